This is an optimization exercise on Yosys and OpenROAD, whose aim is small area, not a production implementation. In this exercise RTL edits were held to simulation tests only and were not proved equivalent to the original. The runs stand in the order in which they began. Some may have run side by side, so a run need not build on the results above it, and the first need not be the original design. Not every run is shown, and edits may drop behaviour that the tests do not exercise. Power figures rest on the tool's default switching activity, not on a simulated workload.

## design/flow/flow/run.sh

```bash
#!/bin/bash
# Own flow: the standard layout (standard.sh), except that synthesis runs own_synth.tcl,
# which is synth_recipe.tcl with Yosys's abc pass given abc_area.script. Registers, their names
# and cell types are those of the standard synthesis (ABC maps only the combinational logic).
# Each step's full output goes to a log file of its own in the work folder.
set -euo pipefail
W=$PWD
bash standard.sh SYNTH_SCRIPT="$W/flow/own_synth.tcl" synth > "$W/own_synth.log" 2>&1
bash standard.sh finish > "$W/own_layout.log" 2>&1
```

## design/flow/flow/abc_area.script

```
strash
balance
rewrite
refactor
balance
rewrite
rewrite -z
balance
refactor -z
rewrite -z
balance
dch -f
amap
topo
```

## design/flow/flow/own_synth.tcl

```tcl
set own_abc_script [file join [file dirname [file normalize [info script]]] abc_area.script]
proc synth {args} { yosys synth -nofsm -noshare {*}$args }
proc abc {args} {
  set i [lsearch -exact $args -script]
  if {$i >= 0} { lset args [expr {$i + 1}] $::own_abc_script }
  yosys abc {*}$args
}
source $::env(SCRIPTS_DIR)/synth.tcl
# left out here: clear keep_hierarchy, flatten, clean up, hide names made inside functions, write 1_2_yosys.v
```

## design/flow/standard.sh

```bash
#!/bin/bash
# synth_recipe.tcl (not shown) runs the flow's synth.tcl, then flattens the netlist and writes it again
# the make line also repeats each setting of config.mk as NAME=value (left out here)
make -C /OpenROAD-flow-scripts/flow DESIGN_CONFIG=/design/flow/config.mk WORK_HOME=/design/flow/orfs CLKGATE_MAP_FILE= SYNTH_SCRIPT=/design/flow/synth_recipe.tcl "${@:-finish}"
```

## design/flow/config.mk

```make
export PLATFORM = sky130hd
export DESIGN_NAME = aes_word_enc_core
export DESIGN_NICKNAME = aes_word_enc_core
export VERILOG_FILES = /design/flow/design.v
export SDC_FILE = /design/flow/constraint.sdc
export NUM_CORES = 4
export LEC_CHECK = 0
export CAP_MARGIN = 20
export CORE_MARGIN = 2
export CORE_UTILIZATION = 40
export SLEW_MARGIN = 20
```

## design/flow/constraint.sdc

```tcl
create_clock -name core_clock -period 25.0 [get_ports {clk}]
set_input_delay 5.0000 -clock core_clock [delete_from_list [all_inputs] [get_ports {clk}]]
set_output_delay 5.0000 -clock core_clock [all_outputs]
set_load 0.01 [all_outputs]
```

## design/flow/design.v

```verilog
package aes_enc_pkg;
   localparam logic [6:0] CNT_START = 7'd56;
endpackage
module aes_sbox
(
   input  logic [7:0] i_byte,
   output logic [7:0] o_byte
);
   logic U0, U1, U2, U3, U4, U5, U6, U7;
   logic T1, T2, T3, T4, T5, T6, T7, T8, T9, T10;
   logic T11, T12, T13, T14, T15, T16, T17, T18, T19, T20;
   logic T21, T22, T23, T24, T25, T26, T27, M1, M2, M3;
   logic M4, M5, M6, M7, M8, M9, M10, M11, M12, M13;
   logic M14, M15, M16, M17, M18, M19, M20, M21, M22, M23;
   logic M24, M25, M26, M27, M28, M29, M30, M31, M32, M33;
   logic M34, M35, M36, M37, M38, M39, M40, M41, M42, M43;
   logic M44, M45, M46, M47, M48, M49, M50, M51, M52, M53;
   logic M54, M55, M56, M57, M58, M59, M60, M61, M62, M63;
   logic L0, L1, L2, L3, L4, L5, L6, L7, L8, L9;
   logic L10, L11, L12, L13, L14, L15, L16, L17, L18, L19;
   logic L20, L21, L22, L23, L24, L25, L26, L27, L28, L29;
   logic S0, S1, S2, S3, S4, S5, S6, S7;
   assign {U0, U1, U2, U3, U4, U5, U6, U7} = i_byte;
   assign T1 = U0 ^ U3;
   assign T2 = U0 ^ U5;
   assign T3 = U0 ^ U6;
   assign T4 = U3 ^ U5;
   assign T5 = U4 ^ U6;
   assign T6 = T1 ^ T5;
   assign T7 = U1 ^ U2;
   assign T8 = U7 ^ T6;
   assign T9 = U7 ^ T7;
   assign T10 = T6 ^ T7;
   assign T11 = U1 ^ U5;
   assign T12 = U2 ^ U5;
   assign T13 = T3 ^ T4;
   assign T14 = T6 ^ T11;
   assign T15 = T5 ^ T11;
   assign T16 = T5 ^ T12;
   assign T17 = T9 ^ T16;
   assign T18 = U3 ^ U7;
   assign T19 = T7 ^ T18;
   assign T20 = T1 ^ T19;
   assign T21 = U6 ^ U7;
   assign T22 = T7 ^ T21;
   assign T23 = T2 ^ T22;
   assign T24 = T2 ^ T10;
   assign T25 = T20 ^ T17;
   assign T26 = T3 ^ T16;
   assign T27 = T1 ^ T12;
   assign M1 = T13 & T6;
   assign M2 = T23 & T8;
   assign M3 = T14 ^ M1;
   assign M4 = T19 & U7;
   assign M5 = M4 ^ M1;
   assign M6 = T3 & T16;
   assign M7 = T22 & T9;
   assign M8 = T26 ^ M6;
   assign M9 = T20 & T17;
   assign M10 = M9 ^ M6;
   assign M11 = T1 & T15;
   assign M12 = T4 & T27;
   assign M13 = M12 ^ M11;
   assign M14 = T2 & T10;
   assign M15 = M14 ^ M11;
   assign M16 = M3 ^ M2;
   assign M17 = M5 ^ T24;
   assign M18 = M8 ^ M7;
   assign M19 = M10 ^ M15;
   assign M20 = M16 ^ M13;
   assign M21 = M17 ^ M15;
   assign M22 = M18 ^ M13;
   assign M23 = M19 ^ T25;
   assign M24 = M22 ^ M23;
   assign M25 = M22 & M20;
   assign M26 = M21 ^ M25;
   assign M27 = M20 ^ M21;
   assign M28 = M23 ^ M25;
   assign M29 = M28 & M27;
   assign M30 = M26 & M24;
   assign M31 = M20 & M23;
   assign M32 = M27 & M31;
   assign M33 = M27 ^ M25;
   assign M34 = M21 & M22;
   assign M35 = M24 & M34;
   assign M36 = M24 ^ M25;
   assign M37 = M21 ^ M29;
   assign M38 = M32 ^ M33;
   assign M39 = M23 ^ M30;
   assign M40 = M35 ^ M36;
   assign M41 = M38 ^ M40;
   assign M42 = M37 ^ M39;
   assign M43 = M37 ^ M38;
   assign M44 = M39 ^ M40;
   assign M45 = M42 ^ M41;
   assign M46 = M44 & T6;
   assign M47 = M40 & T8;
   assign M48 = M39 & U7;
   assign M49 = M43 & T16;
   assign M50 = M38 & T9;
   assign M51 = M37 & T17;
   assign M52 = M42 & T15;
   assign M53 = M45 & T27;
   assign M54 = M41 & T10;
   assign M55 = M44 & T13;
   assign M56 = M40 & T23;
   assign M57 = M39 & T19;
   assign M58 = M43 & T3;
   assign M59 = M38 & T22;
   assign M60 = M37 & T20;
   assign M61 = M42 & T1;
   assign M62 = M45 & T4;
   assign M63 = M41 & T2;
   assign L0 = M61 ^ M62;
   assign L1 = M50 ^ M56;
   assign L2 = M46 ^ M48;
   assign L3 = M47 ^ M55;
   assign L4 = M54 ^ M58;
   assign L5 = M49 ^ M61;
   assign L6 = M62 ^ L5;
   assign L7 = M46 ^ L3;
   assign L8 = M51 ^ M59;
   assign L9 = M52 ^ M53;
   assign L10 = M53 ^ L4;
   assign L11 = M60 ^ L2;
   assign L12 = M48 ^ M51;
   assign L13 = M50 ^ L0;
   assign L14 = M52 ^ M61;
   assign L15 = M55 ^ L1;
   assign L16 = M56 ^ L0;
   assign L17 = M57 ^ L1;
   assign L18 = M58 ^ L8;
   assign L19 = M63 ^ L4;
   assign L20 = L0 ^ L1;
   assign L21 = L1 ^ L7;
   assign L22 = L3 ^ L12;
   assign L23 = L18 ^ L2;
   assign L24 = L15 ^ L9;
   assign L25 = L6 ^ L10;
   assign L26 = L7 ^ L9;
   assign L27 = L8 ^ L10;
   assign L28 = L11 ^ L14;
   assign L29 = L11 ^ L17;
   assign S0 = L6 ^ L24;
   assign S1 = ~(L16 ^ L26);
   assign S2 = ~(L19 ^ L28);
   assign S3 = L6 ^ L21;
   assign S4 = L20 ^ L22;
   assign S5 = L25 ^ L29;
   assign S6 = ~(L13 ^ L27);
   assign S7 = ~(L6 ^ L23);
   assign o_byte = {S0, S1, S2, S3, S4, S5, S6, S7};
endmodule
import aes_enc_pkg::*;
module aes_word_enc_core
(
   input  logic         clk,
   input  logic         reset,
   input  logic         start,
   input  logic         selEncDec,
   input  logic [127:0] key_in,
   input  logic [31:0]  data_in,
   output logic [31:0]  data_out,
   output logic [6:0]   signals
);
   function automatic logic [7:0] xtime(input logic [7:0] b);
      xtime = {b[6:0], 1'b0} ^ (b[7] ? 8'h1b : 8'h00);
   endfunction
   logic [6:0]   r_cnt;
   logic [31:0]  r_k0, r_k1, r_k2, r_k3, r_k4;
   logic [39:0]  r_s0;
   logic [31:0]  r_s1, r_s2, r_s3;
   logic [31:0]  r_dout;
   logic         w_idle;
   logic [6:0]   w_e;        
   logic [6:0]   w_t;        
   logic         w_ksel;     
   logic         w_wr;       
   logic         w_load;     
   logic         w_last;     
   logic         w_kplain;   
   logic         w_dld;      
   logic [7:0]   w_rcon;
   logic [3:0]   w_rnd;
   logic [7:0]   w_sbi [4];
   logic [7:0]   w_a   [4];
   logic [7:0]   w_tt;
   logic [31:0]  w_mix;
   logic [31:0]  w_wd;
   logic [31:0]  w_kx;
   assign w_idle = (r_cnt == 7'd0) || (r_cnt == 7'd127);
   assign w_e    = r_cnt - 7'd55;
   assign w_t    = r_cnt - 7'd56;
   always_comb begin
      w_ksel = 1'b0;
      w_rcon = 8'h00;
      for (int k = 1; k <= 10; k++) begin
         if (w_e == 7'(2 + 5 * k)) begin
            w_ksel = 1'b1;
            w_rcon = (k == 9) ? 8'h1b : (k == 10) ? 8'h36 : 8'(1 << (k - 1));
         end
      end
   end
   assign w_wr     = !w_idle && w_e >= 7'd3 && w_e <= 7'd56 && !w_ksel;
   assign w_load   = !w_idle && w_e >= 7'd3 && w_e <= 7'd6;
   assign w_last   = w_e >= 7'd53;
   assign w_kplain = !w_idle && w_e <= 7'd5;
   assign w_dld    = !w_idle && w_e >= 7'd68 && w_e <= 7'd71;
   always_comb begin
      w_rnd = 4'd0;
      for (int k = 1; k <= 10; k++)
         if (w_t >= 7'(6 * k) && w_t < 7'(6 * k + 6)) w_rnd = 4'(k);
   end
   assign signals  = {r_cnt >= 7'd124, r_cnt >= 7'd123, w_rnd, r_cnt >= 7'd57};
   assign data_out = r_dout;
   assign w_sbi[0] = w_ksel ? r_k3[23:16] : r_s0[7:0];
   assign w_sbi[1] = w_ksel ? r_k3[15:8]  : r_s1[7:0];
   assign w_sbi[2] = w_ksel ? r_k3[7:0]   : r_s2[7:0];
   assign w_sbi[3] = w_ksel ? r_k3[31:24] : r_s3[7:0];
   for (genvar g = 0; g < 4; g++) begin : g_sbox
      aes_sbox u_sbox (
         .i_byte (w_sbi[g]),
         .o_byte (w_a[g])
      );
   end
   assign w_tt = w_a[0] ^ w_a[1] ^ w_a[2] ^ w_a[3];
   always_comb begin
      for (int r = 0; r < 4; r++)
         w_mix[8 * (3 - r) +: 8] = w_a[r] ^ ({8{!w_last}} & (w_tt ^ xtime(w_a[r] ^ w_a[(r + 1) % 4])));
   end
   assign w_wd = (w_load ? data_in : w_mix) ^ r_k4;
   assign w_kx = w_ksel   ? ({w_a[0], w_a[1], w_a[2], w_a[3]} ^ {w_rcon, 24'h000000}) :
                 w_kplain ? 32'h00000000 : r_k4;
   always_ff @(posedge clk) begin
      if (reset)          r_cnt <= 7'd0;
      else if (w_idle) begin
         r_cnt <= (start && !selEncDec) ? CNT_START : 7'd0;
      end else            r_cnt <= r_cnt + 7'd1;
   end
   always_ff @(posedge clk) begin
      r_k0 <= r_k1;
      if (w_idle) begin
         {r_k1, r_k2, r_k3, r_k4} <= key_in;
      end else begin
         r_k1 <= r_k2;
         r_k2 <= r_k3;
         r_k3 <= r_k4;
         r_k4 <= r_k0 ^ w_kx;
      end
   end
   always_ff @(posedge clk) begin
      r_s0 <= {(w_wr ? w_wd[31:24] : r_s0[7:0]), r_s0[39:8]};
      r_s1 <= {(w_wr ? w_wd[23:16] : r_s1[7:0]), r_s1[31:8]};
      if (w_ksel) r_s2 <= {r_s2[15:0], r_s2[31:16]};
      else        r_s2 <= {(w_wr ? w_wd[15:8] : r_s2[7:0]), r_s2[31:8]};
      if (w_ksel) r_s3 <= {r_s3[23:0], r_s3[31:24]};
      else        r_s3 <= {(w_wr ? w_wd[7:0] : r_s3[7:0]), r_s3[31:8]};
   end
   always_ff @(posedge clk) begin
      if (reset)      r_dout <= 32'h00000000;
      else if (w_dld) r_dout <= {r_s0[7:0], r_s1[15:8], r_s2[15:8], r_s3[15:8]};
   end
endmodule
```

==> flow_summary.ini, run 1 <==
[global_routing]
gr-total-overflow = 0
antenna_found_initial = 0
grt_pass1_wl_mm = 87.76
grt_max_degree = 88
grt_pass1_vias = 15150
grt.total_usage = 0.2710

[timing]
hold_viol_final = 0
slew_viol_final = 0
period_share = 0.5743
clock_skew_ns = 0.01508
tns_ns = 0
setup_violations = 0
min_period_ns = 14.36
rsz0062_at_grt = false
fin_ws_ns = 10.64
relSlewSlack = 0.3512
worst_pin_slew_ns = 0.9631
fmax_ghz = 0.06965

[synth]
synthArstFlopShare = 0
synthFlopType = dfxtp_1
syn_inst = 2170
syn_area_per_cell_um2 = 7.533
syn_area_um2 = 16350
ys_warn_count = 4
ys_types = 38
synth-edff-count = 0
ys_seq_elements = 335
ys_seq_area_frac = 0.4103
synthesis.nets = 2355

[setup_path]
worstPathMaxFanout = 55
r2r_setup_slack_ns = 10.64
ff2ff_path_depth = 49
end_kind = flop
crit_top_cell = clkinv_1
worstSetupStartpointType = flop
worstReg2RegEnd = r_s2[31]$_DFF_P_
path_class = reg -> reg
worstPathRequired_ns = 25.41
cpPeakStageDelay_ns = 0.73
critPathArrivalTime_ns = 14.77
crit_slowest_cell = o311ai_0
reg2reg_from = r_cnt[2]$_SDFF_PP0_

[cts]
cts-root-buf = clkbuf_16
post_cts_buffers = 0
ctsLongestPathBuffers = 3
clk_pin_slew_ns = 0.06
holdBufCountCts = 0
cts_buffers = 37
post_cts_resized = 0
htreeDepth = 2
numClockSinks = 335
cts_tree = built
insertion_delay_ns = 0.55

[hold_path]
worstHoldPathType = reg -> reg
hold_path_end = r_s0[17]$_DFF_P_
min_from = r_s0[25]$_DFF_P_
hold_path_depth = 0

[routing]
wl_per_cell_um = 19.54
vias = 16470
drt_iter0_drc = 1194
drt-total-wl_mm = 58.30
drc_errors = 0
drt-vias-per-instance = 5.519
drt_first_pass_iters = 6
antenna_left = 0

[floorplanning]
num_rows = 74
die_y_um = 206.2
placeableCoreArea_um2 = 40550
start_util = 0.4031
die-area_um2 = 42500
die_w_um = 206.2
ioPinCount = 203

[cells_and_area]
drive_above_1_share = 0.03222
antenna_cells = 0
nFillCells = 3992
num-nets-final = 2613
stdcell_area_um2 = 20370
layout.cells.non_filler = 2984
area_growth_pct = 24.63

[place]
pre_cts_ws_ns = 10.94
place_congestion = 0.9715
port-buffer-count = 202
hpwlAfterDp_mm = 43.65
dp.cells = 2921
placed_cell_area_um2 = 19210

[status]
status = no timing/DRC/antenna violations

[flow_run]
cap_violations = 0
-- cell families (layout without fill, tap and decap cells) --
family,after synthesis,after routing,share of synthesized area
AND/OR/NAND/NOR,591,591,0.1427
AO/OA/AOI/OAI,910,910,0.3551
flip-flops,335,335,0.4103
buffers and inverters,300,582,0.06889
XOR/XNOR,13,13,0.006966
adder cells (fa/ha/maj),21,21,0.01607
-- cells in the mapped netlist (9+ instances only) --
master	count	area share
a22o_1	32	0.017
nor2b_1	13	0.0050
o221ai_1	9	0.0048
o22a_1	95	0.051
a211oi_1	11	0.0051
o221a_1	30	0.021
a22oi_1	15	0.0069
clkinv_1	300	0.069
dfxtp_1	335	0.41
ha_1	21	0.016
nor3_1	20	0.0061
nand2_1	130	0.030
o22ai_1	254	0.097
nor2_1	403	0.093
a21oi_1	258	0.079
o21ai_0	153	0.047
-- worst max-delay path, delay by kind of cell, from the launching register on --
kind | cells | cell delay (ns)
buf+inv | 14 | 3.92
compound gates | 23 | 7.35
simple gates | 11 | 2.06
fa+ha+maj | 1 | 0.28
flops | 1 | 0.59
-- flip-flops by register name (all words and copies together) (netlist names) --
signal and count:
r_cnt 7, r_dout 32, r_k0 32, r_k1 32
r_k2 32, r_k3 32, r_k4 32, r_s0 40
r_s1 32, r_s2 32, r_s3 32
-- cell type report --
type,count,area (um2),area share
clock buffer,53,1046,0.05134
multi-input combinational,1535,8563,0.4203
timing repair buffer,219,2150,0.1055
tap,532,665.6,0.03267
clock inverter,10,112.6,0.005528
sequential,335,6706,0.3292
inverter,300,1129,0.05540
-- per-stage QoR --
stage                     hold WS (ns)    util
final                           0.3238  0.5023
after floorplan                 0.3096       -
after CTS                       0.3243  0.5023
after global placement          0.3095  0.4738
after detailed placement        0.3121  0.4738
after global routing            0.3281  0.5023
-- placed cells by master, fill, tap and decap left out, types with 13 or more instances in the layout --
cell type        netlist  routed
a21oi_1              258     258
a22o_1                32      32
a22oi_1               15      15
buf_4                  0      17
clkbuf_16              0      37
clkdlybuf4s50_1        0     202
clkinv_1             300     296
dfxtp_1              335     335
ha_1                  21      21
nand2_1              130     130
nor2_1               403     403
nor2b_1               13      13
nor3_1                20      19
o21ai_0              153     153
o221a_1               30      30
o22a_1                95      95
o22ai_1              254     253
-- worst max-delay path by stage --
stage | from | to | slack (ns) | depth (start not counted)
6_report | r_cnt[2]$_SDFF_PP0_ | r_s2[31]$_DFF_P_ | 10.64 | 49
5_1_grt | r_cnt[2]$_SDFF_PP0_ | r_s2[28]$_DFF_P_ | 9.11 | 53
4_1_cts | r_cnt[2]$_SDFF_PP0_ | r_s2[31]$_DFF_P_ | 10.94 | 50
3_5_place_dp | r_cnt[2]$_SDFF_PP0_ | r_s2[31]$_DFF_P_ | 10.94 | 49
3_3_place_gp | r_cnt[2]$_SDFF_PP0_ | r_s2[28]$_DFF_P_ | 11.42 | 53
2_1_floorplan | r_cnt[0]$_SDFF_PP0_ | r_s2[31]$_DFF_P_ | 9.80 | 48
-- per-layer routing --
layer  track usage  routed length (um)  part of all wire  vias up
li1              -                   -                 -     8437
met1        0.3751               27180              0.47     7429
met2        0.4358               26080              0.45      527
met3       0.03769                3531             0.061       76
met4       0.08495                1501             0.026        0
met5             0                   0                 0        -
Power of run 1 is left out: the tool's default activity adds up to more than one toggle a clock period on the data nets, which glitch-free logic cannot reach.
==> inputs of run 2 (changes only) <==
==> design/flow/run.sh (new file) <==
#!/bin/bash
# synth_recipe.tcl (not shown) runs the flow's synth.tcl, then flattens the netlist and writes it again
# the make line also repeats each setting of config.mk as NAME=value (left out here)
make -C /OpenROAD-flow-scripts/flow DESIGN_CONFIG=/design/flow/config.mk WORK_HOME=/design/flow/orfs CLKGATE_MAP_FILE= SYNTH_SCRIPT=/design/flow/synth_recipe.tcl finish
--- a/design/flow/config.mk
+++ b/design/flow/config.mk
@@ -6,4 +6,5 @@
 export NUM_CORES = 4
 export LEC_CHECK = 0
+export ABC_AREA = 1
 export CAP_MARGIN = 20
 export CORE_MARGIN = 2
removed: design/flow/flow/run.sh
removed: design/flow/flow/abc_area.script
removed: design/flow/flow/own_synth.tcl
removed: design/flow/standard.sh
==> run 2 against run 1 <==
Effect of this change:
- sequential share of layout area shrank 7.8 points
- register-to-register slack gained 5.5 ns
- critical endpoint is now r_s2[26]$_DFF_P_
- die area grew 39%
- global-route usage shrank 0.12 points
- via count grew 49%
- wire length grew 39%
- count of clock-buffer cells in the layout is the same
==> flow_summary.ini, run 2 <==
[timing]
whs_ns = 0.3067
tns_ns = 0
hold_viol_final = 0
worst_pin_slew_ns = 1.036
min_period_ns = 8.843
clock_skew_ns = 0.03074
setup_violations = 0
slew_viol_final = 0
rsz0062_at_grt = false
fmax_ghz = 0.1131
relSlewSlack = 0.3095
period_share = 0.3537

[cells_and_area]
largest-register = r_s0
drive_above_1_share = 0.09957
largest_register_ffs = 40
antenna_cells = 0
area_growth_pct = 16.96
layout_commonest_cell = nand2_1
stdcell_area_um2 = 26650
seqCellArea_um2 = 6706
final_cell_mix = nand2_1, nand3_1, dfxtp_1
nFillCells = 6053
layout.cells.non_filler = 4753
multi_input_area_um2 = 14400
num-nets-final = 4154

[cts]
numClockSinks = 335
cts_buffers = 38
htreeDepth = 2
cts_tree = built
holdBufCountCts = 0
post_cts_buffers = 0
clk_pin_slew_ns = 0.06
post_cts_resized = 0
cts-root-buf = clkbuf_16
insertion_delay_ns = 0.57
ctsLongestPathBuffers = 3

[hold_path]
min_from = r_k1[20]$_DFF_P_
worstHoldPathType = reg -> reg
hold_path_depth = 0
hold_path_end = r_k0[20]$_DFF_P_

[setup_path]
cp_num_cells = 49
path_class = reg -> reg
worstReg2RegEnd = r_s2[26]$_DFF_P_
r2r_setup_slack_ns = 16.16
worstPathMaxFanout = 141
ff2ff_path_depth = 49
end_kind = flop
worstSetupStartpointType = flop
reg2reg_from = r_cnt[0]$_SDFF_PP0_
path_buf_inv = 5
cpPeakStageDelay_ns = 0.73
critPathArrivalTime_ns = 9.28
worstPathRequired_ns = 25.44
crit_top_cell = nand2_1
crit_family = simple AND/OR/NAND/NOR gates
crit_slowest_cell = nand2_8

[synth]
yosys.area.top_type = dfxtp_1
ys_types = 55
synth_commonest_cells = nand2_1, nand3_1, dfxtp_1, inv_1, o21ai_0
synth-edff-count = 0
synthFlopType = dfxtp_1
ys_seq_elements = 335
netlist_top_cells_area = dfxtp_1, nand2_1, nand3_1
ys_seq_area_frac = 0.2943
yosysMostFrequentCell = nand2_1
syn_area_um2 = 22780
synthArstFlopShare = 0
synthesis.nets = 3992
yosys.area.top_type_share = 0.2943
ys_warn_count = 4
syn_inst = 3807
syn_area_per_cell_um2 = 5.985

[flow_run]
cap_violations = 0

[floorplanning]
die-area_um2 = 58890
die_w_um = 242.7
placeableCoreArea_um2 = 56390
num_rows = 87
ioPinCount = 203
die_y_um = 242.7
start_util = 0.4041

[global_routing]
grt.total_usage = 0.2699
grt_pass1_wl_mm = 125.4
antenna_found_initial = 2
grt_max_degree = 142
grt_pass1_vias = 22390
gr-total-overflow = 0

[routing]
drt_first_pass_iters = 6
drt_iter0_drc = 2184
wl_per_cell_um = 17.09
antenna_left = 0
drt-vias-per-instance = 5.163
drc_errors = 0
drt-total-wl_mm = 81.23
vias = 24540

[place]
port-buffer-count = 202
placed_cell_area_um2 = 25350
hpwlAfterDp_mm = 63.11
place_congestion = 0.9775
dp.cells = 4685

[status]
status = no timing/DRC/antenna violations
==> run 2: area by class of cell <==
cell class | count | share of cell area
clock buffers | 53 | 0.04198
inverters | 312 | 0.04409
flip-flops and latches | 335 | 0.2517
repair buffers | 215 | 0.07954
multi-input cells | 3067 | 0.5404
clock inverters | 15 | 0.006855
well taps | 756 | 0.03550
==> run 2: through the flow <==
step                worst slack [ns]  utilization
global route                   15.39       0.4726
finish                         16.16       0.4726
detailed placement             16.45       0.4495
global placement               16.60       0.4495
CTS                            16.40       0.4726
floorplan                      18.08            -
==> run 2: kinds of logic (layout without fill, tap and decap cells) <==
kind of cell / Yosys count / after routing / synth area share
flip-flops: 335 / 335 / 0.2943
buffers and inverters: 405 / 595 / 0.07501
AND/OR/NAND/NOR: 2676 / 2676 / 0.5139
XOR/XNOR: 92 / 92 / 0.03833
adder cells (fa/ha/maj): 21 / 21 / 0.01153
AO/OA/AOI/OAI: 278 / 278 / 0.06689
==> run 2: how the worst max path moves through the flow <==
stage                                    from                to  slack (ns)
after floorplan           r_cnt[4]$_SDFF_PP0_        signals[3]       18.08
after global placement    r_cnt[0]$_SDFF_PP0_  r_s3[27]$_DFF_P_       16.60
after detailed placement  r_cnt[0]$_SDFF_PP0_  r_s3[27]$_DFF_P_       16.45
after CTS                 r_cnt[0]$_SDFF_PP0_  r_s3[27]$_DFF_P_       16.40
after global routing      r_cnt[0]$_SDFF_PP0_  r_s2[26]$_DFF_P_       15.39
final                     r_cnt[0]$_SDFF_PP0_  r_s2[26]$_DFF_P_       16.16
==> run 2: per-layer routing <==
metal  GRT usage  share of wire  vias to the layer above
met5           0        0.00020                        -
met1      0.3669           0.45                    11070
li1            -              -                    12460
met4      0.1142          0.044                        2
met2      0.4247           0.43                      847
met3     0.04146          0.073                      156
==> run 2: worst reg2reg max path, delay by kind of cell, from the launching register on <==
| family | cells | cell delay (ns) |
|---|---|---|
| DFF | 1 | 0.61 |
| adders and majority gates | 2 | 0.62 |
| and+or+nand+nor | 39 | 5.84 |
| buffers and inverters | 5 | 1.06 |
| xor gates and xnor gates | 3 | 0.60 |
Power of run 2 is left out for the same reason.
==> inputs of run 3 (changes only) <==
--- a/design/flow/design.v
+++ b/design/flow/design.v
@@ -1,5 +1,101 @@
 package aes_enc_pkg;
    localparam logic [6:0] CNT_START = 7'd56;
+   localparam logic [6:0] CNT_LAST  = 7'd127;
 endpackage
+module aes_enc_sched
+(
+   input  logic [6:0] i_cnt,
+   output logic       o_ksel,     
+   output logic [7:0] o_rcon,     
+   output logic       o_wr,       
+   output logic       o_load,     
+   output logic       o_last,     
+   output logic       o_kplain,   
+   output logic       o_dld,      
+   output logic       o_kv,
+   output logic       o_done,
+   output logic       o_ov,
+   output logic [3:0] o_rnd
+);
+   always_comb begin
+      o_ksel = 1'b0; o_rcon = 8'h00; o_wr = 1'b0; o_load = 1'b0; o_last = 1'b0;
+      o_kplain = 1'b0; o_dld = 1'b0; o_kv = 1'b0; o_done = 1'b0; o_ov = 1'b0; o_rnd = 4'd0;
+      case (i_cnt)
+         7'd56: begin o_kplain = 1'b1; end
+         7'd57: begin o_kplain = 1'b1; o_kv = 1'b1; end
+         7'd58: begin o_wr = 1'b1; o_load = 1'b1; o_kplain = 1'b1; o_kv = 1'b1; end
+         7'd59: begin o_wr = 1'b1; o_load = 1'b1; o_kplain = 1'b1; o_kv = 1'b1; end
+         7'd60: begin o_wr = 1'b1; o_load = 1'b1; o_kplain = 1'b1; o_kv = 1'b1; end
+         7'd61: begin o_wr = 1'b1; o_load = 1'b1; o_kv = 1'b1; end
+         7'd62: begin o_ksel = 1'b1; o_kv = 1'b1; o_rcon = 8'h01; o_rnd = 4'd1; end
+         7'd63: begin o_wr = 1'b1; o_kv = 1'b1; o_rnd = 4'd1; end
+         7'd64: begin o_wr = 1'b1; o_kv = 1'b1; o_rnd = 4'd1; end
+         7'd65: begin o_wr = 1'b1; o_kv = 1'b1; o_rnd = 4'd1; end
+         7'd66: begin o_wr = 1'b1; o_kv = 1'b1; o_rnd = 4'd1; end
+         7'd67: begin o_ksel = 1'b1; o_kv = 1'b1; o_rcon = 8'h02; o_rnd = 4'd1; end
+         7'd68: begin o_wr = 1'b1; o_kv = 1'b1; o_rnd = 4'd2; end
+         7'd69: begin o_wr = 1'b1; o_kv = 1'b1; o_rnd = 4'd2; end
+         7'd70: begin o_wr = 1'b1; o_kv = 1'b1; o_rnd = 4'd2; end
+         7'd71: begin o_wr = 1'b1; o_kv = 1'b1; o_rnd = 4'd2; end
+         7'd72: begin o_ksel = 1'b1; o_kv = 1'b1; o_rcon = 8'h04; o_rnd = 4'd2; end
+         7'd73: begin o_wr = 1'b1; o_kv = 1'b1; o_rnd = 4'd2; end
+         7'd74: begin o_wr = 1'b1; o_kv = 1'b1; o_rnd = 4'd3; end
+         7'd75: begin o_wr = 1'b1; o_kv = 1'b1; o_rnd = 4'd3; end
+         7'd76: begin o_wr = 1'b1; o_kv = 1'b1; o_rnd = 4'd3; end
+         7'd77: begin o_ksel = 1'b1; o_kv = 1'b1; o_rcon = 8'h08; o_rnd = 4'd3; end
+         7'd78: begin o_wr = 1'b1; o_kv = 1'b1; o_rnd = 4'd3; end
+         7'd79: begin o_wr = 1'b1; o_kv = 1'b1; o_rnd = 4'd3; end
+         7'd80: begin o_wr = 1'b1; o_kv = 1'b1; o_rnd = 4'd4; end
+         7'd81: begin o_wr = 1'b1; o_kv = 1'b1; o_rnd = 4'd4; end
+         7'd82: begin o_ksel = 1'b1; o_kv = 1'b1; o_rcon = 8'h10; o_rnd = 4'd4; end
+         7'd83: begin o_wr = 1'b1; o_kv = 1'b1; o_rnd = 4'd4; end
+         7'd84: begin o_wr = 1'b1; o_kv = 1'b1; o_rnd = 4'd4; end
+         7'd85: begin o_wr = 1'b1; o_kv = 1'b1; o_rnd = 4'd4; end
+         7'd86: begin o_wr = 1'b1; o_kv = 1'b1; o_rnd = 4'd5; end
+         7'd87: begin o_ksel = 1'b1; o_kv = 1'b1; o_rcon = 8'h20; o_rnd = 4'd5; end
+         7'd88: begin o_wr = 1'b1; o_kv = 1'b1; o_rnd = 4'd5; end
+         7'd89: begin o_wr = 1'b1; o_kv = 1'b1; o_rnd = 4'd5; end
+         7'd90: begin o_wr = 1'b1; o_kv = 1'b1; o_rnd = 4'd5; end
+         7'd91: begin o_wr = 1'b1; o_kv = 1'b1; o_rnd = 4'd5; end
+         7'd92: begin o_ksel = 1'b1; o_kv = 1'b1; o_rcon = 8'h40; o_rnd = 4'd6; end
+         7'd93: begin o_wr = 1'b1; o_kv = 1'b1; o_rnd = 4'd6; end
+         7'd94: begin o_wr = 1'b1; o_kv = 1'b1; o_rnd = 4'd6; end
+         7'd95: begin o_wr = 1'b1; o_kv = 1'b1; o_rnd = 4'd6; end
+         7'd96: begin o_wr = 1'b1; o_kv = 1'b1; o_rnd = 4'd6; end
+         7'd97: begin o_ksel = 1'b1; o_kv = 1'b1; o_rcon = 8'h80; o_rnd = 4'd6; end
+         7'd98: begin o_wr = 1'b1; o_kv = 1'b1; o_rnd = 4'd7; end
+         7'd99: begin o_wr = 1'b1; o_kv = 1'b1; o_rnd = 4'd7; end
+         7'd100: begin o_wr = 1'b1; o_kv = 1'b1; o_rnd = 4'd7; end
+         7'd101: begin o_wr = 1'b1; o_kv = 1'b1; o_rnd = 4'd7; end
+         7'd102: begin o_ksel = 1'b1; o_kv = 1'b1; o_rcon = 8'h1b; o_rnd = 4'd7; end
+         7'd103: begin o_wr = 1'b1; o_kv = 1'b1; o_rnd = 4'd7; end
+         7'd104: begin o_wr = 1'b1; o_kv = 1'b1; o_rnd = 4'd8; end
+         7'd105: begin o_wr = 1'b1; o_kv = 1'b1; o_rnd = 4'd8; end
+         7'd106: begin o_wr = 1'b1; o_kv = 1'b1; o_rnd = 4'd8; end
+         7'd107: begin o_ksel = 1'b1; o_kv = 1'b1; o_rcon = 8'h36; o_rnd = 4'd8; end
+         7'd108: begin o_wr = 1'b1; o_last = 1'b1; o_kv = 1'b1; o_rnd = 4'd8; end
+         7'd109: begin o_wr = 1'b1; o_last = 1'b1; o_kv = 1'b1; o_rnd = 4'd8; end
+         7'd110: begin o_wr = 1'b1; o_last = 1'b1; o_kv = 1'b1; o_rnd = 4'd9; end
+         7'd111: begin o_wr = 1'b1; o_last = 1'b1; o_kv = 1'b1; o_rnd = 4'd9; end
+         7'd112: begin o_kv = 1'b1; o_rnd = 4'd9; end
+         7'd113: begin o_kv = 1'b1; o_rnd = 4'd9; end
+         7'd114: begin o_kv = 1'b1; o_rnd = 4'd9; end
+         7'd115: begin o_kv = 1'b1; o_rnd = 4'd9; end
+         7'd116: begin o_kv = 1'b1; o_rnd = 4'd10; end
+         7'd117: begin o_kv = 1'b1; o_rnd = 4'd10; end
+         7'd118: begin o_kv = 1'b1; o_rnd = 4'd10; end
+         7'd119: begin o_kv = 1'b1; o_rnd = 4'd10; end
+         7'd120: begin o_kv = 1'b1; o_rnd = 4'd10; end
+         7'd121: begin o_kv = 1'b1; o_rnd = 4'd10; end
+         7'd122: begin o_kv = 1'b1; end
+         7'd123: begin o_dld = 1'b1; o_kv = 1'b1; o_done = 1'b1; end
+         7'd124: begin o_dld = 1'b1; o_kv = 1'b1; o_done = 1'b1; o_ov = 1'b1; end
+         7'd125: begin o_dld = 1'b1; o_kv = 1'b1; o_done = 1'b1; o_ov = 1'b1; end
+         7'd126: begin o_dld = 1'b1; o_kv = 1'b1; o_done = 1'b1; o_ov = 1'b1; end
+         7'd127: begin o_kv = 1'b1; o_done = 1'b1; o_ov = 1'b1; end
+         default: ;
+      endcase
+   end
+endmodule
 module aes_sbox
 (
@@ -173,6 +269,4 @@
    logic [31:0]  r_dout;
    logic         w_idle;
-   logic [6:0]   w_e;        
-   logic [6:0]   w_t;        
    logic         w_ksel;     
    logic         w_wr;       
@@ -181,36 +275,28 @@
    logic         w_kplain;   
    logic         w_dld;      
+   logic         w_kv, w_done, w_ov;
    logic [7:0]   w_rcon;
    logic [3:0]   w_rnd;
    logic [7:0]   w_sbi [4];
    logic [7:0]   w_a   [4];
-   logic [7:0]   w_tt;
    logic [31:0]  w_mix;
    logic [31:0]  w_wd;
    logic [31:0]  w_kx;
-   assign w_idle = (r_cnt == 7'd0) || (r_cnt == 7'd127);
-   assign w_e    = r_cnt - 7'd55;
-   assign w_t    = r_cnt - 7'd56;
-   always_comb begin
-      w_ksel = 1'b0;
-      w_rcon = 8'h00;
-      for (int k = 1; k <= 10; k++) begin
-         if (w_e == 7'(2 + 5 * k)) begin
-            w_ksel = 1'b1;
-            w_rcon = (k == 9) ? 8'h1b : (k == 10) ? 8'h36 : 8'(1 << (k - 1));
-         end
-      end
-   end
-   assign w_wr     = !w_idle && w_e >= 7'd3 && w_e <= 7'd56 && !w_ksel;
-   assign w_load   = !w_idle && w_e >= 7'd3 && w_e <= 7'd6;
-   assign w_last   = w_e >= 7'd53;
-   assign w_kplain = !w_idle && w_e <= 7'd5;
-   assign w_dld    = !w_idle && w_e >= 7'd68 && w_e <= 7'd71;
-   always_comb begin
-      w_rnd = 4'd0;
-      for (int k = 1; k <= 10; k++)
-         if (w_t >= 7'(6 * k) && w_t < 7'(6 * k + 6)) w_rnd = 4'(k);
-   end
-   assign signals  = {r_cnt >= 7'd124, r_cnt >= 7'd123, w_rnd, r_cnt >= 7'd57};
+   assign w_idle = (r_cnt == 7'd0) || (r_cnt == CNT_LAST);
+   aes_enc_sched u_sched (
+      .i_cnt    (r_cnt),
+      .o_ksel   (w_ksel),
+      .o_rcon   (w_rcon),
+      .o_wr     (w_wr),
+      .o_load   (w_load),
+      .o_last   (w_last),
+      .o_kplain (w_kplain),
+      .o_dld    (w_dld),
+      .o_kv     (w_kv),
+      .o_done   (w_done),
+      .o_ov     (w_ov),
+      .o_rnd    (w_rnd)
+   );
+   assign signals  = {w_ov, w_done, w_rnd, w_kv};
    assign data_out = r_dout;
    assign w_sbi[0] = w_ksel ? r_k3[23:16] : r_s0[7:0];
@@ -224,4 +310,5 @@
       );
    end
+   logic [7:0] w_tt;
    assign w_tt = w_a[0] ^ w_a[1] ^ w_a[2] ^ w_a[3];
    always_comb begin
==> design/flow/flow/run.sh (new file) <==
#!/bin/bash
# Own flow: the standard layout (standard.sh), except that synthesis runs own_synth.tcl,
# which is synth_recipe.tcl with Yosys's abc pass given abc_area.script, and the port buffers are
# the smallest buffer cell. Registers, their names
# and cell types are those of the standard synthesis (ABC maps only the combinational logic).
# Each step's full output goes to a log file of its own in the work folder.
set -euo pipefail
W=$PWD
bash standard.sh SYNTH_SCRIPT="$W/flow/own_synth.tcl" synth > "$W/own_synth.log" 2>&1
# Ports are buffered as in the standard flow, with the smallest buffer instead of ORFS's pick.
bash standard.sh BUFFER_PORTS_ARGS="-buffer_cell sky130_fd_sc_hd__buf_1" finish > "$W/own_layout.log" 2>&1
==> design/flow/flow/abc_area.script (new file) <==
strash
balance
rewrite
refactor
balance
rewrite
rewrite -z
balance
refactor -z
rewrite -z
balance
dch -f
amap
topo
==> design/flow/flow/own_synth.tcl (new file) <==
set own_abc_script [file join [file dirname [file normalize [info script]]] abc_area.script]
proc synth {args} { yosys synth -nofsm -noshare {*}$args }
proc abc {args} {
  set i [lsearch -exact $args -script]
  if {$i >= 0} { lset args [expr {$i + 1}] $::own_abc_script }
  yosys abc {*}$args
}
source $::env(SCRIPTS_DIR)/synth.tcl
# left out here: clear keep_hierarchy, flatten, clean up, hide names made inside functions, write 1_2_yosys.v
==> design/flow/standard.sh (new file) <==
#!/bin/bash
# synth_recipe.tcl (not shown) runs the flow's synth.tcl, then flattens the netlist and writes it again
# the make line also repeats each setting of config.mk as NAME=value (left out here)
make -C /OpenROAD-flow-scripts/flow DESIGN_CONFIG=/design/flow/config.mk WORK_HOME=/design/flow/orfs CLKGATE_MAP_FILE= SYNTH_SCRIPT=/design/flow/synth_recipe.tcl "${@:-finish}"
--- a/design/flow/config.mk
+++ b/design/flow/config.mk
@@ -6,5 +6,4 @@
 export NUM_CORES = 4
 export LEC_CHECK = 0
-export ABC_AREA = 1
 export CAP_MARGIN = 20
 export CORE_MARGIN = 2
removed: design/flow/run.sh
==> run 3 against run 2 <==
Effect of this change:
- still clean
- global-route usage up 0.54 points
- utilization up 0.72 points
- synthesized cell count down 44%
- first-iteration DRC count down 42%
- count of clock-buffer cells in the layout unchanged
- worst hold slack better by 0.014 ns
- clock skew up 0.0012 ns
==> flow_summary.ini, run 3 <==
[global_routing]
grt_pass1_wl_mm = 88.41
grt_pass1_vias = 15260
grt_max_degree = 87
gr-total-overflow = 0
antenna_found_initial = 0
grt.total_usage = 0.2753

[cells_and_area]
area_growth_pct = 18.13
layout_commonest_cell = nor2_1
largest-register = r_s0
seqCellArea_um2 = 6706
largest_register_ffs = 40
num-nets-final = 2562
antenna_cells = 0
stdcell_area_um2 = 19150
nFillCells = 3977
final_util = 0.4798
final_cell_mix = nor2_1, dfxtp_1, clkinv_1
multi_input_area_um2 = 8439
layout.cells.non_filler = 2928
drive_above_1_share = 0.03870

[timing]
worst_pin_slew_ns = 1.004
clock_skew_ns = 0.03193
hold_viol_final = 0
tns_ns = 0
min_period_ns = 12.91
rsz0062_at_grt = false
relSlewSlack = 0.3308
fmax_ghz = 0.07746
slew_viol_final = 0
setup_violations = 0
period_share = 0.5164

[synth]
synthFlopType = dfxtp_1
synthArstFlopShare = 0
yosys.area.top_type_share = 0.4136
syn_area_per_cell_um2 = 7.666
ys_seq_elements = 335
syn_inst = 2115
synth-edff-count = 0
netlist_top_cells_area = dfxtp_1, o22ai_1, nor2_1
ys_types = 37
synthesis.nets = 2300
ys_warn_count = 5
syn_area_um2 = 16210
yosys.area.top_type = dfxtp_1
yosysMostFrequentCell = nor2_1
ys_seq_area_frac = 0.4136
synth_commonest_cells = nor2_1, dfxtp_1, clkinv_1, o22ai_1, a21oi_1

[place]
hpwlAfterDp_mm = 42.84
place_congestion = 0.9369
port-buffer-count = 202
placed_cell_area_um2 = 17850
dp.cells = 2862

[cts]
holdBufCountCts = 0
post_cts_resized = 0
post_cts_buffers = 0
cts-root-buf = clkbuf_16
htreeDepth = 2
ctsLongestPathBuffers = 3
clk_pin_slew_ns = 0.06
numClockSinks = 335
insertion_delay_ns = 0.56
cts_tree = built
cts_buffers = 38

[routing]
drt-vias-per-instance = 5.624
drt_first_pass_iters = 7
vias = 16470
drt_iter0_drc = 1273
wl_per_cell_um = 20.04
drc_errors = 0
drt-total-wl_mm = 58.66
antenna_left = 0

[setup_path]
worstPathRequired_ns = 25.38
end_kind = flop
crit_slowest_cell = o311ai_0
path_class = reg -> reg
critPathArrivalTime_ns = 13.29
worstSetupStartpointType = flop
cpPeakStageDelay_ns = 0.82
worstPathMaxFanout = 66

[floorplanning]
start_util = 0.4062
die_w_um = 205.3
ioPinCount = 203
die_y_um = 205.3
num_rows = 73
die-area_um2 = 42160
placeableCoreArea_um2 = 39910

[flow_run]
cap_violations = 0

[status]
status = no timing/DRC/antenna violations

[hold_path]
worstHoldPathType = reg -> reg
==> run 3: per-layer routing <==
metal | vias up | global-route usage | routed length (um)
li1 | 8296 | - | -
met1 | 7511 | 0.3767 | 26970
met2 | 545 | 0.4446 | 26270
met3 | 114 | 0.03928 | 3640
met4 | 0 | 0.09198 | 1778
met5 | - | 0 | 0
==> run 3: final timing paths <==
check	from	endpoint	slack, ns	depth (start not counted)
setup reg to reg	r_cnt[3]$_SDFF_PP0_	r_s3[31]$_DFF_P_	12.09	46
hold reg to reg	r_s0[37]$_DFF_P_	r_s0[29]$_DFF_P_	0.32	0
setup / recovery	r_cnt[3]$_SDFF_PP0_	r_s3[31]$_DFF_P_	12.09	46
hold / removal	r_s0[37]$_DFF_P_	r_s0[29]$_DFF_P_	0.32	0
==> run 3: cell type report <==
cell class                      instances  share of cell area
Multi-Input combinational cell       1482              0.4406
Sequential cell                       335              0.3502
Clock buffer                           53             0.05906
Inverter                              295             0.05808
Timing Repair Buffer                  225             0.04861
Tap cell                              525             0.03430
Clock inverter                         13            0.009146
==> run 3: through the flow <==
step | hold slack [ns] | setup slack, ns
6_report | 0.3212 | 12.09
3_3_place_gp | 0.3097 | 12.64
2_1_floorplan | 0.3096 | 9.462
4_1_cts | 0.3232 | 12.40
5_1_grt | 0.3265 | 10.86
3_5_place_dp | 0.3121 | 12.45
==> run 3: cells by family after synthesis <==
logic type	synth area share
AOI/OAI and AO/OA	0.3577
adders and majority gates	0.01621
DFF	0.4136
buffers and inverters	0.06969
xor gates and xnor gates	0.005942
and+or+nand+nor	0.1368
==> run 3: worst max-delay path: cells and delay by family (launching register included) <==
kind	cells	cell delay [ns]
adders and majority gates	1	0.29
and+or+nand+nor	10	1.27
DFF	1	0.62
xor gates and xnor gates	1	0.18
AOI/OAI and AO/OA	22	7.16
buffers and inverters	12	3.22
Power of run 3 is not shown: the default activity estimate is doubtful for this run.
==> inputs of run 4 (changes only) <==
--- a/design/flow/config.mk
+++ b/design/flow/config.mk
@@ -9,3 +9,4 @@
 export CORE_MARGIN = 2
 export CORE_UTILIZATION = 40
+export CTS_BUF_LIST = sky130_fd_sc_hd__clkbuf_4
 export SLEW_MARGIN = 20
==> run 4 against run 3 <==
Effect of this change:
- still clean
- global-route usage is 0.21 points higher
- maximum frequency rose by 0.22%
- utilization is 0.55 points lower
- sequential share of layout area rose by 0.41 points
- first-iteration DRC count decreased by 7.5%
- count of clock-buffer cells in the layout is 70 higher
- critical path type unchanged
- largest cell class unchanged
==> flow_summary.ini, run 4 <==
[synth]
syn_area_um2 = 16210
yosys.area.top_type_share = 0.4136
synthFlopType = dfxtp_1
synthesis.nets = 2300
ys_seq_elements = 335
yosys.area.top_type = dfxtp_1
yosysMostFrequentCell = nor2_1
ys_seq_area_frac = 0.4136
synthArstFlopShare = 0
synth-edff-count = 0
ys_warn_count = 5
netlist_top_cells_area = dfxtp_1, o22ai_1, nor2_1
syn_inst = 2115
ys_types = 37
syn_area_per_cell_um2 = 7.666
synth_commonest_cells = nor2_1, dfxtp_1, clkinv_1, o22ai_1, a21oi_1

[global_routing]
grt_pass1_vias = 15650
grt.total_usage = 0.2773
use_met3 = 0.04720
grt_max_degree = 87
grt_busiest_layer = met2
grtUsageMet2 = 0.4467
grt_pass1_wl_mm = 89.26
grt_use_met1 = 0.3753
antenna_found_initial = 2
gr-total-overflow = 0

[setup_path]
worstSetupStartpointType = flop
cpPeakStageDelay_ns = 0.81
worstPathMaxFanout = 66
ff2ff_path_depth = 46
crit_slowest_cell = o311ai_0
path_class = reg -> reg
end_kind = flop
critPathArrivalTime_ns = 13.50
worstPathRequired_ns = 25.62

[timing]
setup_violations = 0
tns_ns = 0
worst_pin_slew_ns = 0.9948
fmax_ghz = 0.07763
rsz0062_at_grt = false
clock_skew_ns = 0.03834
min_period_ns = 12.88
relSlewSlack = 0.3368
hold_viol_final = 0
slew_viol_final = 0
period_share = 0.5153

[cells_and_area]
seqCellArea_um2 = 6706
largest-register = r_s0
area_growth_pct = 16.77
nFillCells = 4041
layout_commonest_cell = nor2_1
num-nets-final = 2612
drive_above_1_share = 0.06481
largest_register_ffs = 40
final_cell_mix = nor2_1, dfxtp_1, clkinv_1
multi_input_area_um2 = 8439

[flow_run]
cap_violations = 0

[floorplanning]
num_rows = 73
die-area_um2 = 42160
start_util = 0.4062
ioPinCount = 203
die_y_um = 205.3
placeableCoreArea_um2 = 39910
die_w_um = 205.3

[hold_path]
worstHoldPathType = reg -> reg
hold_path_depth = 0

[routing]
vias = 16780
drt_iter0_drc = 1177
drt-total-wl_mm = 58.97
wl_per_cell_um = 19.56
drc_errors = 0
antenna_left = 0
drt-vias-per-instance = 5.567
drt_first_pass_iters = 6

[cts]
holdBufCountCts = 0
post_cts_resized = 0
htreeDepth = 3
ctsLongestPathBuffers = 3
cts-root-buf = clkbuf_4
clk_pin_slew_ns = 0.06
cts_tree = built
numClockSinks = 335
cts_buffers = 88
post_cts_buffers = 0
insertion_delay_ns = 0.81

[place]
place_congestion = 0.9369
port-buffer-count = 202
hpwlAfterDp_mm = 42.84

[status]
status = no timing/DRC/antenna violations
run 4: final cells by class:
cell class	count	share of cell area
Antenna cell	5	0.0006609
Timing Repair Buffer	225	0.04917
Clock buffer	123	0.04877
Multi-Input combinational cell	1482	0.4458
Inverter	295	0.05875
Clock inverter	24	0.007931
Tap cell	525	0.03470
Sequential cell	335	0.3542
run 4: routing by layer:
layer | part of all wire | vias to the layer above
met1 | 0.46 | 7611
met3 | 0.066 | 105
met5 | 0 | -
met4 | 0.026 | 0
li1 | - | 8459
met2 | 0.45 | 605
run 4: logic make-up after synthesis:
| group | count (synthesis) | share of synthesized area |
|---|---|---|
| and+or+nand+nor | 560 | 0.1368 |
| AOI/OAI and AO/OA | 890 | 0.3577 |
| DFF | 335 | 0.4136 |
| buffers and inverters | 298 | 0.06969 |
| adders and majority gates | 21 | 0.01621 |
| xor gates and xnor gates | 11 | 0.005942 |
run 4: worst max-delay path, delay by kind of cell (launching register included):
family                   cells  cell delay (ns)
AO/OA/AOI/OAI               22             7.11
AND/OR/NAND/NOR             10             1.27
buffers and inverters       12             3.16
flip-flops                   1             0.63
adder cells (fa/ha/maj)      1             0.29
XOR/XNOR                     1             0.18
run 4: metrics by stage:
step,worst slack [ns],area (um2),hold WS [ns],instances,utilization
after floorplan,9.462,16210,0.3096,2115,-
after global placement,12.64,17850,0.3097,2862,0.4471
after detailed placement,12.45,17850,0.3121,2862,0.4471
after CTS,12.40,18920,0.3079,3009,0.4740
after global routing,10.88,18930,0.3241,3014,0.4743
final,12.12,18930,0.3016,3014,0.4743
run 4: path summary, 6_finish.rpt:
path	start	endpoint	slack (ns)
max	r_cnt[3]$_SDFF_PP0_	r_s3[31]$_DFF_P_	12.12
min	r_s1[28]$_DFF_P_	r_s1[20]$_DFF_P_	0.30
max reg2reg	r_cnt[3]$_SDFF_PP0_	r_s3[31]$_DFF_P_	12.12
min reg2reg	r_s1[28]$_DFF_P_	r_s1[20]$_DFF_P_	0.30
Power of run 4 is not shown: the default activity estimate is doubtful for this run.
==> inputs of run 5 (changes only) <==
--- a/design/flow/flow/run.sh
+++ b/design/flow/flow/run.sh
@@ -9,3 +9,5 @@
 bash standard.sh SYNTH_SCRIPT="$W/flow/own_synth.tcl" synth > "$W/own_synth.log" 2>&1
 # Ports are buffered as in the standard flow, with the smallest buffer instead of ORFS's pick.
-bash standard.sh BUFFER_PORTS_ARGS="-buffer_cell sky130_fd_sc_hd__buf_1" finish > "$W/own_layout.log" 2>&1
+# Clock tree: bigger sink clusters and no dummy loads, to use fewer clock buffers.
+bash standard.sh BUFFER_PORTS_ARGS="-buffer_cell sky130_fd_sc_hd__buf_1" \
+   CTS_ARGS="$(cat "$W/flow/cts_args")" finish > "$W/own_layout.log" 2>&1
==> design/flow/flow/cts_args (new file) <==
-sink_clustering_enable -repair_clock_nets -dont_use_dummy_load -buf_list sky130_fd_sc_hd__clkbuf_16 -sink_clustering_size 30 -sink_clustering_max_diameter 200
--- a/design/flow/flow/own_synth.tcl
+++ b/design/flow/flow/own_synth.tcl
@@ -6,4 +6,5 @@
   yosys abc {*}$args
 }
+unset -nocomplain ::env(ADDER_MAP_FILE)
 source $::env(SCRIPTS_DIR)/synth.tcl
 # left out here: clear keep_hierarchy, flatten, clean up, hide names made inside functions, write 1_2_yosys.v
--- a/design/flow/config.mk
+++ b/design/flow/config.mk
@@ -9,4 +9,3 @@
 export CORE_MARGIN = 2
 export CORE_UTILIZATION = 40
-export CTS_BUF_LIST = sky130_fd_sc_hd__clkbuf_4
 export SLEW_MARGIN = 20
==> run 5 against run 4 <==
Effect of this change:
- cell count decreased by 5.3%
- synthesized cell count down 0.66%
- worst hold slack gained 0.010 ns
- maximum frequency down 1.4%
- still clean on timing, DRC and antenna
- register-to-register slack got worse by 0.18 ns
- design area is 6.0% lower
==> flow_summary.ini, run 5 <==
[routing]
drt-vias-per-instance = 5.545
wl_per_cell_um = 18.98
vias = 15820
antenna_left = 0
drt_first_pass_iters = 6
drc_errors = 0
drt_iter0_drc = 1255
drt-total-wl_mm = 54.14

[status]
status = no timing/DRC/antenna violations

[setup_path]
cpPeakStageDelay_ns = 0.82
crit_slowest_cell = clkinv_2
reg2reg_from = r_cnt[2]$_SDFF_PP0_
ff2ff_path_depth = 47
crit_top_cell = o22ai_1
worstReg2RegEnd = r_s3[31]$_DFF_P_
worstSetupStartpointType = flop
r2r_setup_slack_ns = 11.94
worstPathRequired_ns = 25.40
critPathArrivalTime_ns = 13.46
path_class = reg -> reg
worstPathMaxFanout = 60
end_kind = flop

[timing]
hold_viol_final = 0
relSlewSlack = 0.2960
clock_skew_ns = 0.07430
tns_ns = 0
setup_violations = 0
min_period_ns = 13.06
worst_pin_slew_ns = 1.053
period_share = 0.5224
rsz0062_at_grt = false
slew_viol_final = 0
fmax_ghz = 0.07657

[global_routing]
grt_use_met1 = 0.3541
grt_busiest_layer = met2
grt_pass1_vias = 14550
antenna_found_initial = 0
grt.total_usage = 0.2568
use_met3 = 0.03242
grt_pass1_wl_mm = 82.54
grtUsageMet2 = 0.4211
gr-total-overflow = 0
grt_max_degree = 92

[floorplanning]
num_rows = 72
start_util = 0.4079
placeableCoreArea_um2 = 38830
die-area_um2 = 41200
die_y_um = 203.0
die_w_um = 203.0
ioPinCount = 203

[synth]
ys_warn_count = 5
yosysMostFrequentCell = nor2_1
yosys.area.top_type = dfxtp_1
syn_area_um2 = 15840
synth_commonest_cells = nor2_1, dfxtp_1, clkinv_1, o22ai_1, a21oi_1
ys_seq_elements = 335
synthArstFlopShare = 0
yosys.area.top_type_share = 0.4234
netlist_top_cells_area = dfxtp_1, o22ai_1, nor2_1
synthesis.nets = 2265
ys_types = 34
syn_inst = 2101
syn_area_per_cell_um2 = 7.539
synthFlopType = dfxtp_1
synth-edff-count = 0
ys_seq_area_frac = 0.4234

[cts]
ctsLongestPathBuffers = 3
post_cts_resized = 0
post_cts_buffers = 0
insertion_delay_ns = 0.53
cts_buffers = 15
numClockSinks = 335
cts-root-buf = clkbuf_16
holdBufCountCts = 0
clk_pin_slew_ns = 0.12
htreeDepth = 1
cts_tree = built

[hold_path]
min_from = r_k1[28]$_DFF_P_
hold_path_depth = 0
worstHoldPathType = reg -> reg
hold_path_end = r_k0[28]$_DFF_P_

[cells_and_area]
largest-register = r_s0
antenna_cells = 0
area_growth_pct = 12.34
largest_register_ffs = 40
final_cell_mix = nor2_1, dfxtp_1, clkinv_1
final_util = 0.4583
drive_above_1_share = 0.01842
layout_commonest_cell = nor2_1
num-nets-final = 2501
nFillCells = 3972

[place]
place_congestion = 0.9521
port-buffer-count = 202
hpwlAfterDp_mm = 41.19

[flow_run]
cap_violations = 0
## run 5: cell families after synthesis
logic type / after synthesis / synth area share
AO/OA/AOI/OAI: 907 / 0.3654
AND/OR/NAND/NOR: 547 / 0.1349
flip-flops: 335 / 0.4234
buffers and inverters: 307 / 0.07347
XOR/XNOR: 5 / 0.002765
## run 5: worst max-delay path by stage
stage	from	endpoint	slack [ns]	cells past startpoint
finish	r_cnt[2]$_SDFF_PP0_	r_s3[31]$_DFF_P_	11.94	47
global route	r_cnt[2]$_SDFF_PP0_	r_s2[24]$_DFF_P_	10.57	48
CTS	r_cnt[2]$_SDFF_PP0_	r_s2[26]$_DFF_P_	12.20	48
detailed placement	r_cnt[2]$_SDFF_PP0_	r_s2[26]$_DFF_P_	12.26	48
global placement	r_cnt[2]$_SDFF_PP0_	r_s0[34]$_DFF_P_	12.49	47
floorplan	r_cnt[3]$_SDFF_PP0_	r_s3[31]$_DFF_P_	4.86	47
## run 5: through the flow
stage	cell area, um2	worst slack, ns	instances	hold WS (ns)
floorplan	15840	4.858	2101	0.3096
global placement	17420	12.49	2838	0.3097
detailed placement	17420	12.26	2838	0.3121
CTS	17790	12.20	2853	0.3178
global route	17790	10.57	2853	0.3205
finish	17790	11.94	2853	0.3117
## run 5: metal layers
metal / vias up / wire length, um
met3: 73 / 3141
met5: - / 0
met4: 0 / 1556
met2: 481 / 24380
met1: 7127 / 25060
li1: 8139 / -
## run 5: worst max-delay path: cells and delay by family (launching register included)
family,cells,cell delay [ns]
AND/OR/NAND/NOR,11,1.27
XOR/XNOR,1,0.19
buffers and inverters,13,4.23
flip-flops,1,0.55
AO/OA/AOI/OAI,22,6.60
## run 5: area by class of cell
type,instances,area (um2),area share
clock buffer,15,375.4,0.02110
inverter,304,1142,0.06420
multi-input combinational,1459,8013,0.4503
sequential,335,6706,0.3769
tap,518,648.1,0.03643
timing repair buffer,222,908.4,0.05105
Power of run 5 is not shown: the default activity estimate is doubtful for this run.
==> inputs of run 6 (changes only) <==
==> design/flow/flow/cts_args (replaced) <==
-sink_clustering_enable -repair_clock_nets -dont_use_dummy_load -buf_list sky130_fd_sc_hd__clkbuf_16 -sink_clustering_size 30 -sink_clustering_max_diameter 60
==> run 6 against run 5 <==
Effect of this change:
- register-to-register slack better by 0.09 ns
- utilization is 0.81 points higher
- maximum frequency is 0.70% higher
- clock skew is 0.019 ns lower
- synthesized area stayed put
- still clean
- critical path depth is 1 lower
- largest cell class unchanged
- worst hold slack worse by 0.052 ns
==> flow_summary.ini, run 6 <==
[timing]
fmax_ghz = 0.07711
relSlewSlack = 0.3673
tns_ns = 0
min_period_ns = 12.97
slew_viol_final = 0
worst_pin_slew_ns = 0.9491
rsz0062_at_grt = false
setup_violations = 0
clock_skew_ns = 0.05496
period_share = 0.5188
hold_viol_final = 0

[place]
place_congestion = 0.9521
hpwlAfterDp_mm = 41.19
port-buffer-count = 202

[global_routing]
grt_pass1_wl_mm = 83.31
grt_max_degree = 92
antenna_found_initial = 0
grt_pass1_vias = 14690
gr-total-overflow = 0
grt.total_usage = 0.2578

[hold_path]
worstHoldPathType = reg -> reg
hold_path_depth = 0

[routing]
wl_per_cell_um = 19.02
drt-total-wl_mm = 54.50
drt_first_pass_iters = 6
vias = 16030
drt-vias-per-instance = 5.594
drc_errors = 0
drt_iter0_drc = 1299
antenna_left = 0

[cells_and_area]
largest-register = r_s0
final_cell_mix = nor2_1, dfxtp_1, clkinv_1
drive_above_1_share = 0.02385
num-nets-final = 2514
largest_register_ffs = 40
area_growth_pct = 14.33
final_util = 0.4664
antenna_cells = 0
layout_commonest_cell = nor2_1

[synth]
netlist_top_cells_area = dfxtp_1, o22ai_1, nor2_1
syn_area_per_cell_um2 = 7.539
ys_warn_count = 5
synthesis.nets = 2265
yosys.area.top_type_share = 0.4234
synth-edff-count = 0
ys_types = 34
synthFlopType = dfxtp_1
ys_seq_elements = 335
synthArstFlopShare = 0
yosys.area.top_type = dfxtp_1
syn_area_um2 = 15840
yosysMostFrequentCell = nor2_1
syn_inst = 2101
ys_seq_area_frac = 0.4234
synth_commonest_cells = nor2_1, dfxtp_1, clkinv_1, o22ai_1, a21oi_1

[floorplanning]
placeableCoreArea_um2 = 38830
die_w_um = 203.0
die-area_um2 = 41200
start_util = 0.4079
num_rows = 72
die_y_um = 203.0
ioPinCount = 203

[setup_path]
cpPeakStageDelay_ns = 0.83
worstPathRequired_ns = 25.42
worstSetupStartpointType = flop
crit_slowest_cell = clkinv_2
crit_top_cell = o22ai_1
critPathArrivalTime_ns = 13.38
worstPathMaxFanout = 60
ff2ff_path_depth = 46
path_class = reg -> reg
end_kind = flop

[cts]
numClockSinks = 335
post_cts_resized = 0
holdBufCountCts = 0
clk_pin_slew_ns = 0.10
cts-root-buf = clkbuf_16
cts_buffers = 27
htreeDepth = 1
cts_tree = built
insertion_delay_ns = 0.60
post_cts_buffers = 0
ctsLongestPathBuffers = 3

[status]
status = no timing/DRC/antenna violations

[flow_run]
cap_violations = 0
## run 6: changes by cell type in the layout (fill, tap and decap cells not counted)
cell and delta:
buf_8 +1, clkbuf_16 +12
## run 6: cells by family after synthesis
group           after synthesis  synth area share
buf+inv                     307           0.07347
simple gates                547            0.1349
xor+xnor                      5          0.002765
flops                       335            0.4234
compound gates              907            0.3654
## run 6: critical path, delay by kind of cell (launching register included)
kind | cells | cell delay, ns
buffers and inverters | 12 | 4.04
AO/OA/AOI/OAI | 22 | 6.57
flip-flops | 1 | 0.53
AND/OR/NAND/NOR | 11 | 1.29
XOR/XNOR | 1 | 0.28
## run 6: final timing paths
kind	from	to	slack, ns
min	r_s0[34]$_DFF_P_	r_s0[26]$_DFF_P_	0.26
min reg2reg	r_s0[34]$_DFF_P_	r_s0[26]$_DFF_P_	0.26
max	r_cnt[2]$_SDFF_PP0_	r_s3[31]$_DFF_P_	12.03
max reg2reg	r_cnt[2]$_SDFF_PP0_	r_s3[31]$_DFF_P_	12.03
## run 6: per-stage QoR
| step | cells | hold slack, ns | area (um2) | worst slack [ns] |
|---|---|---|---|---|
| 6_report | 2866 | 0.2593 | 18110 | 12.03 |
| 5_1_grt | 2866 | 0.2689 | 18110 | 10.58 |
| 4_1_cts | 2865 | 0.2618 | 18090 | 12.24 |
| 3_5_place_dp | 2838 | 0.3121 | 17420 | 12.26 |
| 3_3_place_gp | 2838 | 0.3097 | 17420 | 12.49 |
| 2_1_floorplan | 2101 | 0.3096 | 15840 | 4.858 |
## run 6: per-layer routing
layer  share of wire  track usage  vias to the layer above
li1                -            -                     8179
met1            0.47       0.3580                     7291
met2            0.45       0.4236                      482
met3           0.053      0.02568                       79
met4           0.026      0.07638                        0
met5               0            0                        -
## run 6: layout make-up
cell class / instances / area [um2]
well taps: 518 / 648.1
inverters: 304 / 1142
flip-flops and latches: 335 / 6706
multi-input cells: 1459 / 8013
repair buffers: 223 / 923.4
fillers: 3949 / 20720
clock buffers: 27 / 675.6
Power of run 6 is not shown: the default activity estimate is doubtful for this run.
==> inputs of run 7 (changes only) <==
==> design/flow/flow/cts_args (replaced) <==
-sink_clustering_enable -repair_clock_nets -dont_use_dummy_load -buf_list sky130_fd_sc_hd__clkbuf_16 -sink_clustering_size 24 -sink_clustering_max_diameter 200
==> run 7 against run 6 <==
Effect of this change:
- flip-flop and latch count unchanged
- die area did not move
- count of clock-buffer cells in the layout down 10
- non-clock buffer count is the same
- sequential share of layout area rose by 0.52 points
- cell count decreased by 0.35%
- setup slack improved by 0.048 ns
- synthesized area unchanged
- critical path depth up 1
- critical path type unchanged
- critical endpoint unchanged
- largest cell class unchanged
- highest routed layer unchanged
==> flow_summary.ini, run 7 <==
[status]
status = no timing/DRC/antenna violations

[routing]
drt-vias-per-instance = 5.525
met2_length_mm = 24.61
drt_first_pass_iters = 5
antenna_left = 0
vias = 15780
met3WireLength_mm = 2.747
met1_length_mm = 25.59
drt-total-wl_mm = 54.15
drc_errors = 0
drt_iter0_drc = 1229
wl_per_cell_um = 18.96
top_layer = met4

[synth]
netlist_top_cells_area = dfxtp_1, o22ai_1, nor2_1
yosysMostFrequentCell = nor2_1
syn_area_um2 = 15840
synthArstFlopShare = 0
synth-edff-count = 0
yosys.area.top_type = dfxtp_1
ys_seq_elements = 335
synthesis.nets = 2265
syn_area_per_cell_um2 = 7.539
synth_commonest_cells = nor2_1, dfxtp_1, clkinv_1, o22ai_1, a21oi_1
ys_seq_area_frac = 0.4234
ys_types = 34
yosys.area.top_type_share = 0.4234
ys_warn_count = 5
synthFlopType = dfxtp_1
syn_inst = 2101

[floorplanning]
die-area_um2 = 41200
die_y_um = 203.0
start_util = 0.4079
placeableCoreArea_um2 = 38830
die_w_um = 203.0
num_rows = 72
ioPinCount = 203

[cts]
post_cts_resized = 0
insertion_delay_ns = 0.54
cts_tree = built
clk_pin_slew_ns = 0.11
cts_buffers = 17
holdBufCountCts = 0
post_cts_buffers = 0
ctsLongestPathBuffers = 3
numClockSinks = 335
htreeDepth = 1
cts-root-buf = clkbuf_16

[hold_path]
worstHoldPathType = reg -> reg
min_from = r_k1[28]$_DFF_P_

[cells_and_area]
nFillCells = 3968
layout_commonest_cell = nor2_1
drive_above_1_share = 0.01967
largest-register = r_s0
largest_register_ffs = 40
seqCellArea_um2 = 6706
num-nets-final = 2504
antenna_cells = 0
area_growth_pct = 12.75
multi_input_area_um2 = 8013
final_cell_mix = nor2_1, dfxtp_1, clkinv_1

[setup_path]
crit_slowest_cell = clkinv_2
critPathArrivalTime_ns = 13.33
path_buf_inv = 13
cpPeakStageDelay_ns = 0.82
end_kind = flop
path_class = reg -> reg
worstPathMaxFanout = 60
reg2reg_from = r_cnt[2]$_SDFF_PP0_
worstSetupStartpointType = flop
worstPathRequired_ns = 25.41
crit_top_cell = o22ai_1
worstSetupStartpoint = r_cnt[2]$_SDFF_PP0_
crit_family = compound AO/OA/AOI/OAI gates

[timing]
hold_viol_final = 0
setup_violations = 0
period_share = 0.5168
clock_skew_ns = 0.02352
worst_pin_slew_ns = 0.9470
rsz0062_at_grt = false
relSlewSlack = 0.3620
min_period_ns = 12.92
slew_viol_final = 0
fmax_ghz = 0.07739
tns_ns = 0

[place]
place_congestion = 0.9521
hpwlAfterDp_mm = 41.19
port-buffer-count = 202

[global_routing]
gr-total-overflow = 0
grt_max_degree = 92
antenna_found_initial = 0
grt.total_usage = 0.2568
grt_pass1_vias = 14560
grt_pass1_wl_mm = 82.90

[flow_run]
cap_violations = 0
==> run 7: routing by layer <==
metal / track usage / vias to the layer above
li1: - / 8173
met1: 0.3581 / 7107
met2: 0.4270 / 439
met3: 0.02648 / 59
met4: 0.05996 / 0
met5: 0 / -
==> run 7: cell type report <==
cell class,count,share of cell area
clock buffer,17,0.02382
inverter,304,0.06397
multi-input combinational,1459,0.4487
sequential,335,0.3755
tap,518,0.03629
timing repair buffer,223,0.05171
==> run 7: cell families after synthesis <==
logic type / after synthesis / share of synthesized area
and+or+nand+nor: 547 / 0.1349
buffers and inverters: 307 / 0.07347
DFF: 335 / 0.4234
xor gates and xnor gates: 5 / 0.002765
AOI/OAI and AO/OA: 907 / 0.3654
==> run 7: path summary, 6_finish.rpt <==
kind / end / slack [ns] / depth (start not counted)
max: r_s3[31]$_DFF_P_ / 12.08 / 47
min: r_k0[28]$_DFF_P_ / 0.31 / 0
max reg2reg: r_s3[31]$_DFF_P_ / 12.08 / 47
min reg2reg: r_k0[28]$_DFF_P_ / 0.31 / 0
==> run 7: through the flow <==
step	cell area [um2]	std cells	hold WS [ns]	utilization	setup slack [ns]
3_3_place_gp	17420	2838	0.3097	0.4486	12.49
3_5_place_dp	17420	2838	0.3121	0.4486	12.26
2_1_floorplan	15840	2101	0.3096	-	4.858
6_report	17860	2856	0.3114	0.4599	12.08
5_1_grt	17860	2856	0.3201	0.4599	10.55
4_1_cts	17840	2855	0.3143	0.4596	12.21
Power of run 7 is not shown: the default activity estimate is doubtful for this run.
==> inputs of run 8 (changes only) <==
--- a/design/flow/config.mk
+++ b/design/flow/config.mk
@@ -9,3 +9,5 @@
 export CORE_MARGIN = 2
 export CORE_UTILIZATION = 40
+export GPL_ROUTABILITY_DRIVEN = 0
+export GPL_TIMING_DRIVEN = 0
 export SLEW_MARGIN = 20
==> run 8 against run 7 <==
Effect of this change:
- wire length is 6.4% lower
- count of clock-buffer cells in the layout stayed put
- register-to-register slack better by 0.07 ns
- flip-flop and latch count stayed put
- design area is 2.1% higher
- cell count is 0.11% higher
- critical path type unchanged
- critical endpoint unchanged
- clock skew is 0.0062 ns higher
- highest routed layer unchanged
- global-route usage is 1.9 points lower
- first-iteration DRC count is 2.9% lower
- non-clock buffer count is 2 higher
- largest cell class unchanged
==> flow_summary.ini, run 8 <==
[status]
status = no timing/DRC/antenna violations

[global_routing]
grt.total_usage = 0.2373
gr-total-overflow = 0
grt_max_degree = 80
grt_pass1_wl_mm = 77.29
grt_pass1_vias = 14230
antenna_found_initial = 1

[cells_and_area]
area_growth_pct = 15.12
largest-register = r_s0
largest_register_ffs = 40
drive_above_1_share = 0.02265
layout.cells.non_filler = 2859
layout_commonest_cell = nor2_1
num-nets-final = 2506
final_cell_mix = nor2_1, dfxtp_1, clkinv_1
nFillCells = 3901

[timing]
min_period_ns = 12.85
period_share = 0.5140
relSlewSlack = 0.2826
worst_pin_slew_ns = 1.065
slew_viol_final = 0
clock_skew_ns = 0.02974
hold_viol_final = 0
rsz0062_at_grt = false
fmax_ghz = 0.07782
tns_ns = 0
setup_violations = 0

[synth]
synthesis.nets = 2265
synth_simple_gate_area_frac = 0.1349
synth_mux_area_frac = 0
ys_warn_count = 5
synth_commonest_cells = nor2_1, dfxtp_1, clkinv_1, o22ai_1, a21oi_1
ys_seq_elements = 335
netlist_top_cells_area = dfxtp_1, o22ai_1, nor2_1
synth-xor-area-share = 0.002765
syn_inst = 2101
yosysMostFrequentCell = nor2_1
synthFlopType = dfxtp_1
yosys.area.top_type_share = 0.4234
synthArstFlopShare = 0
syn_area_um2 = 15840
yosys.area.top_type = dfxtp_1
synth-edff-count = 0
syn_area_per_cell_um2 = 7.539
ys_types = 34
synthAdderAreaFrac = 0
synth_comb_area_leader = compound AO/OA/AOI/OAI gates
ys_seq_area_frac = 0.4234
synth_compound_area_frac = 0.3654

[routing]
antenna_left = 0
drt-total-wl_mm = 50.66
wl_per_cell_um = 17.72
drt-vias-per-instance = 5.525
drt_iter0_drc = 1193
drt_first_pass_iters = 5
drc_errors = 0
vias = 15800

[floorplanning]
die_y_um = 203.0
placeableCoreArea_um2 = 38830
die-area_um2 = 41200
die_w_um = 203.0
num_rows = 72
start_util = 0.4079
ioPinCount = 203

[setup_path]
worstSetupStartpoint = r_cnt[2]$_SDFF_PP0_
worstPathMaxFanout = 60
ff2ff_path_depth = 49
critPathArrivalTime_ns = 13.23
path_buf_inv = 14
crit_slowest_cell = o21ai_4
path_class = reg -> reg
end_kind = flop
crit_top_cell = clkinv_1
reg2reg_from = r_cnt[2]$_SDFF_PP0_
cpPeakStageDelay_ns = 0.70
cp_num_cells = 49
worstPathRequired_ns = 25.38
worstSetupStartpointType = flop
crit_family = compound AO/OA/AOI/OAI gates

[cts]
numClockSinks = 335
insertion_delay_ns = 0.53
cts_tree = built
post_cts_resized = 0
htreeDepth = 1
clk_pin_slew_ns = 0.10
holdBufCountCts = 0
cts-root-buf = clkbuf_16
cts_buffers = 17
ctsLongestPathBuffers = 3
post_cts_buffers = 0

[hold_path]
hold_path_depth = 0
worstHoldPathType = reg -> reg
min_from = r_k1[24]$_DFF_P_

[place]
dp.cells = 2841
port-buffer-count = 202
hpwlAfterDp_mm = 39.05

[flow_run]
cap_violations = 0
[run 8: cell counts after synthesis]
Identical to the previous run, type by type.
[run 8: cell families (layout without fill, tap and decap cells)]
group,Yosys count,count (layout)
buf+inv,307,546
flops,335,335
compound gates,907,907
xor+xnor,5,5
simple gates,547,547
other cells,0,1
[run 8: worst register-to-register path, delay by kind of cell (launching register included)]
family | cells | cell delay, ns
buffers and inverters | 14 | 3.49
AND/OR/NAND/NOR | 12 | 1.39
AO/OA/AOI/OAI | 22 | 7.06
flip-flops | 1 | 0.54
XOR/XNOR | 1 | 0.21
[run 8: path summary, 6_finish.rpt]
check / end / slack, ns
hold reg to reg: r_k0[24]$_DFF_P_ / 0.31
setup reg to reg: r_s3[31]$_DFF_P_ / 12.15
hold / removal: r_k0[24]$_DFF_P_ / 0.31
setup / recovery: r_s3[31]$_DFF_P_ / 12.15
[run 8: stage by stage]
stage | util | cell area (um2) | hold slack, ns | setup slack [ns]
3_5_place_dp | 0.4586 | 17810 | 0.3121 | 12.53
6_report | 0.4696 | 18230 | 0.3149 | 12.15
2_1_floorplan | - | 15840 | 0.3096 | 4.858
5_1_grt | 0.4696 | 18230 | 0.3130 | 10.93
4_1_cts | 0.4695 | 18230 | 0.3101 | 12.46
3_3_place_gp | 0.4442 | 17250 | 0.3097 | -4.193
[run 8: layout make-up]
type / count / area (um2) / share of cell area
Multi-Input combinational cell: 1459 / 8025 / 0.4401
Tap cell: 518 / 648.1 / 0.03555
Antenna cell: 1 / 2.502 / 0.0001372
Timing Repair Buffer: 222 / 1247 / 0.06841
Buffer: 3 / 22.52 / 0.001235
Inverter: 304 / 1156 / 0.06341
Clock buffer: 17 / 425.4 / 0.02333
Sequential cell: 335 / 6706 / 0.3678
[run 8: routing by layer]
metal,vias to the layer above,wire length [um],GRT usage,share of wire
li1,8138,-,-,-
met1,7132,23560,0.3293,0.47
met2,464,23000,0.3924,0.45
met3,61,2874,0.02536,0.057
met4,0,1224,0.06335,0.024
met5,-,0,0,0
Power of run 8 is not shown: the default activity estimate is doubtful for this run.
==> inputs of run 9 (changes only) <==
--- a/design/flow/config.mk
+++ b/design/flow/config.mk
@@ -8,6 +8,4 @@
 export CAP_MARGIN = 20
 export CORE_MARGIN = 2
-export CORE_UTILIZATION = 40
-export GPL_ROUTABILITY_DRIVEN = 0
-export GPL_TIMING_DRIVEN = 0
+export CORE_UTILIZATION = 65
 export SLEW_MARGIN = 20
==> run 9 against run 8 <==
Effect of this change:
- die area fell by 38%
- count of clock-buffer cells in the layout unchanged
- worst hold slack worse by 0.00082 ns
- critical path type unchanged
==> flow_summary.ini, run 9 <==
[setup_path]
reg2reg_from = r_cnt[3]$_SDFF_PP0_
r2r_setup_slack_ns = 12.89
critPathArrivalTime_ns = 12.50
worstPathRequired_ns = 25.39
crit_top_cell = o22ai_1
crit_slowest_cell = buf_4
ff2ff_path_depth = 45
path_class = reg -> reg
worstReg2RegEnd = r_s3[31]$_DFF_P_
worstPathMaxFanout = 63
end_kind = flop
worstSetupStartpointType = flop
cpPeakStageDelay_ns = 0.69

[cts]
numClockSinks = 335
insertion_delay_ns = 0.53
htreeDepth = 1
post_cts_resized = 0
cts_buffers = 17
cts_tree = built
clk_pin_slew_ns = 0.11
ctsLongestPathBuffers = 3
post_cts_buffers = 0
holdBufCountCts = 0
cts-root-buf = clkbuf_16

[place]
place_congestion = 1.012
pre_cts_ws_ns = 13.35
port-buffer-count = 202
hpwlAfterDp_mm = 37.17
placed_cell_area_um2 = 17150

[synth]
syn_area_um2 = 15840
synth_commonest_cells = nor2_1, dfxtp_1, clkinv_1, o22ai_1, a21oi_1
ys_seq_elements = 335
ys_seq_area_frac = 0.4234
netlist_top_cells_area = dfxtp_1, o22ai_1, nor2_1
yosys.area.top_type_share = 0.4234
yosys.area.top_type = dfxtp_1
synth-edff-count = 0
ys_types = 34
syn_inst = 2101
synthArstFlopShare = 0
syn_area_per_cell_um2 = 7.539
synthesis.nets = 2265
yosysMostFrequentCell = nor2_1
synthFlopType = dfxtp_1
ys_warn_count = 5

[cells_and_area]
final_cell_mix = nor2_1, dfxtp_1, clkinv_1
antenna_cells = 0
nFillCells = 2008
stdcell_area_um2 = 17580
drive_above_1_share = 0.01757
largest_register_ffs = 40
layout_commonest_cell = nor2_1
area_growth_pct = 10.98
num-nets-final = 2500
largest-register = r_s0

[global_routing]
grt_pass1_vias = 15050
grt_pass1_wl_mm = 79.16
gr-total-overflow = 0
antenna_found_initial = 0
grt.total_usage = 0.3842
grt_max_degree = 98

[timing]
min_period_ns = 12.11
relSlewSlack = 0.3151
slew_viol_final = 0
hold_viol_final = 0
rsz0062_at_grt = false
period_share = 0.4844
fmax_ghz = 0.08258
tns_ns = 0
fin_ws_ns = 12.89
worst_pin_slew_ns = 1.027
clock_skew_ns = 0.02709
setup_violations = 0

[floorplanning]
start_util = 0.6571
die_y_um = 160.1
placeableCoreArea_um2 = 24110
ioPinCount = 203
die_w_um = 160.1
num_rows = 57
die-area_um2 = 25630

[hold_path]
worstHoldPathType = reg -> reg
min_from = r_k1[28]$_DFF_P_
hold_path_depth = 0
hold_path_end = r_k0[28]$_DFF_P_

[flow_run]
cap_violations = 0

[routing]
drt_first_pass_iters = 6
drt-total-wl_mm = 51.06
drt-vias-per-instance = 6.327
wl_per_cell_um = 19.21
antenna_left = 0
drt_iter0_drc = 1803
drc_errors = 0
vias = 16820

[status]
status = no timing/DRC/antenna violations
## run 9: cell counts after synthesis
No cell type changed its count.
## run 9: layout make-up
class	instances	area [um2]	area share
repair buffers	219	885.9	0.05040
multi-input cells	1459	8013	0.4558
inverters	304	1142	0.06499
clock buffers	17	425.4	0.02420
well taps	324	405.4	0.02306
flip-flops and latches	335	6706	0.3815
## run 9: worst max-delay path by stage
stage                     slack, ns  cells past startpoint               end                 from
after floorplan                4.86                     47  r_s3[31]$_DFF_P_  r_cnt[3]$_SDFF_PP0_
after global placement        13.33                     45  r_s3[31]$_DFF_P_  r_cnt[2]$_SDFF_PP0_
after detailed placement      13.35                     45  r_s3[31]$_DFF_P_  r_cnt[3]$_SDFF_PP0_
after CTS                     13.27                     46  r_s2[26]$_DFF_P_  r_cnt[2]$_SDFF_PP0_
after global routing          11.53                     47  r_s2[24]$_DFF_P_  r_cnt[2]$_SDFF_PP0_
final                         12.89                     45  r_s3[31]$_DFF_P_  r_cnt[3]$_SDFF_PP0_
## run 9: worst max-delay path, delay by kind of cell, from the launching register on
kind | cells | cell delay (ns)
xor gates and xnor gates | 1 | 0.19
DFF | 1 | 0.62
buffers and inverters | 11 | 3.22
AOI/OAI and AO/OA | 22 | 6.65
and+or+nand+nor | 11 | 1.22
## run 9: per-stage QoR
stage	std cells	hold WS (ns)	util
after floorplan	2101	0.3096	-
after global placement	2641	0.3100	0.7116
after detailed placement	2641	0.3121	0.7116
after CTS	2658	0.3164	0.7292
after global routing	2658	0.3173	0.7292
final	2658	0.3141	0.7292
## run 9: logic make-up (layout without fill, tap and decap cells)
kind of cell	Yosys count	count (layout)	share of synthesized area
AOI/OAI and AO/OA	907	907	0.3654
xor gates and xnor gates	5	5	0.002765
and+or+nand+nor	547	547	0.1349
buffers and inverters	307	540	0.07347
DFF	335	335	0.4234
## run 9: routing by layer
layer | up-vias | GRT usage | wire length [um]
li1 | 8098 | - | -
met1 | 7492 | 0.5118 | 20410
met2 | 1048 | 0.6242 | 22750
met3 | 180 | 0.05117 | 5157
met4 | 0 | 0.1761 | 2739
met5 | - | 0 | 0
Power of run 9 is not shown: the default activity estimate is doubtful for this run.
==> inputs of run 10 (changes only) <==
--- a/design/flow/design.v
+++ b/design/flow/design.v
@@ -2,4 +2,13 @@
    localparam logic [6:0] CNT_START = 7'd56;
    localparam logic [6:0] CNT_LAST  = 7'd127;
+   localparam logic [31:0] POL_K0 = 32'h00000000;
+   localparam logic [31:0] POL_K1 = 32'h00000000;
+   localparam logic [31:0] POL_K2 = 32'hffffffff;
+   localparam logic [31:0] POL_K3 = 32'h00000000;
+   localparam logic [31:0] POL_K4 = 32'hffffffff;
+   localparam logic [39:0] POL_S0 = 40'h0000000000;
+   localparam logic [31:0] POL_S1 = 32'h00000000;
+   localparam logic [31:0] POL_S2 = 32'h00ffff00;
+   localparam logic [31:0] POL_S3 = 32'h0000ff00;
 endpackage
 module aes_enc_sched
@@ -268,4 +277,7 @@
    logic [31:0]  r_s1, r_s2, r_s3;
    logic [31:0]  r_dout;
+   logic [31:0]  k0, k1, k2, k3, k4;
+   logic [39:0]  s0;
+   logic [31:0]  s1, s2, s3;
    logic         w_idle;
    logic         w_ksel;     
@@ -283,4 +295,16 @@
    logic [31:0]  w_wd;
    logic [31:0]  w_kx;
+   logic [31:0]  w_k4n;
+   logic [39:0]  w_s0n;
+   logic [31:0]  w_s1n, w_s2n, w_s3n;
+   assign k0 = r_k0 ^ POL_K0;
+   assign k1 = r_k1 ^ POL_K1;
+   assign k2 = r_k2 ^ POL_K2;
+   assign k3 = r_k3 ^ POL_K3;
+   assign k4 = r_k4 ^ POL_K4;
+   assign s0 = r_s0 ^ POL_S0;
+   assign s1 = r_s1 ^ POL_S1;
+   assign s2 = r_s2 ^ POL_S2;
+   assign s3 = r_s3 ^ POL_S3;
    assign w_idle = (r_cnt == 7'd0) || (r_cnt == CNT_LAST);
    aes_enc_sched u_sched (
@@ -300,8 +324,8 @@
    assign signals  = {w_ov, w_done, w_rnd, w_kv};
    assign data_out = r_dout;
-   assign w_sbi[0] = w_ksel ? r_k3[23:16] : r_s0[7:0];
-   assign w_sbi[1] = w_ksel ? r_k3[15:8]  : r_s1[7:0];
-   assign w_sbi[2] = w_ksel ? r_k3[7:0]   : r_s2[7:0];
-   assign w_sbi[3] = w_ksel ? r_k3[31:24] : r_s3[7:0];
+   assign w_sbi[0] = w_ksel ? k3[23:16] : s0[7:0];
+   assign w_sbi[1] = w_ksel ? k3[15:8]  : s1[7:0];
+   assign w_sbi[2] = w_ksel ? k3[7:0]   : s2[7:0];
+   assign w_sbi[3] = w_ksel ? k3[31:24] : s3[7:0];
    for (genvar g = 0; g < 4; g++) begin : g_sbox
       aes_sbox u_sbox (
@@ -316,7 +340,12 @@
          w_mix[8 * (3 - r) +: 8] = w_a[r] ^ ({8{!w_last}} & (w_tt ^ xtime(w_a[r] ^ w_a[(r + 1) % 4])));
    end
-   assign w_wd = (w_load ? data_in : w_mix) ^ r_k4;
-   assign w_kx = w_ksel   ? ({w_a[0], w_a[1], w_a[2], w_a[3]} ^ {w_rcon, 24'h000000}) :
-                 w_kplain ? 32'h00000000 : r_k4;
+   assign w_wd  = (w_load ? data_in : w_mix) ^ k4;
+   assign w_kx  = w_ksel   ? ({w_a[0], w_a[1], w_a[2], w_a[3]} ^ {w_rcon, 24'h000000}) :
+                  w_kplain ? 32'h00000000 : k4;
+   assign w_k4n = w_idle ? key_in[31:0] : k0 ^ w_kx;
+   assign w_s0n = {(w_wr ? w_wd[31:24] : s0[7:0]), s0[39:8]};
+   assign w_s1n = {(w_wr ? w_wd[23:16] : s1[7:0]), s1[31:8]};
+   assign w_s2n = w_ksel ? {s2[15:0], s2[31:16]} : {(w_wr ? w_wd[15:8] : s2[7:0]), s2[31:8]};
+   assign w_s3n = w_ksel ? {s3[23:0], s3[31:24]} : {(w_wr ? w_wd[7:0] : s3[7:0]), s3[31:8]};
    always_ff @(posedge clk) begin
       if (reset)          r_cnt <= 7'd0;
@@ -326,25 +355,25 @@
    end
    always_ff @(posedge clk) begin
-      r_k0 <= r_k1;
+      r_k0 <= k1 ^ POL_K0;
       if (w_idle) begin
-         {r_k1, r_k2, r_k3, r_k4} <= key_in;
+         r_k1 <= key_in[127:96] ^ POL_K1;
+         r_k2 <= key_in[95:64]  ^ POL_K2;
+         r_k3 <= key_in[63:32]  ^ POL_K3;
       end else begin
-         r_k1 <= r_k2;
-         r_k2 <= r_k3;
-         r_k3 <= r_k4;
-         r_k4 <= r_k0 ^ w_kx;
+         r_k1 <= k2 ^ POL_K1;
+         r_k2 <= k3 ^ POL_K2;
+         r_k3 <= k4 ^ POL_K3;
       end
+      r_k4 <= w_k4n ^ POL_K4;
    end
    always_ff @(posedge clk) begin
-      r_s0 <= {(w_wr ? w_wd[31:24] : r_s0[7:0]), r_s0[39:8]};
-      r_s1 <= {(w_wr ? w_wd[23:16] : r_s1[7:0]), r_s1[31:8]};
-      if (w_ksel) r_s2 <= {r_s2[15:0], r_s2[31:16]};
-      else        r_s2 <= {(w_wr ? w_wd[15:8] : r_s2[7:0]), r_s2[31:8]};
-      if (w_ksel) r_s3 <= {r_s3[23:0], r_s3[31:24]};
-      else        r_s3 <= {(w_wr ? w_wd[7:0] : r_s3[7:0]), r_s3[31:8]};
+      r_s0 <= w_s0n ^ POL_S0;
+      r_s1 <= w_s1n ^ POL_S1;
+      r_s2 <= w_s2n ^ POL_S2;
+      r_s3 <= w_s3n ^ POL_S3;
    end
    always_ff @(posedge clk) begin
       if (reset)      r_dout <= 32'h00000000;
-      else if (w_dld) r_dout <= {r_s0[7:0], r_s1[15:8], r_s2[15:8], r_s3[15:8]};
+      else if (w_dld) r_dout <= {s0[7:0], s1[15:8], s2[15:8], s3[15:8]};
    end
 endmodule
--- a/design/flow/config.mk
+++ b/design/flow/config.mk
@@ -8,4 +8,4 @@
 export CAP_MARGIN = 20
 export CORE_MARGIN = 2
-export CORE_UTILIZATION = 65
+export CORE_UTILIZATION = 40
 export SLEW_MARGIN = 20
==> run 10 against run 9 <==
Effect of this change:
- critical path depth is 2 lower
- cell count is 6.7% higher
- worst hold slack better by 0.011 ns
- maximum frequency is 6.0% lower
- utilization is 27 points lower
- highest routed layer unchanged
- setup slack worse by 0.77 ns
- still clean on timing, DRC and antenna
- largest cell class unchanged
- die area is 57% higher
- first-iteration DRC count is 27% lower
- flip-flop and latch count stayed put
==> flow_summary.ini, run 10 <==
[cells_and_area]
drive_above_1_share = 0.01892
largest_register_ffs = 40
final_cell_mix = o22ai_1, nor2_1, dfxtp_1
largest-register = r_s0
layout_commonest_cell = o22ai_1
area_growth_pct = 13.00
layout.cells.non_filler = 2837
num-nets-final = 2491

[global_routing]
grt_max_degree = 97
gr-total-overflow = 0
grt.total_usage = 0.2511
antenna_found_initial = 1
grt_pass1_wl_mm = 80.02
grt_pass1_vias = 14100

[synth]
syn_area_per_cell_um2 = 7.374
ys_warn_count = 5
synth_commonest_cells = o22ai_1, nor2_1, dfxtp_1, clkinv_1, o21ai_0
syn_inst = 2092
synth-edff-count = 0
syn_area_um2 = 15430
yosys.area.top_type_share = 0.4347
ys_seq_area_frac = 0.4347
synthArstFlopShare = 0
netlist_top_cells_area = dfxtp_1, o22ai_1, nor2_1
yosys.area.top_type = dfxtp_1
yosysMostFrequentCell = o22ai_1
synthFlopType = dfxtp_1
ys_types = 33
synthesis.nets = 2256
ys_seq_elements = 335

[timing]
relSlewSlack = 0.3294
min_period_ns = 12.88
clock_skew_ns = 0.02299
hold_viol_final = 0
period_share = 0.5152
setup_violations = 0
slew_viol_final = 0
worst_pin_slew_ns = 1.006
rsz0062_at_grt = false
tns_ns = 0
fmax_ghz = 0.07764

[setup_path]
r2r_setup_slack_ns = 12.12
crit_family = compound AO/OA/AOI/OAI gates
path_buf_inv = 11
cpPeakStageDelay_ns = 0.63
critPathArrivalTime_ns = 13.33
end_kind = flop
worstSetupStartpointType = flop
path_class = reg -> reg
crit_slowest_cell = o22ai_1
worstPathMaxFanout = 96
worstPathRequired_ns = 25.45

[place]
port-buffer-count = 202
hpwlAfterDp_mm = 38.78
dp.cells = 2819
place_congestion = 0.9308

[status]
status = no timing/DRC/antenna violations

[hold_path]
worstHoldPathType = reg -> reg

[floorplanning]
ioPinCount = 203
die_y_um = 200.4
placeableCoreArea_um2 = 37840
start_util = 0.4077
die_w_um = 200.4
num_rows = 71
die-area_um2 = 40150

[cts]
ctsLongestPathBuffers = 3
cts-root-buf = clkbuf_16
cts_buffers = 17
insertion_delay_ns = 0.54
clk_pin_slew_ns = 0.11
numClockSinks = 335
cts_tree = built
post_cts_resized = 0
post_cts_buffers = 0
htreeDepth = 1
holdBufCountCts = 0

[flow_run]
cap_violations = 0

[routing]
drt_iter0_drc = 1308
antenna_left = 0
vias = 15610
drt-total-wl_mm = 52.42
drc_errors = 0
wl_per_cell_um = 18.48
drt_first_pass_iters = 5
drt-vias-per-instance = 5.501
run 10: cell count changes after synthesis, moves of 15 or more:
cell | previous run | this run
and2_0 | 0 | 15
a22o_1 | 63 | 2
clkinv_1 | 304 | 245
o22ai_1 | 274 | 371
o21ai_0 | 179 | 242
o22a_1 | 71 | 14
run 10: per-layer routing:
layer | part of all wire | vias to the layer above | GRT usage
li1 | - | 8065 | -
met2 | 0.44 | 464 | 0.3972
met1 | 0.48 | 7016 | 0.3616
met3 | 0.056 | 62 | 0.03303
met4 | 0.026 | 0 | 0.06190
met5 | 0 | - | 0
run 10: cell type report:
type                            instances  area [um2]
Antenna cell                            1       2.502
Timing Repair Buffer                  219       885.9
Clock buffer                           17       425.4
Tap cell                              511       639.4
Sequential cell                       335        6706
Multi-Input combinational cell       1509        7848
Inverter                              245       925.9
Fill cell                            3950       20410
run 10: kinds of logic (layout without fill, tap and decap cells):
logic type,count (synthesis),in the layout,share of synthesized area
flops,335,335,0.4347
simple gates,573,573,0.1457
xor+xnor,15,15,0.008516
other cells,0,1,0
compound gates,921,921,0.3500
buf+inv,248,481,0.06107
run 10: final timing paths:
check | cells past startpoint | from | endpoint
setup / recovery | 43 | r_cnt[2]$_SDFF_PP0_ | r_s3[31]$_DFF_P_
hold / removal | 0 | r_s1[20]$_DFF_P_ | r_s1[12]$_DFF_P_
setup reg to reg | 43 | r_cnt[2]$_SDFF_PP0_ | r_s3[31]$_DFF_P_
hold reg to reg | 0 | r_s1[20]$_DFF_P_ | r_s1[12]$_DFF_P_
run 10: worst reg2reg max path, delay by kind of cell, from the launching register on:
family                    cells  cell delay (ns)
and+or+nand+nor               8             0.74
AOI/OAI and AO/OA            23             7.41
xor gates and xnor gates      1             0.27
buffers and inverters        11             3.88
DFF                           1             0.51
run 10: per-stage QoR:
step	util	hold slack [ns]	cell area, um2	setup slack [ns]
floorplan	-	0.3096	15430	8.418
global placement	0.4493	0.3101	17010	12.62
detailed placement	0.4493	0.3121	17010	12.47
CTS	0.4606	0.3268	17430	12.39
global route	0.4606	0.3374	17430	10.78
finish	0.4607	0.3253	17430	12.12
Power of run 10 is not shown: the default activity estimate is doubtful for this run.
==> inputs of run 11 (changes only) <==
--- a/design/flow/config.mk
+++ b/design/flow/config.mk
@@ -6,6 +6,6 @@
 export NUM_CORES = 4
 export LEC_CHECK = 0
-export CAP_MARGIN = 20
+export CAP_MARGIN = 5
 export CORE_MARGIN = 2
 export CORE_UTILIZATION = 40
-export SLEW_MARGIN = 20
+export SLEW_MARGIN = 5
==> run 11 against run 10 <==
Effect of this change:
- flip-flop and latch count unchanged
- cell count unchanged
- via count unchanged
- first-iteration DRC count unchanged
- register-to-register slack barely moved
- wire length unchanged
- non-clock buffer count stayed put
- synthesized cell count unchanged
- design area is the same
- critical path depth is the same
- global-route usage is the same
- utilization unchanged
- critical endpoint unchanged
- highest routed layer unchanged
==> flow_summary.ini, run 11 <==
[hold_path]
worstHoldPathType = reg -> reg
min_from = r_s1[20]$_DFF_P_

[setup_path]
crit_slowest_cell = o22ai_1
end_kind = flop
worstSetupStartpointType = flop
critPathArrivalTime_ns = 13.33
worstPathMaxFanout = 96
reg2reg_from = r_cnt[2]$_SDFF_PP0_
worstPathRequired_ns = 25.45
path_class = reg -> reg
worstSetupStartpoint = r_cnt[2]$_SDFF_PP0_
cpPeakStageDelay_ns = 0.63

[synth]
synthFlopType = dfxtp_1
syn_inst = 2092
yosys.area.top_type = dfxtp_1
yosysMostFrequentCell = o22ai_1
ys_seq_elements = 335
synthesis.nets = 2256
synth_commonest_cells = o22ai_1, nor2_1, dfxtp_1, clkinv_1, o21ai_0
synthArstFlopShare = 0
synth-edff-count = 0
netlist_top_cells_area = dfxtp_1, o22ai_1, nor2_1
yosys.area.top_type_share = 0.4347
ys_types = 33
ys_warn_count = 5
syn_area_um2 = 15430
syn_area_per_cell_um2 = 7.374
ys_seq_area_frac = 0.4347

[place]
port-buffer-count = 202
place_congestion = 0.9308
hpwlAfterDp_mm = 38.78
placed_cell_area_um2 = 17010

[floorplanning]
ioPinCount = 203
die_y_um = 200.4
num_rows = 71
die-area_um2 = 40150
start_util = 0.4077
placeableCoreArea_um2 = 37840
die_w_um = 200.4

[cells_and_area]
seqCellArea_um2 = 6706
largest_register_ffs = 40
final_cell_mix = o22ai_1, nor2_1, dfxtp_1
num-nets-final = 2491
area_growth_pct = 13.00
largest-register = r_s0
multi_input_area_um2 = 7848
layout_commonest_cell = o22ai_1
stdcell_area_um2 = 17430
nFillCells = 3950
drive_above_1_share = 0.01892

[timing]
rsz0062_at_grt = false
min_period_ns = 12.88
relSlewSlack = 0.3294
setup_violations = 0
period_share = 0.5152
fmax_ghz = 0.07764
slew_viol_final = 0
tns_ns = 0
hold_viol_final = 0
worst_pin_slew_ns = 1.006
clock_skew_ns = 0.02299

[global_routing]
grt.total_usage = 0.2511
grt_max_degree = 97
grt_pass1_wl_mm = 80.02
gr-total-overflow = 0
antenna_found_initial = 1
grt_pass1_vias = 14100

[cts]
clk_pin_slew_ns = 0.11
post_cts_buffers = 0
cts-root-buf = clkbuf_16
insertion_delay_ns = 0.54
cts_buffers = 17
ctsLongestPathBuffers = 3
post_cts_resized = 0
cts_tree = built
holdBufCountCts = 0
numClockSinks = 335
htreeDepth = 1

[routing]
drc_errors = 0
drt_first_pass_iters = 5
vias = 15610
wl_per_cell_um = 18.48
antenna_left = 0
drt-total-wl_mm = 52.42
drt_iter0_drc = 1308
drt-vias-per-instance = 5.501

[flow_run]
cap_violations = 0

[status]
status = no timing/DRC/antenna violations
==> run 11: layer usage <==
metal  wire, um  GRT usage  up-vias
met4       1364    0.06190        0
li1           -          -     8065
met2      23070     0.3972      464
met5          0          0        -
met1      25060     0.3616     7016
met3       2929    0.03303       62
==> run 11: critical path, delay by kind of cell, from the launching register on <==
kind	cells	cell delay [ns]
xor+xnor	1	0.27
buf+inv	11	3.76
flops	1	0.51
simple gates	8	0.73
compound gates	23	7.36
==> run 11: cell type report <==
| type | count | area share |
|---|---|---|
| timing repair buffer | 219 | 0.05081 |
| inverter | 245 | 0.05311 |
| antenna | 1 | 0.0001435 |
| multi-input combinational | 1509 | 0.4502 |
| tap | 511 | 0.03668 |
| clock buffer | 17 | 0.02440 |
| sequential | 335 | 0.3847 |
==> run 11: metrics by stage <==
step | util | instances | setup WS [ns] | hold slack, ns
CTS | 0.4606 | 2836 | 12.39 | 0.3268
detailed placement | 0.4493 | 2819 | 12.47 | 0.3121
global route | 0.4606 | 2836 | 10.78 | 0.3374
floorplan | - | 2092 | 8.418 | 0.3096
finish | 0.4607 | 2837 | 12.12 | 0.3253
global placement | 0.4493 | 2819 | 12.62 | 0.3101
==> run 11: path summary, 6_finish.rpt <==
kind	slack (ns)	endpoint	cells past startpoint
worst min register to register	0.33	r_s1[12]$_DFF_P_	0
worst max-delay path	12.12	r_s3[31]$_DFF_P_	43
worst max register to register	12.12	r_s3[31]$_DFF_P_	43
worst min-delay path	0.33	r_s1[12]$_DFF_P_	0
==> run 11: kinds of logic (layout without fill, tap and decap cells) <==
group / after synthesis / in the layout / share of synthesized area
flip-flops: 335 / 335 / 0.4347
XOR/XNOR: 15 / 15 / 0.008516
AO/OA/AOI/OAI: 921 / 921 / 0.3500
buffers and inverters: 248 / 481 / 0.06107
AND/OR/NAND/NOR: 573 / 573 / 0.1457
other: 0 / 1 / 0
Power of run 11 is not shown: the default activity estimate is doubtful for this run.
==> inputs of run 12 (changes only) <==
==> design/flow/flow/abc_area.script (replaced) <==
strash
dc2
strash
dch -f
amap
topo
==> design/flow/flow/cts_args (replaced) <==
-sink_clustering_enable -repair_clock_nets -dont_use_dummy_load -buf_list sky130_fd_sc_hd__clkbuf_16 -sink_clustering_size 27 -sink_clustering_max_diameter 200
--- a/design/flow/config.mk
+++ b/design/flow/config.mk
@@ -6,6 +6,6 @@
 export NUM_CORES = 4
 export LEC_CHECK = 0
-export CAP_MARGIN = 5
+export CAP_MARGIN = 20
 export CORE_MARGIN = 2
 export CORE_UTILIZATION = 40
-export SLEW_MARGIN = 5
+export SLEW_MARGIN = 20
==> run 12 against run 11 <==
Effect of this change:
- flip-flop and latch count unchanged
- synthesized area down 0.51%
- die area down 0.50%
- design area down 0.45%
- via count up 0.40%
- worst hold slack better by 0.0066 ns
- still clean on timing, DRC and antenna
- maximum frequency up 4.2%
- non-clock buffer count up 5
- wire length up 5.2%
- first-iteration DRC count down 12%
- clock skew up 0.031 ns
- register-to-register slack better by 0.52 ns
==> flow_summary.ini, run 12 <==
[setup_path]
worstPathMaxFanout = 79
crit_family = compound AO/OA/AOI/OAI gates
crit_slowest_cell = o41ai_1
path_buf_inv = 11
cpPeakStageDelay_ns = 0.75
worstPathRequired_ns = 25.41
path_class = reg -> reg
crit_top_cell = nor2_1
end_kind = flop
critPathArrivalTime_ns = 12.77
worstSetupStartpointType = flop

[place]
port-buffer-count = 202
hpwlAfterDp_mm = 41.98
pre_cts_ws_ns = 13.05
place_congestion = 0.9430
placed_cell_area_um2 = 16960

[cells_and_area]
drive_above_1_share = 0.02027
largest-register = r_s0
stdcell_area_um2 = 17360
num-nets-final = 2485
final_cell_mix = nor2_1, dfxtp_1, o22ai_1
area_growth_pct = 13.08
antenna_cells = 0
layout_commonest_cell = nor2_1
largest_register_ffs = 40

[timing]
slew_viol_final = 0
worst_pin_slew_ns = 0.9860
hold_viol_final = 0
fmax_ghz = 0.08090
tns_ns = 0
fin_ws_ns = 12.64
min_period_ns = 12.36
rsz0062_at_grt = false
relSlewSlack = 0.3357
clock_skew_ns = 0.05353
setup_violations = 0
period_share = 0.4944

[floorplanning]
num_rows = 71
ioPinCount = 203
placeableCoreArea_um2 = 37760
die-area_um2 = 39950
die_w_um = 199.9
start_util = 0.4065
die_y_um = 199.9

[synth]
synth_commonest_cells = nor2_1, dfxtp_1, o22ai_1, a21oi_1, o21ai_0
netlist_top_cells_area = dfxtp_1, o22ai_1, nor2_1
ys_warn_count = 5
synthArstFlopShare = 0
yosysMostFrequentCell = nor2_1
syn_area_per_cell_um2 = 7.372
yosys.area.top_type = dfxtp_1
synth-edff-count = 0
syn_inst = 2082
ys_types = 36
ys_seq_elements = 335
syn_area_um2 = 15350
ys_seq_area_frac = 0.4369
synthFlopType = dfxtp_1
yosys.area.top_type_share = 0.4369
synthesis.nets = 2246

[global_routing]
antenna_found_initial = 0
grt_max_degree = 194
gr-total-overflow = 0
grt_pass1_vias = 13940
grt.total_usage = 0.2702
grt_pass1_wl_mm = 82.25

[cts]
numClockSinks = 335
holdBufCountCts = 0
cts_tree = built
cts_buffers = 16
post_cts_buffers = 0
ctsLongestPathBuffers = 3
post_cts_resized = 0
cts-root-buf = clkbuf_16
htreeDepth = 1
insertion_delay_ns = 0.53
clk_pin_slew_ns = 0.11

[hold_path]
worstHoldPathType = reg -> reg

[pwr]
total_power_uw = 1954
vdd_drop_max_mv = 0.1026
p_per_area_nw_per_um2 = 112.6
power.leakage_uw = 0.006153

[routing]
vias = 15670
wl_per_cell_um = 19.48
top_layer = met4
drt_first_pass_iters = 5
drt-vias-per-instance = 5.537
met2_length_mm = 24.77
met3WireLength_mm = 2.453
drc_errors = 0
drt-total-wl_mm = 55.13
met1_length_mm = 26.81
drt_iter0_drc = 1154
antenna_left = 0

[flow_run]
cap_violations = 0

[status]
status = no timing/DRC/antenna violations
[run 12: area by class of cell]
type	instances	area, um2
clock buffer	16	400.4
timing repair buffer	224	935.9
inverter	220	825.8
multi-input combinational	1524	7848
tap	511	639.4
sequential	335	6706
fill	3974	20400
[run 12: where the power goes]
| part | total [uW] | leakage (uW) | internal [uW] | switching [uW] |
|---|---|---|---|---|
| combinational | 885 | 0.00314 | 299 | 587 |
| sequential | 789 | 0.00281 | 685 | 104 |
| clock | 279 | 0.000197 | 116 | 164 |
| total | 1950 | 0.00615 | 1100 | 855 |
[run 12: metal layers]
layer  track usage  vias to the layer above
li1              -                     8073
met1        0.3885                     7144
met2        0.4374                      396
met3       0.02940                       57
met4       0.05679                        0
met5             0                        -
[run 12: kinds of logic (layout without fill, tap and decap cells)]
logic type / after synthesis / count (layout) / share of synthesized area
buffers and inverters: 223 / 460 / 0.05527
AO/OA/AOI/OAI: 924 / 924 / 0.3522
flip-flops: 335 / 335 / 0.4369
AND/OR/NAND/NOR: 591 / 591 / 0.1504
XOR/XNOR: 9 / 9 / 0.005135
[run 12: per-stage QoR]
step | instances | hold slack [ns] | utilization
after global placement | 2814 | 0.3103 | 0.4491
after floorplan | 2082 | 0.3096 | -
after CTS | 2830 | 0.3331 | 0.4597
final | 2830 | 0.3319 | 0.4597
after global routing | 2830 | 0.3399 | 0.4597
after detailed placement | 2814 | 0.3121 | 0.4491
[run 12: final timing paths]
kind                       startpoint                to  slack, ns  cells past startpoint
hold reg to reg       r_k1[0]$_DFF_P_   r_k0[0]$_DFF_P_       0.33                      0
hold / removal        r_k1[0]$_DFF_P_   r_k0[0]$_DFF_P_       0.33                      0
setup reg to reg  r_cnt[2]$_SDFF_PP0_  r_s0[34]$_DFF_P_      12.64                     46
setup / recovery  r_cnt[2]$_SDFF_PP0_  r_s0[34]$_DFF_P_      12.64                     46
==> inputs of run 13 (changes only) <==
==> design/flow/flow/cts_args (replaced) <==
-sink_clustering_enable -repair_clock_nets -dont_use_dummy_load -buf_list sky130_fd_sc_hd__clkbuf_16 -sink_clustering_size 24 -sink_clustering_max_diameter 200
--- a/design/flow/config.mk
+++ b/design/flow/config.mk
@@ -8,4 +8,4 @@
 export CAP_MARGIN = 20
 export CORE_MARGIN = 2
-export CORE_UTILIZATION = 40
+export CORE_UTILIZATION = 65
 export SLEW_MARGIN = 20
==> run 13 against run 12 <==
Effect of this change:
- utilization rose by 27 points
- critical endpoint is now r_s3[28]$_DFF_P_
- flip-flop and latch count did not move
- still clean
- maximum frequency fell by 2.0%
- design area fell by 1.4%
- wire length fell by 6.9%
- register-to-register slack got worse by 0.26 ns
- clock power rose by 2%
- total power rose by 0.35%
==> flow_summary.ini, run 13 <==
[cts]
cts-root-buf = clkbuf_16
htreeDepth = 1
clk_pin_slew_ns = 0.10
post_cts_buffers = 0
numClockSinks = 335
cts_buffers = 17
ctsLongestPathBuffers = 3
post_cts_resized = 0
insertion_delay_ns = 0.51
cts_tree = built
holdBufCountCts = 0

[timing]
whs_ns = 0.3332
relSlewSlack = 0.3311
slew_viol_final = 0
fmax_ghz = 0.07927
rsz0062_at_grt = false
min_period_ns = 12.62
fin_ws_ns = 12.38
worst_pin_slew_ns = 1.003
clock_skew_ns = 0.01609
tns_ns = 0
hold_viol_final = 0
setup_violations = 0
period_share = 0.5046

[flow_run]
cap_violations = 0

[cells_and_area]
final_cell_mix = nor2_1, dfxtp_1, o22ai_1
seqCellArea_um2 = 6706
nFillCells = 1809
area_growth_pct = 11.45
layout_commonest_cell = nor2_1
antenna_cells = 0
num-nets-final = 2483
largest-register = r_s0
largest_register_ffs = 40
multi_input_area_um2 = 7848
drive_above_1_share = 0.01942

[synth]
ys_types = 36
syn_area_per_cell_um2 = 7.372
synthArstFlopShare = 0
yosys.area.top_type_share = 0.4369
ys_seq_elements = 335
synth_commonest_cells = nor2_1, dfxtp_1, o22ai_1, a21oi_1, o21ai_0
yosysMostFrequentCell = nor2_1
ys_seq_area_frac = 0.4369
synth-edff-count = 0
syn_area_um2 = 15350
yosys.area.top_type = dfxtp_1
syn_inst = 2082
ys_warn_count = 5
netlist_top_cells_area = dfxtp_1, o22ai_1, nor2_1
synthFlopType = dfxtp_1
synthesis.nets = 2246

[routing]
drt_iter0_drc = 2054
antenna_left = 0
wl_per_cell_um = 19.47
drt-vias-per-instance = 6.387
drt_first_pass_iters = 6
drt-total-wl_mm = 51.32
drc_errors = 0
vias = 16840

[place]
pre_cts_ws_ns = 12.96
hpwlAfterDp_mm = 37.89
port-buffer-count = 202
place_congestion = 0.9587

[floorplanning]
ioPinCount = 203
die_y_um = 157.7
num_rows = 56
start_util = 0.6578
die_w_um = 157.7
die-area_um2 = 24860
placeableCoreArea_um2 = 23330

[hold_path]
min_from = r_s0[11]$_DFF_P_
worstHoldPathType = reg -> reg

[setup_path]
r2r_setup_slack_ns = 12.38
ff2ff_path_depth = 46
critPathArrivalTime_ns = 13.05
crit_slowest_cell = o21ai_0
worstSetupStartpoint = r_cnt[2]$_SDFF_PP0_
path_class = reg -> reg
endpoint = r_s3[28]$_DFF_P_
cpPeakStageDelay_ns = 0.77
worstPathMaxFanout = 78
worstPathRequired_ns = 25.43
worstReg2RegEnd = r_s3[28]$_DFF_P_
reg2reg_from = r_cnt[2]$_SDFF_PP0_
worstSetupStartpointType = flop
end_kind = flop

[global_routing]
grt.total_usage = 0.4016
grt_pass1_wl_mm = 78.96
grt_pass1_vias = 15290
grt_max_degree = 104
antenna_found_initial = 0
gr-total-overflow = 0

[pwr]
vdd_drop_max_mv = 0.1287
total_power_uw = 1961
p_per_area_nw_per_um2 = 114.6
power.leakage_uw = 0.006146

[status]
status = no timing/DRC/antenna violations
==> run 13: critical path: cells and delay by family (launching register included) <==
kind	cells	cell delay (ns)
buf+inv	10	3.14
simple gates	12	1.64
flops	1	0.54
compound gates	24	7.16
==> run 13: final cells by class <==
cell class	instances	area share
clock buffer	17	0.02487
inverter	220	0.04828
multi-input combinational	1524	0.4588
sequential	335	0.3921
tap	319	0.02333
timing repair buffer	221	0.05267
==> run 13: report_power, final <==
group          switching (uW)  internal, uW
Sequential                102           686
Combinational             593           295
Clock                     162           122
==> run 13: cells by family (layout without fill, tap and decap cells) <==
group | count (synthesis) | after routing | synth area share
simple gates | 591 | 591 | 0.1504
buf+inv | 223 | 458 | 0.05527
compound gates | 924 | 924 | 0.3522
xor+xnor | 9 | 9 | 0.005135
flops | 335 | 335 | 0.4369
==> run 13: layer usage <==
layer  vias to the layer above  track usage  wire, um
met2                      1062       0.6600     23270
li1                       8062            -         -
met1                      7526       0.5298     20360
met5                         -            0         0
met3                       185      0.04572      5170
met4                         0       0.1879      2512
==> run 13: how the worst min path moves through the flow <==
| stage | slack [ns] | cells after the start | endpoint |
|---|---|---|---|
| final | 0.33 | 0 | r_s0[3]$_DFF_P_ |
| after floorplan | 0.31 | 0 | r_k0[0]$_DFF_P_ |
| after CTS | 0.33 | 0 | r_s0[14]$_DFF_P_ |
| after global placement | 0.31 | 0 | r_s0[19]$_DFF_P_ |
| after global routing | 0.34 | 0 | r_s0[19]$_DFF_P_ |
| after detailed placement | 0.31 | 0 | r_k0[1]$_DFF_P_ |
==> run 13: through the flow <==
stage / cell area (um2) / std cells / utilization
after global placement: 16680 / 2619 / 0.7149
after detailed placement: 16680 / 2619 / 0.7149
after floorplan: 15350 / 2082 / -
final: 17110 / 2636 / 0.7331
after global routing: 17110 / 2636 / 0.7331
after CTS: 17110 / 2636 / 0.7331
==> inputs of run 14 (changes only) <==
==> design/flow/flow/cts_args (replaced) <==
-sink_clustering_enable -repair_clock_nets -dont_use_dummy_load -buf_list sky130_fd_sc_hd__clkbuf_16 -sink_clustering_size 30 -sink_clustering_max_diameter 60
==> run 14 against run 13 <==
Effect of this change:
- combinational power about the same
- total power is 1.9% higher
- flip-flop and latch count unchanged
- sequential power about the same
- die area unchanged
- largest cell class unchanged
- clock power grew 12%
- cell count rose by 0.15%
- sequential share of layout area down 0.23 points
==> flow_summary.ini, run 14 <==
[pwr]
power.leakage_uw = 0.006196
swShare = 0.4340
total_power_uw = 1998
p_clk_frac = 0.160
vdd_drop_max_mv = 0.1368
p_per_area_nw_per_um2 = 116.1
internal-power_uw = 1131
p_sw_uw = 867.1
p_comb_frac = 0.445
p_seq_frac = 0.394

[synth]
synth_commonest_cells = nor2_1, dfxtp_1, o22ai_1, a21oi_1, o21ai_0
yosys.area.top_type = dfxtp_1
syn_inst = 2082
synthFlopType = dfxtp_1
ys_seq_elements = 335
netlist_top_cells_area = dfxtp_1, o22ai_1, nor2_1
ys_seq_area_frac = 0.4369
yosysMostFrequentCell = nor2_1
synth-edff-count = 0
synthArstFlopShare = 0
yosys.area.top_type_share = 0.4369
syn_area_um2 = 15350
syn_area_per_cell_um2 = 7.372
ys_warn_count = 5
ys_types = 36
synthesis.nets = 2246

[global_routing]
grt.total_usage = 0.4034
grt_pass1_wl_mm = 79.29
grt_pass1_vias = 15410
grt_max_degree = 104
antenna_found_initial = 0
gr-total-overflow = 0

[cells_and_area]
drive_above_1_share = 0.02111
nFillCells = 1806
antenna_cells = 0
layout.cells.non_filler = 2640
multi_input_area_um2 = 7848
stdcell_area_um2 = 17210
final_cell_mix = nor2_1, dfxtp_1, o22ai_1
area_growth_pct = 12.10
seqCellArea_um2 = 6706
largest_register_ffs = 40
layout_commonest_cell = nor2_1
largest-register = r_s0
num-nets-final = 2487

[timing]
whs_ns = 0.3067
setup_violations = 0
tns_ns = 0
clock_skew_ns = 0.07771
slew_viol_final = 0
min_period_ns = 12.57
hold_viol_final = 0
fmax_ghz = 0.07957
worst_pin_slew_ns = 1.022
relSlewSlack = 0.3186
rsz0062_at_grt = false
period_share = 0.5027

[hold_path]
worstHoldPathType = reg -> reg

[place]
port-buffer-count = 202
hpwlAfterDp_mm = 37.89
place_congestion = 0.9587
dp.cells = 2619
placed_cell_area_um2 = 16680

[setup_path]
cpPeakStageDelay_ns = 0.78
crit_family = compound AO/OA/AOI/OAI gates
worstPathMaxFanout = 78
crit_slowest_cell = o21ai_0
critPathArrivalTime_ns = 12.95
path_buf_inv = 10
worstPathRequired_ns = 25.39
worstSetupStartpointType = flop
path_class = reg -> reg
end_kind = flop
crit_top_cell = clkinv_1

[floorplanning]
die-area_um2 = 24860
die_w_um = 157.7
num_rows = 56
placeableCoreArea_um2 = 23330
ioPinCount = 203
start_util = 0.6578
die_y_um = 157.7

[cts]
post_cts_buffers = 0
ctsLongestPathBuffers = 3
cts_tree = built
numClockSinks = 335
htreeDepth = 1
cts-root-buf = clkbuf_16
holdBufCountCts = 0
insertion_delay_ns = 0.55
post_cts_resized = 0
clk_pin_slew_ns = 0.10
cts_buffers = 21

[routing]
drt_first_pass_iters = 6
drt-vias-per-instance = 6.384
drt_iter0_drc = 1965
drt-total-wl_mm = 51.73
drc_errors = 0
wl_per_cell_um = 19.60
vias = 16850
antenna_left = 0

[flow_run]
cap_violations = 0

[status]
status = no timing/DRC/antenna violations
run 14: path summary, 6_finish.rpt:
| kind | cells after the start | slack (ns) | startpoint | endpoint |
|---|---|---|---|---|
| max reg2reg | 44 | 12.43 | r_cnt[2]$_SDFF_PP0_ | r_s3[31]$_DFF_P_ |
| min reg2reg | 0 | 0.31 | r_s1[26]$_DFF_P_ | r_s1[18]$_DFF_P_ |
| min | 0 | 0.31 | r_s1[26]$_DFF_P_ | r_s1[18]$_DFF_P_ |
| max | 44 | 12.43 | r_cnt[2]$_SDFF_PP0_ | r_s3[31]$_DFF_P_ |
run 14: stage by stage:
stage               worst slack, ns  utilization
global placement              13.10       0.7149
finish                        12.43       0.7374
detailed placement            12.96       0.7149
floorplan                     7.329            -
global route                  11.39       0.7374
CTS                           12.89       0.7374
run 14: area by class of cell:
| class | instances | area share |
|---|---|---|
| multi-input combinational | 1524 | 0.4561 |
| sequential | 335 | 0.3898 |
| timing repair buffer | 221 | 0.05236 |
| inverter | 220 | 0.04800 |
| clock buffer | 21 | 0.03054 |
| tap | 319 | 0.02320 |
run 14: cells by family after synthesis:
family,count (synthesis),share of synthesized area
xor gates and xnor gates,9,0.005135
DFF,335,0.4369
buffers and inverters,223,0.05527
AOI/OAI and AO/OA,924,0.3522
and+or+nand+nor,591,0.1504
run 14: layer usage:
metal | up-vias | GRT usage | share of wire
li1 | 8071 | - | -
met1 | 7593 | 0.5290 | 0.40
met2 | 999 | 0.6617 | 0.45
met3 | 190 | 0.04654 | 0.095
met4 | 0 | 0.1987 | 0.055
met5 | - | 0 | 0
run 14: power groups by stage:
stage | clock network [uW] | logic [uW] | registers (uW)
finish | 320 | 889 | 788
floorplan | 0 | 659 | 749
global placement | 0 | 826 | 786
global route | 335 | 978 | 797
detailed placement | 0 | 854 | 791
CTS | 319 | 862 | 782
==> inputs of run 15 (changes only) <==
==> design/flow/flow/cts_args (replaced) <==
-sink_clustering_enable -repair_clock_nets -dont_use_dummy_load -buf_list sky130_fd_sc_hd__clkbuf_16 -sink_clustering_size 24 -sink_clustering_max_diameter 200
--- a/design/flow/config.mk
+++ b/design/flow/config.mk
@@ -8,4 +8,4 @@
 export CAP_MARGIN = 20
 export CORE_MARGIN = 2
-export CORE_UTILIZATION = 65
+export CORE_UTILIZATION = 80
 export SLEW_MARGIN = 20
==> run 15 against run 14 <==
Effect of this change:
- the flow now stops in global placement (3_3_place_gp)
- synthesized cell count is the same
- synthesized area is the same
==> flow_summary.ini, run 15 <==
[synth]
ys_seq_elements = 335
ys_seq_area_frac = 0.4369
synthesis.nets = 2246
netlist_top_cells_area = dfxtp_1, o22ai_1, nor2_1
syn_area_per_cell_um2 = 7.372
synthFlopType = dfxtp_1
syn_area_um2 = 15350
syn_inst = 2082
synth_commonest_cells = nor2_1, dfxtp_1, o22ai_1, a21oi_1, o21ai_0
yosysMostFrequentCell = nor2_1
synthArstFlopShare = 0
yosys.area.top_type = dfxtp_1
ys_warn_count = 5
synth-edff-count = 0
ys_types = 36
yosys.area.top_type_share = 0.4369

[floorplanning]
die_w_um = 142.5
start_util = 0.8178
die_y_um = 142.5
ioPinCount = 203
num_rows = 50

[status]
stop_error = [ERROR GPL-0301] Utilization 100.785 % exceeds 100%.
stop_stage = global placement (3_3_place_gp)
status = stopped before the end

[place]
port-buffer-count = 202
[run 15: cells by family after synthesis]
family | count (synthesis) | share of synthesized area
AOI/OAI and AO/OA | 924 | 0.3522
and+or+nand+nor | 591 | 0.1504
DFF | 335 | 0.4369
buffers and inverters | 223 | 0.05527
xor gates and xnor gates | 9 | 0.005135
==> inputs of run 16 (changes only) <==
==> design/flow/flow/abc_area.script (replaced) <==
strash
resub -K 8
dc2
strash
dch -f
amap
topo
--- a/design/flow/config.mk
+++ b/design/flow/config.mk
@@ -8,4 +8,4 @@
 export CAP_MARGIN = 20
 export CORE_MARGIN = 2
-export CORE_UTILIZATION = 80
+export CORE_UTILIZATION = 65
 export SLEW_MARGIN = 20
==> run 16 against run 15 <==
Effect of this change:
- the run now finishes clean
- synthesized cell count about the same
- synthesized area shrank 0.27%
==> flow_summary.ini, run 16 <==
[synth]
ys_types = 32
ys_warn_count = 5
ys_seq_area_frac = 0.4381
syn_area_um2 = 15310
synth_commonest_cells = o22ai_1, nor2_1, dfxtp_1, a21oi_1, clkinv_1
yosys.area.top_type = dfxtp_1
syn_area_per_cell_um2 = 7.349
syn_inst = 2083
netlist_top_cells_area = dfxtp_1, o22ai_1, nor2_1
synthesis.nets = 2247
ys_seq_elements = 335
yosysMostFrequentCell = o22ai_1
synthArstFlopShare = 0
synthFlopType = dfxtp_1
yosys.area.top_type_share = 0.4381
synth-edff-count = 0

[global_routing]
grt.total_usage = 0.3922
grt_max_degree = 112
grt_busiest_layer = met2
grt_pass1_wl_mm = 76.96
grtUsageMet2 = 0.6386
gr-total-overflow = 0
grt_use_met1 = 0.5032
grt_pass1_vias = 15200
use_met3 = 0.07186
antenna_found_initial = 1

[cts]
clk_pin_slew_ns = 0.10
htreeDepth = 1
post_cts_resized = 0
post_cts_buffers = 0
insertion_delay_ns = 0.53
cts_buffers = 17
ctsLongestPathBuffers = 3
numClockSinks = 335
cts_tree = built
holdBufCountCts = 0
cts-root-buf = clkbuf_16

[timing]
rsz0062_at_grt = false
fin_ws_ns = 12.36
slew_viol_final = 0
min_period_ns = 12.64
fmax_ghz = 0.07914
clock_skew_ns = 0.05100
relSlewSlack = 0.3862
setup_violations = 0
worst_pin_slew_ns = 0.9194
period_share = 0.5054
tns_ns = 0
hold_viol_final = 0

[floorplanning]
num_rows = 56
die_w_um = 157.5
placeableCoreArea_um2 = 23260
die_y_um = 157.5
die-area_um2 = 24790
ioPinCount = 203
start_util = 0.6580

[cells_and_area]
largest_register_ffs = 40
layout_commonest_cell = o22ai_1
antenna_cells = 0
final_cell_mix = o22ai_1, nor2_1, dfxtp_1
multi_input_area_um2 = 7701
stdcell_area_um2 = 17060
nFillCells = 1834
drive_above_1_share = 0.01813
num-nets-final = 2482
seqCellArea_um2 = 6706
area_growth_pct = 11.42
largest-register = r_s0

[pwr]
power.leakage_uw = 0.006134
total_power_uw = 2090
vdd_drop_max_mv = 0.08045
p_per_area_nw_per_um2 = 122.6

[routing]
wl_per_cell_um = 19.38
vias = 16780
drt_iter0_drc = 1771
antenna_left = 0
drt-total-wl_mm = 51.06
drt-vias-per-instance = 6.367
drc_errors = 0
drt_first_pass_iters = 6

[setup_path]
worstPathRequired_ns = 25.40
worstSetupStartpointType = flop
cpPeakStageDelay_ns = 0.66
end_kind = flop
path_class = reg -> reg
crit_slowest_cell = buf_4
crit_top_cell = clkinv_1
worstPathMaxFanout = 72
critPathArrivalTime_ns = 13.04

[hold_path]
worstHoldPathType = reg -> reg

[place]
port-buffer-count = 202
place_congestion = 0.9710
placed_cell_area_um2 = 16630
hpwlAfterDp_mm = 37.13
pre_cts_ws_ns = 12.81

[flow_run]
cap_violations = 0

[status]
status = no timing/DRC/antenna violations
-- run 16: changes by cell type after synthesis, sizes merged, moves of 7 or more --
cell	before	now
nor2b	15	5
nand2	203	188
o22ai	329	363
nor2	344	337
clkinv	220	243
o21ai	244	236
-- run 16: cell type report --
type / count / area share
Multi-Input combinational cell: 1502 / 0.4515
Sequential cell: 335 / 0.3932
Inverter: 243 / 0.05377
Timing Repair Buffer: 219 / 0.05311
Clock buffer: 17 / 0.02494
Tap cell: 319 / 0.02340
-- run 16: path summary, 6_finish.rpt --
| kind | slack (ns) | to | from | depth (start not counted) |
|---|---|---|---|---|
| max reg2reg | 12.36 | r_s2[31]$_DFF_P_ | r_cnt[3]$_SDFF_PP0_ | 48 |
| min | 0.30 | r_k0[10]$_DFF_P_ | r_k1[10]$_DFF_P_ | 0 |
| max | 12.36 | r_s2[31]$_DFF_P_ | r_cnt[3]$_SDFF_PP0_ | 48 |
| min reg2reg | 0.30 | r_k0[10]$_DFF_P_ | r_k1[10]$_DFF_P_ | 0 |
-- run 16: where the power goes --
| group | switching [uW] | internal (uW) |
|---|---|---|
| Sequential | 97.0 | 684 |
| Combinational | 688 | 334 |
| Clock | 166 | 122 |
-- run 16: worst max-delay path, delay by kind of cell (launching register included) --
kind	cells	cell delay (ns)
AO/OA/AOI/OAI	24	6.95
buffers and inverters	13	3.44
AND/OR/NAND/NOR	11	1.56
flip-flops	1	0.53
-- run 16: metrics by stage --
step	hold slack [ns]	instances	util
finish	0.3033	2635	0.7332
global route	0.3131	2635	0.7332
CTS	0.3144	2635	0.7332
detailed placement	0.3121	2618	0.7149
global placement	0.3096	2617	0.7137
floorplan	0.3096	2083	-
-- run 16: per-layer routing --
metal | share of wire | vias to the layer above
li1 | - | 8062
met1 | 0.40 | 7468
met2 | 0.45 | 1034
met3 | 0.10 | 211
met4 | 0.052 | 2
met5 | 0.00035 | -
-- run 16: logic make-up after synthesis --
group / Yosys count / share of synthesized area
AOI/OAI and AO/OA: 934 / 0.3556
xor gates and xnor gates: 3 / 0.001717
buffers and inverters: 246 / 0.06106
DFF: 335 / 0.4381
and+or+nand+nor: 565 / 0.1435
==> inputs of run 17 (changes only) <==
==> design/flow/flow/abc_area.script (replaced) <==
strash
dc2
strash
dch -f
amap
topo
==> design/flow/flow/cts_args (replaced) <==
-sink_clustering_enable -repair_clock_nets -dont_use_dummy_load -buf_list sky130_fd_sc_hd__clkbuf_16 -sink_clustering_size 27 -sink_clustering_max_diameter 100
==> run 17 against run 16 <==
Effect of this change:
- still clean
- utilization down 0.11 points
- via count up 0.32%
- wire length up 0.52%
- worst hold slack better by 0.031 ns
- non-clock buffer count up 2
- clock power down 4%
- flip-flop and latch count unchanged
- sequential share of layout area down 0.058 points
- critical endpoint is now r_s3[31]$_DFF_P_
- largest cell class unchanged
==> flow_summary.ini, run 17 <==
[status]
status = no timing/DRC/antenna violations

[setup_path]
end_kind = flop
ff2ff_path_depth = 44
cpPeakStageDelay_ns = 0.79
worstPathRequired_ns = 25.41
crit_top_cell = clkinv_1
reg2reg_from = r_cnt[2]$_SDFF_PP0_
path_class = reg -> reg
crit_slowest_cell = o21ai_0
worstPathMaxFanout = 78
worstReg2RegEnd = r_s3[31]$_DFF_P_
r2r_setup_slack_ns = 12.43
worstSetupStartpointType = flop
worstSetupStartpoint = r_cnt[2]$_SDFF_PP0_
critPathArrivalTime_ns = 12.97

[timing]
hold_viol_final = 0
min_period_ns = 12.57
worst_pin_slew_ns = 1.017
relSlewSlack = 0.3223
slew_viol_final = 0
fmax_ghz = 0.07958
rsz0062_at_grt = false
clock_skew_ns = 0.05089
period_share = 0.5027
tns_ns = 0
fin_ws_ns = 12.43
setup_violations = 0

[floorplanning]
die_w_um = 157.7
ioPinCount = 203
num_rows = 56
placeableCoreArea_um2 = 23330
die-area_um2 = 24860
start_util = 0.6578
die_y_um = 157.7

[cts]
post_cts_buffers = 0
clk_pin_slew_ns = 0.10
insertion_delay_ns = 0.52
ctsLongestPathBuffers = 3
htreeDepth = 1
numClockSinks = 335
cts_buffers = 16
holdBufCountCts = 0
cts_tree = built
post_cts_resized = 0
cts-root-buf = clkbuf_16

[routing]
drt_iter0_drc = 1905
drc_errors = 0
vias = 16830
drt-total-wl_mm = 51.32
drt-vias-per-instance = 6.387
wl_per_cell_um = 19.48
antenna_left = 0
drt_first_pass_iters = 6

[flow_run]
cap_violations = 0

[place]
pre_cts_ws_ns = 12.96
place_congestion = 0.9587
placed_cell_area_um2 = 16680
hpwlAfterDp_mm = 37.89
port-buffer-count = 202

[synth]
synthesis.nets = 2246
synthFlopType = dfxtp_1
yosys.area.top_type_share = 0.4369
synth_commonest_cells = nor2_1, dfxtp_1, o22ai_1, a21oi_1, o21ai_0
ys_types = 36
synth-edff-count = 0
syn_area_um2 = 15350
yosys.area.top_type = dfxtp_1
syn_inst = 2082
ys_seq_elements = 335
yosysMostFrequentCell = nor2_1
ys_seq_area_frac = 0.4369
synthArstFlopShare = 0
ys_warn_count = 5
syn_area_per_cell_um2 = 7.372
netlist_top_cells_area = dfxtp_1, o22ai_1, nor2_1

[cells_and_area]
layout_commonest_cell = nor2_1
largest_register_ffs = 40
stdcell_area_um2 = 17080
area_growth_pct = 11.28
final_util = 0.7320
largest-register = r_s0
drive_above_1_share = 0.01900
antenna_cells = 0
final_cell_mix = nor2_1, dfxtp_1, o22ai_1
num-nets-final = 2482

[global_routing]
grt_pass1_wl_mm = 78.92
grt_max_degree = 104
grt_pass1_vias = 15330
grt.total_usage = 0.4010
antenna_found_initial = 1
gr-total-overflow = 0

[hold_path]
worstHoldPathType = reg -> reg
hold_path_end = r_s0[14]$_DFF_P_
min_from = r_s0[22]$_DFF_P_
hold_path_depth = 0

[pwr]
power.leakage_uw = 0.006134
total_power_uw = 1947
vdd_drop_max_mv = 0.1259
p_per_area_nw_per_um2 = 114.0
-- run 17: critical path, delay by kind of cell (launching register included) --
| kind | cells | cell delay, ns |
|---|---|---|
| buf+inv | 10 | 3.20 |
| flops | 1 | 0.53 |
| simple gates | 11 | 1.56 |
| compound gates | 23 | 7.16 |
-- run 17: cells by family after synthesis --
kind of cell / synth area share
flip-flops: 0.4369
AO/OA/AOI/OAI: 0.3522
buffers and inverters: 0.05527
AND/OR/NAND/NOR: 0.1504
XOR/XNOR: 0.005135
-- run 17: where the power goes --
part / switching (uW) / internal, uW / total [uW]
logic: 589 / 295 / 885
clock network: 160 / 116 / 276
registers: 101 / 685 / 787
total: 850 / 1100 / 1950
-- run 17: layout make-up --
type	instances	area, um2
Sequential cell	335	6706
Timing Repair Buffer	221	900.9
Tap cell	319	399.1
Clock buffer	16	400.4
Fill cell	1811	6252
Multi-Input combinational cell	1524	7848
Inverter	220	825.8
-- run 17: metal layers --
metal | share of wire | GRT usage
met1 | 0.40 | 0.5221
met2 | 0.45 | 0.6567
met3 | 0.097 | 0.05037
met4 | 0.057 | 0.2026
met5 | 0 | 0
-- run 17: how the worst max path moves through the flow --
stage / slack (ns) / end / cells past startpoint
final: 12.43 / r_s3[31]$_DFF_P_ / 44
after global routing: 11.36 / r_s3[28]$_DFF_P_ / 46
after CTS: 12.90 / r_s3[28]$_DFF_P_ / 46
after detailed placement: 12.96 / r_s3[28]$_DFF_P_ / 46
after global placement: 13.10 / r_s3[31]$_DFF_P_ / 42
after floorplan: 7.33 / r_s2[31]$_DFF_P_ / 46
-- run 17: per-stage QoR --
step	hold slack, ns	std cells
floorplan	0.3096	2082
global placement	0.3095	2619
detailed placement	0.3121	2619
CTS	0.3336	2635
global route	0.3393	2635
finish	0.3346	2635
==> inputs of run 18 (changes only) <==
==> design/flow/flow/run.sh (replaced) <==
#!/bin/bash
# Own flow: the standard layout (standard.sh) with three area-oriented changes.
#  - Synthesis runs own_synth.tcl: synth_recipe.tcl with Yosys's abc pass given abc_area.script
#    and no adder extraction. Registers, their names and cell types are those of the standard
#    synthesis (ABC maps only the combinational logic).
#  - Ports are buffered as in the standard flow, with the smallest buffer cell.
#  - Clock tree (cts_args): larger sink clusters and no dummy loads, so fewer clock buffers.
# Each step's full output goes to a log file of its own in the work folder.
set -euo pipefail
W=$PWD
bash standard.sh SYNTH_SCRIPT="$W/flow/own_synth.tcl" synth > "$W/own_synth.log" 2>&1
bash standard.sh BUFFER_PORTS_ARGS="-buffer_cell sky130_fd_sc_hd__buf_1" \
   CTS_ARGS="$(cat "$W/flow/cts_args")" finish > "$W/own_layout.log" 2>&1
==> design/flow/flow/abc_area.script (replaced) <==
strash
resub -K 8
dc2
strash
dch -f
amap
topo
==> run 18 against run 17 <==
Effect of this change:
- synthesized cell count hardly changed
- setup slack got worse by 0.13 ns
- clock power barely moved
- count of clock-buffer cells in the layout did not move
- maximum frequency fell by 1.1%
- critical endpoint is now r_s1[25]$_DFF_P_
- largest cell class unchanged
==> flow_summary.ini, run 18 <==
[status]
status = no timing/DRC/antenna violations

[cells_and_area]
num-nets-final = 2481
drive_above_1_share = 0.01771
largest_register_ffs = 40
stdcell_area_um2 = 17030
layout.cells.non_filler = 2634
area_growth_pct = 11.26
nFillCells = 1849
antenna_cells = 0
final_cell_mix = o22ai_1, nor2_1, dfxtp_1
layout_commonest_cell = o22ai_1
largest-register = r_s0

[setup_path]
crit_slowest_cell = o21ai_0
worstSetupStartpoint = r_cnt[3]$_SDFF_PP0_
crit_top_cell = clkinv_1
ff2ff_path_depth = 46
worstPathRequired_ns = 25.37
path_class = reg -> reg
worstSetupStartpointType = flop
critPathArrivalTime_ns = 13.07
worstPathMaxFanout = 72
path_buf_inv = 12
crit_family = compound AO/OA/AOI/OAI gates
cp_num_cells = 46
reg2reg_from = r_cnt[3]$_SDFF_PP0_
end_kind = flop
cpPeakStageDelay_ns = 0.65

[synth]
syn_area_um2 = 15310
yosys.area.top_type_share = 0.4381
syn_area_per_cell_um2 = 7.349
synthesis.nets = 2247
ys_seq_area_frac = 0.4381
synthArstFlopShare = 0
yosysMostFrequentCell = o22ai_1
netlist_top_cells_area = dfxtp_1, o22ai_1, nor2_1
synthFlopType = dfxtp_1
syn_inst = 2083
yosys.area.top_type = dfxtp_1
ys_warn_count = 5
ys_seq_elements = 335
ys_types = 32
synth_commonest_cells = o22ai_1, nor2_1, dfxtp_1, a21oi_1, clkinv_1
synth-edff-count = 0

[place]
hpwlAfterDp_mm = 37.13
pre_cts_ws_ns = 12.81
place_congestion = 0.9710
dp.cells = 2618
placed_cell_area_um2 = 16630
port-buffer-count = 202

[timing]
clock_skew_ns = 0.03197
min_period_ns = 12.70
fin_ws_ns = 12.30
period_share = 0.5080
slew_viol_final = 0
fmax_ghz = 0.07873
relSlewSlack = 0.3965
setup_violations = 0
worst_pin_slew_ns = 0.9039
hold_viol_final = 0
rsz0062_at_grt = false
tns_ns = 0

[pwr]
p_per_area_nw_per_um2 = 121.8
vdd_drop_max_mv = 0.09147
power.leakage_uw = 0.006121
total_power_uw = 2075

[routing]
drc_errors = 0
drt-vias-per-instance = 6.315
antenna_left = 0
drt_first_pass_iters = 6
drt-total-wl_mm = 50.70
drt_iter0_drc = 1686
vias = 16640
wl_per_cell_um = 19.25

[cts]
ctsLongestPathBuffers = 3
cts_buffers = 16
post_cts_resized = 0
post_cts_buffers = 0
insertion_delay_ns = 0.52
cts_tree = built
numClockSinks = 335
htreeDepth = 1
cts-root-buf = clkbuf_16
clk_pin_slew_ns = 0.11
holdBufCountCts = 0

[global_routing]
grt_max_degree = 112
antenna_found_initial = 0
grt_pass1_vias = 15190
grt.total_usage = 0.3916
grt_pass1_wl_mm = 77.07
gr-total-overflow = 0

[floorplanning]
die_w_um = 157.5
die_y_um = 157.5
start_util = 0.6580
die-area_um2 = 24790
placeableCoreArea_um2 = 23260
ioPinCount = 203
num_rows = 56

[hold_path]
min_from = r_k1[12]$_DFF_P_
worstHoldPathType = reg -> reg
hold_path_depth = 0

[flow_run]
cap_violations = 0
-- run 18: cell count changes in the layout (fill, tap and decap cells not counted), moves of 7 or more --
cell      previous run  this run
nor2_1             342       335
clkinv_1           218       240
nor2b_1             15         5
o22ai_1            327       362
nand2_1            203       188
o21ai_0            244       235
-- run 18: final cells by class --
type	count	area, um2	share of cell area
multi-input combinational	1502	7701	0.4522
tap	319	399.1	0.02344
inverter	243	917.1	0.05385
timing repair buffer	219	905.9	0.05319
sequential	335	6706	0.3938
clock buffer	16	400.4	0.02351
-- run 18: kinds of logic (layout without fill, tap and decap cells) --
kind of cell / count (synthesis) / in the layout / share of synthesized area
xor gates and xnor gates: 3 / 3 / 0.001717
DFF: 335 / 335 / 0.4381
AOI/OAI and AO/OA: 934 / 934 / 0.3556
and+or+nand+nor: 565 / 565 / 0.1435
buffers and inverters: 246 / 478 / 0.06106
-- run 18: final timing paths --
check                                         to  slack (ns)
worst max-delay path            r_s1[25]$_DFF_P_       12.30
worst min-delay path            r_k0[12]$_DFF_P_        0.32
worst max register to register  r_s1[25]$_DFF_P_       12.30
worst min register to register  r_k0[12]$_DFF_P_        0.32
-- run 18: through the flow --
step | hold WS (ns) | util
floorplan | 0.3096 | -
global placement | 0.3096 | 0.7137
detailed placement | 0.3121 | 0.7149
CTS | 0.3265 | 0.7321
global route | 0.3378 | 0.7321
finish | 0.3209 | 0.7321
-- run 18: report_power, final --
part	internal [uW]	leakage (uW)	total (uW)	switching, uW
clock	116	0.000197	278	163
combinational	333	0.00312	1020	684
sequential	684	0.00281	779	95.3
-- run 18: per-layer routing --
layer	track usage	vias up	wire, um
met4	0.1987	0	2688
met1	0.5054	7427	20150
met5	0	-	0
li1	-	8045	-
met2	0.6286	951	22640
met3	0.07241	212	5225

## port drivers added, routing unchanged
In the flow no input, the clock included, has a driving cell. The finished layouts below were timed again as built, in two steps. Step 1: set_driving_cell puts a clkbuf_16 on clk and a buf_2 on each other input, an assumption about the parent block. Step 2 adds t to the input delays and takes it off the output delays; t is the mean of the earliest and latest rising clock arrival at the registers after step 1. Input paths then give back, and output paths get back, about the clock's delay inside the block. Slacks: ideal / step 1 / step 2; pairs: ideal / step 1.
run | shift t [ns] | slack for setup (ns) | clock arrival spread, ns
run 1 | 0.598 | 10.642 / 10.642 / 10.642 | 0.016 / 0.016
run 2 | 0.613 | 16.157 / 16.157 / 16.157 | 0.031 / 0.031
run 3 | 0.595 | 12.090 / 12.090 / 12.090 | 0.033 / 0.033
run 4 | 0.836 | 12.119 / 12.119 / 12.119 | 0.040 / 0.040
run 5 | 0.549 | 11.940 / 11.940 / 11.940 | 0.074 / 0.075
run 6 | 0.607 | 12.031 / 12.031 / 12.031 | 0.079 / 0.079
run 7 | 0.581 | 12.079 / 12.079 / 12.079 | 0.023 / 0.024
run 8 | 0.570 | 12.150 / 12.150 / 12.150 | 0.029 / 0.029
run 9 | 0.572 | 12.891 / 12.891 / 12.891 | 0.028 / 0.028
run 10 | 0.577 | 12.120 / 12.120 / 12.120 | 0.024 / 0.024
run 11 | 0.577 | 12.120 / 12.120 / 12.120 | 0.024 / 0.024
run 12 | 0.557 | 12.640 / 12.640 / 12.640 | 0.054 / 0.054
run 13 | 0.560 | 12.384 / 12.384 / 12.384 | 0.016 / 0.016
run 14 | 0.570 | 12.433 / 12.433 / 12.433 | 0.078 / 0.077
run 16 | 0.561 | 12.365 / 12.365 / 12.365 | 0.052 / 0.052
run 17 | 0.550 | 12.433 / 12.433 / 12.433 | 0.051 / 0.051
run 18 | 0.554 | 12.299 / 12.299 / 12.299 | 0.033 / 0.033
After both steps every run listed still meets setup and hold.
